Background: an optimization exercise with open tools, aiming at small area. Do not read the settings as production practice. Where RTL was checked, it was by simulation tests only, not by an equivalence proof against the original. Order is by start time. A run may have started before the one above it ended, and the first run may already hold edits. The series may have gaps, and a smaller design here may also do less where the tests do not look. For run 3, only the layout was checked, not whether the RTL still works. No activity file was given, so power comes from the tool's default toggle rates.

===== design/flow/design.v =====
package ahb_sram_pkg;
  typedef enum logic [2:0] {
    IDLE = 3'd0,
    WAIT = 3'd1,
    LAST = 3'd2,
    ERR1 = 3'd3,
    ERR2 = 3'd4
  } state_t;
  localparam logic HRESP_OKAY    = 1'b0;
  localparam logic HRESP_ERROR   = 1'b1;
  localparam logic HTRANS_IDLE   = 1'b0;
  localparam logic HTRANS_ACTIVE = 1'b1;
endpackage
module ahb_sram_regfile #(
  parameter int DATA_WIDTH = 32,
  parameter int DEPTH      = 64,
  parameter int IDX_W      = (DEPTH > 1) ? $clog2(DEPTH) : 1
) (
  input  logic                  i_clk,
  input  logic                  i_clear,
  input  logic                  i_we,
  input  logic [IDX_W-1:0]      i_waddr,
  input  logic [DATA_WIDTH-1:0] i_wdata,
  input  logic [IDX_W-1:0]      i_raddr,
  output logic [DATA_WIDTH-1:0] o_rdata
);
  logic [DATA_WIDTH-1:0] mem_q [DEPTH];
  always_ff @(posedge i_clk) begin
    if (i_clear) begin
      for (int i = 0; i < DEPTH; i++) begin
        mem_q[i] <= '0;
      end
    end else if (i_we) begin
      mem_q[i_waddr] <= i_wdata;
    end
  end
  assign o_rdata = mem_q[i_raddr];
endmodule
module ahb_sram_slave #(
  parameter int                    ADDR_WIDTH  = 32,
  parameter int                    DATA_WIDTH  = 32,
  parameter int                    DEPTH       = 64,
  parameter int                    WAIT_STATES = 0,
  parameter logic [ADDR_WIDTH-1:0] BASE_ADDR   = '0
) (
  input  logic                  i_clk,
  input  logic                  i_reset,
  input  logic                  i_hselx,
  input  logic                  i_htrans,
  input  logic                  i_hwrite,
  input  logic [ADDR_WIDTH-1:0] i_haddr,
  input  logic [DATA_WIDTH-1:0] i_hwdata,
  input  logic                  i_hready,
  output logic                  o_hreadyout,
  output logic [DATA_WIDTH-1:0] o_hrdata,
  output logic                  o_hresp
);
  localparam int                  IDX_W   = (DEPTH > 1) ? $clog2(DEPTH) : 1;
  localparam logic [ADDR_WIDTH:0] LIMIT   = (ADDR_WIDTH + 1)'(DEPTH * 4);
  localparam logic [2:0]          WS_INIT = (WAIT_STATES > 0) ? 3'(WAIT_STATES - 1) : 3'd0;
  ahb_sram_pkg::state_t                state_q, state_d;
  logic [2:0]            cnt_q, cnt_d;
  logic                  write_q, write_d;
  logic [IDX_W-1:0]      idx_q, idx_d;
  logic                  accept;
  logic                  take;
  logic                  addr_err;
  logic [ADDR_WIDTH-1:0] offset;
  logic                  mem_we;
  logic [DATA_WIDTH-1:0] mem_rdata;
  assign offset   = i_haddr - BASE_ADDR;
  assign addr_err = (i_haddr[1:0] != 2'b00) || ({1'b0, offset} >= LIMIT);
  assign accept   = i_hselx && (i_htrans == ahb_sram_pkg::HTRANS_ACTIVE) && i_hready;
  always_comb begin
    state_d     = state_q;
    cnt_d       = cnt_q;
    write_d     = write_q;
    idx_d       = idx_q;
    take        = 1'b0;
    o_hreadyout = 1'b1;
    o_hresp     = ahb_sram_pkg::HRESP_OKAY;
    o_hrdata    = '0;
    case (state_q)
      ahb_sram_pkg::IDLE: take = accept;
      ahb_sram_pkg::WAIT: begin
        o_hreadyout = 1'b0;
        if (cnt_q == 3'd0) state_d = ahb_sram_pkg::LAST;
        else               cnt_d   = cnt_q - 3'd1;
      end
      ahb_sram_pkg::LAST: begin
        if (!write_q) o_hrdata = mem_rdata;
        state_d = ahb_sram_pkg::IDLE;
        take    = accept;
      end
      ahb_sram_pkg::ERR1: begin
        o_hreadyout = 1'b0;
        o_hresp     = ahb_sram_pkg::HRESP_ERROR;
        state_d     = ahb_sram_pkg::ERR2;
      end
      ahb_sram_pkg::ERR2: begin
        o_hresp = ahb_sram_pkg::HRESP_ERROR;
        state_d = ahb_sram_pkg::IDLE;
        take    = accept;
      end
      default: state_d = ahb_sram_pkg::IDLE;
    endcase
    if (take) begin
      write_d = i_hwrite;
      idx_d   = offset[IDX_W+1:2];
      if (addr_err) begin
        state_d = ahb_sram_pkg::ERR1;
      end else if (WAIT_STATES == 0) begin
        state_d = ahb_sram_pkg::LAST;
      end else begin
        state_d = ahb_sram_pkg::WAIT;
        cnt_d   = WS_INIT;
      end
    end
  end
  always_ff @(posedge i_clk) begin
    if (i_reset) begin
      state_q <= ahb_sram_pkg::IDLE;
      cnt_q   <= '0;
      write_q <= 1'b0;
      idx_q   <= '0;
    end else begin
      state_q <= state_d;
      cnt_q   <= cnt_d;
      write_q <= write_d;
      idx_q   <= idx_d;
    end
  end
  assign mem_we      = (state_q == ahb_sram_pkg::LAST) && write_q;
  ahb_sram_regfile #(
    .DATA_WIDTH (DATA_WIDTH),
    .DEPTH      (DEPTH),
    .IDX_W      (IDX_W)
  ) u_regfile (
    .i_clk   (i_clk),
    .i_clear (i_reset),
    .i_we    (mem_we),
    .i_waddr (idx_q),
    .i_wdata (i_hwdata),
    .i_raddr (idx_q),
    .o_rdata (mem_rdata)
  );
endmodule

===== design/flow/constraint.sdc =====
create_clock -name core_clock -period 7.0 [get_ports {i_clk}]
set_input_delay 1.4000 -clock core_clock [delete_from_list [all_inputs] [get_ports {i_clk}]]
set_output_delay 1.4000 -clock core_clock [all_outputs]
set_load 0.01 [all_outputs]

===== design/flow/config.mk =====
export PLATFORM = sky130hd
export DESIGN_NAME = ahb_sram_slave
export DESIGN_NICKNAME = ahb_sram_slave
export VERILOG_FILES = /design/flow/design.v
export SDC_FILE = /design/flow/constraint.sdc
export NUM_CORES = 4
export LEC_CHECK = 0
export CAP_MARGIN = 20
export CORE_MARGIN = 2
export CORE_UTILIZATION = 40
export SLEW_MARGIN = 20

===== design/flow/run.sh =====
#!/bin/bash
# synth_recipe.tcl (not shown) runs the flow's synth.tcl, then flattens the netlist and writes it again
# the make line also repeats each setting of config.mk as NAME=value (left out here)
make -C /OpenROAD-flow-scripts/flow DESIGN_CONFIG=/design/flow/config.mk WORK_HOME=/design/flow/orfs CLKGATE_MAP_FILE= SYNTH_SCRIPT=/design/flow/synth_recipe.tcl finish

==> summary.md, run 1 <==
| Metric | Value |
|---|---|
| Post-synthesis net count | 6,081 |
| DR iter-0 viols | 7,441 |
| Antenna-violating nets left | 0 |
| Die extent in x | 489.8 um |
| Worst Hold Class | reg2reg |
| Core box area | 235,000 um2 |
| Post-Layout Cell Count | 9,314 |
| Commonest register cell after synthesis | edfxtp_1 |
| Yosys reg bits | 2,067 |
| Drt first pass iters | 6 |
| Final HPWL DP | 173.8 mm |
| Worst path max stage delay | 1.05 ns |
| Via count | 53,284 |
| Slew @ Worst Pin | 1.153 ns |
| Overall routed net length | 300.9 mm |
| Hold Path Depth | 2 |
| LEAKAGE | 37.25 nW |
| Syn Inst Count | 6,009 |
| Xor/xnor share of the synthesized area | 0.009279% |
| Combinational share of power | 6.0% |
| Hold path startpoint | cnt_q[2] |
| Antenna violations before repair | 26 |
| Seq/Total Area, Yosys | 65.56% |
| Clk latency of the worst-skew pair | 0.88 ns |
| Post-synth top area cell | edfxtp_1 |
| F_max | 145.1 MHz |
| Yosys warnings | 2 |
| Type of origin of the critical path | flip-flop |
| RSZ-0062 raised after global routing | no |
| Vias in the first global route | 53,148 |
| Post-synth top cells | 2,049 x and2_1, 2,048 x edfxtp_1, 540 x mux4_2 |
| CP Cell Sequence | buf_12, buf_4, mux4_2, mux2i_1, nor3_1, o311ai_0, buf_4, o211ai_1, clkdlybuf4s50_1 |
| Adder-Cell Fraction of Synth Area | 0.02651% |
| Max VDD drop | 237.1 uV |
| Starting density of the core | 40.17% |
| Final nets | 6,050 |
| Clock buffer depth | 3 |
| Power share of the clock group | 41.4% |
| Total gr overflow | 0 |
| Share of the synthesized area in the top cell type | 65.16% |
| Final Setup Violations | 0 |
| Critical Path AT | 5.49 ns |
| Layout area overhead | 11.98% |
| Post-synth EDFFs | 2,048 |
| Sw frac | 23.12% |
| Register-to-register setup slack | 3.02 ns |
| Reg2reg end | u_regfile.mem_q[56][1] |
| Mux contribution to synthesized area | 14.59% |
| Seq pwr share | 52.5% |
| Tcrit/Tclk final | 98.46% |
| Critical Path RT | 5.60 ns |
| I/O pin cnt | 104 |
| Reg2reg path depth | 8 |
| Hold Slack | 0.5042 ns |
| Ranking of synthesized cells by area | edfxtp_1 65%, and2_1 14%, mux4_2 13% |
| Post-Route Utilization | 44.99% |
| Final slew viol count | 0 |
| Largest net degree at the start of global routing | 78 |
| Crit path kind | reg2out |
| Pwr per Cell Area | 254.0 nW/um2 |
| Fillers | 20,198 |
| Site row count | 178 |
| Crit. End Element | output port |
| CTS tree | built |
| Final hold vios | 0 |
| Gpl congestion | 0.9547 |
| Slowest cell on crit path | dfxtp_4 |
| Vert. Die Dim | 489.8 um |
| Vias/cell | 5.721 |
| Skew final | 0.03336 ns |
| Max-Cap Viols | 0 |
| Critical R2R Launch | state_q[1] |
| Seq. cell area | 61,900 um2 |
| Post-CTS Hold Fix Bufs | 0 |
| Placed cell count | 8,912 |
| Area fraction in compound gates after synthesis | 1.098% |
| Mapped cell area | 94,390 um2 |
| GR Util All Layers | 25.08% |
| CP Max Fanout | 48 |
| Clock period minus worst slack | 6.892 ns |
| PortBufs | 103 |
| Asr flop ratio synth | 0% |
| Area used by multi-input combinational logic | 29,990 um2 |
| DR WL/cell | 32.31 um |
| Overall die area | 239,900 um2 |
| CTS Buf Count | 212 |
| Global-route wire length before repair | 421.1 mm |
| Cell internal pwr | 20.64 mW |
| Root buf cell | clkbuf_16 |
| CTS H-tree lvls | 4 |
| Slew headroom | 22.19% |
| Clk slew on worst S/H paths | 0.06 ns |
| Syn avg cell area | 15.71 um2 |
| Yosys cell types | 61 |
| Status | no timing/DRC/antenna violations |
| Top-count cell post-synth | and2_1 |
| Sw power | 6.207 mW |
| Share of cells above drive strength 1 | 21.13% |
| Largest family of logic cells by synthesized area | simple AND/OR/NAND/NOR gates |
| Residual DRC | 0 |
| Clock sinks | 2,067 |
| Setup TNS | 0 ns |
| Hold EP | cnt_q[2] |
| Simple-Gate Fraction of Synth Area | 15.80% |
| CP dominant cell by count | buf_4 |
## power by group through the flow
stage          combinational (mW)  sequential [mW]  clock (mW)
2_1_floorplan               0.872             14.3           0
3_3_place_gp                 1.59             14.3           0
3_5_place_dp                 1.60             14.4           0
4_1_cts                      1.61             14.1        11.2
5_1_grt                      1.67             14.1        11.6
6_report                     1.62             14.1        11.1
## how the worst max path moves through the flow
stage	startpoint	end	slack (ns)	depth (start not counted)
final	flip-flop	o_hrdata[27]	0.11	9
after global routing	flip-flop	o_hrdata[12]	0.12	7
after CTS	flip-flop	o_hrdata[26]	0.22	8
after detailed placement	flip-flop	o_hrdata[26]	1.17	8
after global placement	flip-flop	o_hrdata[21]	0.95	8
after floorplan	flip-flop	o_hrdata[27]	3.49	8
## timing repair
action,CTS,global route
endpoints found under the hold margin,0,0
setup buffers,0,0
gates resized for setup,0,2
setup endpoints to repair,0,2
## through the flow
step           setup WS [ns]  instance area, um2  total power, mW
2_1_floorplan          3.491               94390            15.15
3_3_place_gp          0.9523               98890            15.93
3_5_place_dp           1.168               98920            15.96
4_1_cts               0.2200              105600            26.93
5_1_grt               0.1199              105700            27.45
6_report              0.1076              105700            26.84
## critical path: cells and delay by family, from the launching register on
| kind | cells | cell delay (ns) |
|---|---|---|
| buffers and inverters | 4 | 1.42 |
| AOI/OAI and AO/OA | 2 | 1.17 |
| DFF | 1 | 1.05 |
| muxes | 2 | 0.76 |
| and+or+nand+nor | 1 | 0.15 |
## cell type report
| class | count | share of cell area, % |
|---|---|---|
| Antenna cell | 6 | 0.01420 |
| Clock buffer | 267 | 5.281 |
| Clock inverter | 127 | 1.056 |
| Inverter | 9 | 0.03906 |
| Multi-Input combinational cell | 3320 | 28.37 |
| Sequential cell | 2067 | 58.56 |
| Tap cell | 3150 | 3.729 |
| Timing Repair Buffer | 368 | 2.950 |
## flip-flops by register name, summed over array words and instances, names as in the netlist, named ones only
signal,flops
u_regfile.mem_q,2048
state_q,3
cnt_q,3
write_q,1
idx_q,6
## layout by cell type (no fill, tap or decap), types with 6 or more instances in the layout
master,instances
nand2b_1,9
nor2b_1,13
nor2_2,59
and2_1,2049
o211ai_1,10
buf_12,21
dfxtp_1,14
o22ai_1,10
edfxtp_1,2048
clkbuf_8,7
mux2i_1,124
clkbuf_16,212
a32oi_1,13
o21ai_0,19
nand3_1,44
nand3b_1,6
nand2_1,125
clkinv_1,48
mux4_1,6
a22oi_1,15
a21oi_1,27
mux2_2,17
nor2_1,36
nor3_1,23
or2_4,9
bufinv_16,14
clkdlybuf4s50_1,70
clkinv_2,44
nor4_1,8
buf_2,33
clkbuf_1,48
a211oi_1,7
or2_2,57
diode_2,6
buf_4,244
a31oi_1,17
nand4_1,13
mux4_2,540
inv_1,6
## cells by family (layout without fill, tap and decap cells)
kind of cell / Yosys count / count (layout)
other: 0 / 6
adder cells (fa/ha/maj): 2 / 2
XOR/XNOR: 1 / 1
AO/OA/AOI/OAI: 152 / 152
flip-flops: 2067 / 2067
buffers and inverters: 622 / 771
multiplexers: 688 / 688
AND/OR/NAND/NOR: 2477 / 2477
## layer usage
| metal | wire length (um) | track usage [%] |
|---|---|---|
| met5 | 41 | 0 |
| met3 | 27780 | 5.136 |
| met4 | 14770 | 10.89 |
| met2 | 136600 | 38.28 |
| met1 | 121700 | 34.89 |
==> inputs of run 2 (changes only) <==
==> design/flow/design.v (replaced) <==
package ahb_sram_pkg;
  localparam logic HRESP_OKAY    = 1'b0;
  localparam logic HRESP_ERROR   = 1'b1;
  localparam logic HTRANS_IDLE   = 1'b0;
  localparam logic HTRANS_ACTIVE = 1'b1;
endpackage
module ahb_sram_regfile #(
  parameter int DATA_WIDTH = 32,
  parameter int DEPTH      = 64,
  parameter int IDX_W      = (DEPTH > 1) ? $clog2(DEPTH) : 1
) (
  input  logic                  i_clk,
  input  logic                  i_clear,
  input  logic                  i_we,
  input  logic                  i_re,
  input  logic [IDX_W-1:0]      i_idx,
  input  logic [DATA_WIDTH-1:0] i_wdata,
  output logic [DATA_WIDTH-1:0] o_rdata
);
  logic [DATA_WIDTH-1:0] mem_q [DEPTH];
  logic [DATA_WIDTH-1:0] wdata;
  logic [DEPTH-1:0]      hit;
  logic [DEPTH-1:0]      load;
  logic [DEPTH-1:0]      rsel;
  assign wdata = i_wdata & {DATA_WIDTH{~i_clear}};
  always_comb begin
    for (int i = 0; i < DEPTH; i++) begin
      hit[i]  = (i_idx == IDX_W'(i));
      load[i] = i_clear | (i_we & hit[i]);
      rsel[i] = i_re & hit[i];
    end
  end
  always_ff @(posedge i_clk) begin
    for (int i = 0; i < DEPTH; i++) begin
      if (load[i]) mem_q[i] <= wdata;
    end
  end
  always_comb begin
    o_rdata = '0;
    for (int i = 0; i < DEPTH; i++) begin
      o_rdata = o_rdata | (mem_q[i] & {DATA_WIDTH{rsel[i]}});
    end
  end
endmodule
module ahb_sram_slave #(
  parameter int                    ADDR_WIDTH  = 32,
  parameter int                    DATA_WIDTH  = 32,
  parameter int                    DEPTH       = 64,
  parameter int                    WAIT_STATES = 0,
  parameter logic [ADDR_WIDTH-1:0] BASE_ADDR   = '0
) (
  input  logic                  i_clk,
  input  logic                  i_reset,
  input  logic                  i_hselx,
  input  logic                  i_htrans,
  input  logic                  i_hwrite,
  input  logic [ADDR_WIDTH-1:0] i_haddr,
  input  logic [DATA_WIDTH-1:0] i_hwdata,
  input  logic                  i_hready,
  output logic                  o_hreadyout,
  output logic [DATA_WIDTH-1:0] o_hrdata,
  output logic                  o_hresp
);
  localparam int                  IDX_W = (DEPTH > 1) ? $clog2(DEPTH) : 1;
  localparam logic [ADDR_WIDTH:0] LIMIT = (ADDR_WIDTH + 1)'(DEPTH * 4);
  logic                  rd_q, wr_q, err1_q, err2_q;
  logic [IDX_W-1:0]      idx_q;
  logic                  take;
  logic                  addr_err;
  logic [ADDR_WIDTH-1:0] offset;
  assign offset   = i_haddr - BASE_ADDR;
  assign addr_err = (i_haddr[1:0] != 2'b00) || ({1'b0, offset} >= LIMIT);
  assign take     = i_hselx && (i_htrans == ahb_sram_pkg::HTRANS_ACTIVE) && i_hready && !err1_q;
  always_ff @(posedge i_clk) begin
    if (i_reset) begin
      rd_q   <= 1'b0;
      wr_q   <= 1'b0;
      err1_q <= 1'b0;
      err2_q <= 1'b0;
    end else begin
      rd_q   <= take && !addr_err && !i_hwrite;
      wr_q   <= take && !addr_err && i_hwrite;
      err1_q <= take && addr_err;
      err2_q <= err1_q;
    end
  end
  always_ff @(posedge i_clk) begin
    idx_q <= offset[IDX_W+1:2];
  end
  assign o_hreadyout = !err1_q;
  assign o_hresp     = err1_q || err2_q;
  ahb_sram_regfile #(
    .DATA_WIDTH (DATA_WIDTH),
    .DEPTH      (DEPTH),
    .IDX_W      (IDX_W)
  ) u_regfile (
    .i_clk   (i_clk),
    .i_clear (i_reset),
    .i_we    (wr_q),
    .i_re    (rd_q),
    .i_idx   (idx_q),
    .i_wdata (i_hwdata),
    .o_rdata (o_hrdata)
  );
endmodule
==> run 2 against run 1 <==
  * Utilization grew 2.3 points
  * Die area fell by 20%
  * Hold slack got worse by 0.037 ns
  * Clock skew shrank 0.0077 ns
  * Largest power group unchanged
  * Synthesized cell count down 31%
  * The layout now fails its checks (negative setup slack)
  * Global-route usage is 9.8 points higher
  * Critical path type unchanged
==> summary.md, run 2 <==
| Metric | Value |
|---|---|
| Status | finished with violations |
| SO Viols | negative setup slack |
| Crit. End Element | output port |
| Total gr overflow | 0 (unchanged) |
| Max FFs per register | 2,048 (unchanged) |
| PortBufs | 103 (unchanged) |
| Mux contribution to synthesized area | 1.320% (-13 points) |
| Asr flop ratio synth | 0% (unchanged) |
| Clock buffer depth | 3 (unchanged) |
| Post-CTS sizing | 0 (unchanged) |
| Post-CTS Hold Fix Bufs | 0 (unchanged) |
| Commonest register cell after synthesis | edfxtp_1 |
| Adder-Cell Fraction of Synth Area | 0% (-0.027 points) |
| Critical Path AT | 5.66 ns (+0.17 ns) |
| Most flop-heavy register | u_regfile.mem_q |
| GR Util All Layers | 34.91% (+9.8 points) |
| Starting density of the core | 40.32% (+0.15 points) |
| Vias in the first global route | 46,482 (-13%) |
| Clk slew on worst S/H paths | 0.06 ns (about the same) |
| Final instance area | 88,970 um2 (-16%) |
| Slew headroom | 11.09% (-11 points) |
| Most frequent cells in the layout | 2,048 x edfxtp_1, 649 x a22oi_1, 272 x buf_4 |
| Overall routed net length | 344.6 mm (+15%) |
| Type of origin of the critical path | flip-flop |
| Clk latency of the worst-skew pair | 0.87 ns (about the same) |
| Pwr per Cell Area | 299.4 nW/um2 (+18%) |
| Vias/cell | 7.218 (+26%) |
| Dpl ws | 1.144 ns (-0.02475 ns) |
| Simple-Gate Fraction of Synth Area | 4.608% (-11 points) |
| Slew @ Worst Pin | 1.334 ns (+0.1811 ns) |
| Tcrit/Tclk final | 100.8% (+2.3 points) |
| Antenna-violating nets left | 0 (unchanged) |
| Post-synth EDFFs | 2,048 (unchanged) |
| Most common cell after layout, fill and taps aside | edfxtp_1 |
| Gpl congestion | 0.9584 (+0.39%) |
| Root buf cell | clkbuf_16 |
| Post-Layout Cell Count | 7,162 (-23%) |
| Final slew viol count | 0 (unchanged) |
| Ranking of synthesized cells by area | edfxtp_1 81%, a22oi_1 6.4%, mux2i_1 1.1% |
| RSZ-0062 raised after global routing | no |
| Global-route wire length before repair | 442.2 mm (+5.0%) |
| Biggest regs | u_regfile.mem_q x2048, idx_q x6 |
| Share of cells above drive strength 1 | 16.53% (-4.6 points) |
| I/O pin cnt | 104 (unchanged) |
| Max VDD drop | 218.2 uV (-8.0%) |
| Setup TNS | -0.1100 ns (-0.1100 ns) |
| Setup WS post-layout | -0.05670 ns (-0.1643 ns) |
| Clock period minus worst slack | 7.057 ns (+0.1643 ns) |
| LEAKAGE | 29.72 nW (-20%) |
| Antenna violations before repair | 24 (-7.7%) |
| Crit path kind | reg2out |
| DR WL/cell | 48.12 um (+49%) |
| Post-CTS setup buffer count | 0 (unchanged) |
| Area fraction in compound gates after synthesis | 11.17% (+10 points) |
| Site row count | 159 (-11%) |
| CTS tree | built |
| Skew final | 0.02564 ns (-0.007713 ns) |
| DR iter-0 viols | 12,466 (+68%) |
| Max-Cap Viols | 0 (unchanged) |
| Clock sinks | 2,058 (-0.44%) |
| Worst Hold Class | reg2reg |
| Overall die area | 193,000 um2 (-20%) |
| Placed cell count | 6,780 (-24%) |
| Largest net degree at the start of global routing | 65 (-17%) |
| Top-count cell post-synth | edfxtp_1 |
| Post-synth top cells | 2,048 x edfxtp_1, 649 x a22oi_1, 149 x clkbuf_1 |
| Vert. Die Dim | 439.3 um (-10%) |
| CTS Buf Count | 196 (-7.5%) |
| F_max | 141.7 MHz (-2.3%) |
| Core box area | 188,000 um2 (-20%) |
| Xor/xnor share of the synthesized area | 0% (-0.0093 points) |
| Via count | 51,698 (-3.0%) |
| Post-synthesis net count | 4,219 (-31%) |
| Yosys cell types | 69 (+13%) |
| Final Setup Violations | 3 (+3) |
| Mapped cell area | 75,810 um2 (-20%) |
| Final hold vios | 0 (unchanged) |
| Post-synth top area cell | edfxtp_1 |
| Yosys reg bits | 2,058 (-0.44%) |
| Yosys warnings | 3 (+1) |
| CTS H-tree lvls | 4 (unchanged) |
| Final nets | 4,556 (-25%) |
| Syn Inst Count | 4,149 (-31%) |
| Layout area overhead | 17.37% |
| Die extent in x | 439.3 um (-10%) |
| Largest family of logic cells by synthesized area | compound AO/OA/AOI/OAI gates |
| CP Max Fanout | 28 (-42%) |
| Residual DRC | 0 (unchanged) |
| Seq/Total Area, Yosys | 81.39% (+16 points) |
| Drt first pass iters | 10 (+4) |
| Dpl cell area | 82,600 um2 (-17%) |
| Critical Path RT | 5.60 ns (about the same) |
| Share of the synthesized area in the top cell type | 81.13% (+16 points) |
| Syn avg cell area | 18.27 um2 (+16%) |
| Final HPWL DP | 202.0 mm (+16%) |
## run 2: cell count changes after synthesis, sizes merged, moves of 87 or more
| cell | change |
|---|---|
| clkbuf | -293 |
| nand4 | +100 |
| a22oi | +634 |
| mux4 | -546 |
| and2 | -2045 |
| a22o | +87 |
## run 2: final timing paths
path                                from                       to  slack (ns)  cells past startpoint
worst max-delay path            idx_q[2]              o_hrdata[4]       -0.06                      9
worst min-delay path              err1_q                   err2_q        0.47                      2
worst max register to register  idx_q[5]  u_regfile.mem_q[51][13]        2.15                      6
worst min register to register    err1_q                   err2_q        0.47                      2
## run 2: metal layers
layer	vias up	part of all wire [%]	track usage, %
met3	1551	18	14.84
met5	-	0.088	0.2233
met4	18	8.8	24.59
li1	18164	-	-
met1	25903	32	42.99
met2	6062	41	49.35
## run 2: critical path: stages, from the launching register on
cell and delay (ns):
dfxtp_2 0.83, buf_4 0.36, nand4b_2 0.61, nor2_4 1.09, buf_4 0.57, a22oi_1 0.17
nand4_1 0.18, nor3_1 0.11, nand4_1 0.23, clkdlybuf4s50_1 0.59
## run 2: through the flow
stage | hold slack [ns] | power, mW | util, %
after global placement | 0.4517 | 16.16 | 43.85
after global routing | 0.4900 | 27.01 | 47.30
after detailed placement | 0.4700 | 16.21 | 43.93
after floorplan | 0.4915 | 15.40 | -
after CTS | 0.4780 | 26.47 | 47.25
final | 0.4673 | 26.64 | 47.33
## run 2: final cells by class
type | count | area (um2)
antenna | 21 | 52.55
clock buffer | 239 | 5107
clock inverter | 119 | 1134
fill | 15584 | 99030
inverter | 2 | 7.507
multi-input combinational | 1834 | 14350
sequential | 2058 | 61710
tap | 2495 | 3122
timing repair buffer | 394 | 3491
## run 2: cells by family (layout without fill, tap and decap cells)
kind of cell	count (synthesis)	in the layout
flip-flops	2058	2058
AO/OA/AOI/OAI	1102	1102
multiplexers	98	98
other	0	21
AND/OR/NAND/NOR	634	634
buffers and inverters	257	754
## run 2: report_power, final
group          total, mW  switching [mW]  internal, mW
combinational       1.28            1.06         0.226
sequential          14.8           0.248          14.5
clock               10.6            4.78          5.79
==> inputs of run 3 (changes only) <==
--- a/design/flow/design.v
+++ b/design/flow/design.v
@@ -4,6 +4,26 @@
   localparam logic HTRANS_IDLE   = 1'b0;
   localparam logic HTRANS_ACTIVE = 1'b1;
 endpackage
+module ahb_sram_bit (
+  input  logic i_clk,
+  input  logic i_d,
+  input  logic i_ld,
+  input  logic i_hold,
+  output logic o_q
+);
+  always_ff @(posedge i_clk) begin
+    o_q <= (i_d & i_ld) | (o_q & i_hold);
+  end
+endmodule
+module ahb_sram_rd2 (
+  input  logic i_q0,
+  input  logic i_sel0_n,
+  input  logic i_q1,
+  input  logic i_sel1_n,
+  output logic o_zero
+);
+  assign o_zero = ~((i_q0 | i_sel0_n) & (i_q1 | i_sel1_n));
+endmodule
 module ahb_sram_regfile #(
   parameter int DATA_WIDTH = 32,
   parameter int DEPTH      = 64,
@@ -17,29 +37,49 @@
   input  logic [DATA_WIDTH-1:0] i_wdata,
   output logic [DATA_WIDTH-1:0] o_rdata
 );
-  logic [DATA_WIDTH-1:0] mem_q [DEPTH];
-  logic [DATA_WIDTH-1:0] wdata;
-  logic [DEPTH-1:0]      hit;
-  logic [DEPTH-1:0]      load;
-  logic [DEPTH-1:0]      rsel;
-  assign wdata = i_wdata & {DATA_WIDTH{~i_clear}};
+  localparam int NPAIR = (DEPTH + 1) / 2;
+  logic [DATA_WIDTH-1:0]  mem_q [2*NPAIR];
+  logic [DATA_WIDTH-1:0]  zero  [NPAIR];
+  logic [2*NPAIR-1:0]     hit;
+  logic [2*NPAIR-1:0]     ld;
+  logic [2*NPAIR-1:0]     hold;
+  logic [2*NPAIR-1:0]     rsel_n;
   always_comb begin
-    for (int i = 0; i < DEPTH; i++) begin
-      hit[i]  = (i_idx == IDX_W'(i));
-      load[i] = i_clear | (i_we & hit[i]);
-      rsel[i] = i_re & hit[i];
+    for (int i = 0; i < 2*NPAIR; i++) begin
+      hit[i]    = (i < DEPTH) && (i_idx == IDX_W'(i));
+      ld[i]     = !i_clear && i_we && hit[i];
+      hold[i]   = !i_clear && !(i_we && hit[i]);
+      rsel_n[i] = !(i_re && hit[i]);
     end
   end
-  always_ff @(posedge i_clk) begin
-    for (int i = 0; i < DEPTH; i++) begin
-      if (load[i]) mem_q[i] <= wdata;
+  for (genvar w = 0; w < 2*NPAIR; w++) begin : g_word
+    for (genvar b = 0; b < DATA_WIDTH; b++) begin : g_bit
+      ahb_sram_bit u_bit (
+        .i_clk  (i_clk),
+        .i_d    (i_wdata[b]),
+        .i_ld   (ld[w]),
+        .i_hold (hold[w]),
+        .o_q    (mem_q[w][b])
+      );
+    end
+  end
+  for (genvar p = 0; p < NPAIR; p++) begin : g_pair
+    for (genvar b = 0; b < DATA_WIDTH; b++) begin : g_bit
+      ahb_sram_rd2 u_rd (
+        .i_q0     (mem_q[2*p][b]),
+        .i_sel0_n (rsel_n[2*p]),
+        .i_q1     (mem_q[2*p+1][b]),
+        .i_sel1_n (rsel_n[2*p+1]),
+        .o_zero   (zero[p][b])
+      );
     end
   end
   always_comb begin
     o_rdata = '0;
-    for (int i = 0; i < DEPTH; i++) begin
-      o_rdata = o_rdata | (mem_q[i] & {DATA_WIDTH{rsel[i]}});
+    for (int p = 0; p < NPAIR; p++) begin
+      o_rdata = o_rdata | zero[p];
     end
+    o_rdata = ~o_rdata & {DATA_WIDTH{i_re}};
   end
 endmodule
 module ahb_sram_slave #(
--- a/design/flow/config.mk
+++ b/design/flow/config.mk
@@ -7,5 +7,7 @@
 export LEC_CHECK = 0
 export CAP_MARGIN = 20
 export CORE_MARGIN = 2
-export CORE_UTILIZATION = 40
+export CORE_UTILIZATION = 60
+export CTS_BUF_LIST = sky130_fd_sc_hd__clkbuf_4
 export SLEW_MARGIN = 20
+export SYNTH_HIERARCHICAL = 1
==> run 3 against run 2 <==
  * Still fails the layout checks on negative setup slack
  * First-iteration DRC count is 23% lower
  * Global-route usage is 13 points higher
  * Maximum frequency shrank 0.81%
  * Cell count up 21%
  * Non-clock buffer count grew 81
  * Design area shrank 7.1%
  * Via count is 27% higher
==> summary.md, run 3 <==
| Metric | Value |
|---|---|
| Status | finished with violations |
| SO Viols | negative setup slack |
| Layout area overhead | 19.20% |
| Post-synth top area cell | dfxtp_1 |
| GR Util All Layers | 47.52% (+13 points) |
| PortBufs | 103 (unchanged) |
| Core box area | 114,500 um2 (-39%) |
| Gpl congestion | 0.9545 (-0.41%) |
| Syn avg cell area | 11.91 um2 (-35%) |
| Critical Path RT | 5.60 ns (about the same) |
| Clk latency of the worst-skew pair | 1.36 ns (+0.49 ns) |
| Final Setup Violations | 1 (-2) |
| Setup TNS | -0.1142 ns (-0.004238 ns) |
| Final hold vios | 0 (unchanged) |
| Clock buffer depth | 4 (+1) |
| Max VDD drop | 284.9 uV (+31%) |
| Die extent in x | 344.0 um (-22%) |
| Hold Slack | 0.4728 ns (+0.005454 ns) |
| Seq pwr share | 52.1% (-3.4 points) |
| Most flop-heavy register | u_regfile.g_word.g_bit.u_bit.o_q |
| Worst Hold Class | reg2reg |
| CTS Buf Count | 538 (+170%) |
| Antenna violations before repair | 13 (-46%) |
| Root buf cell | clkbuf_4 |
| Asr flop ratio synth | 0% (unchanged) |
| CTS H-tree lvls | 6 (+2) |
| Dpl ws | 0.7543 ns (-0.3893 ns) |
| Most frequent cells in the layout | 2,054 x dfxtp_1, 2,048 x a22o_1, 1,024 x o22ai_1 |
| CP Cell Sequence | and3_1, nand2_1, buf_4, o22ai_1, nor4_1, nand4_1, nor3_1, buf_4, clkdlybuf4s50_1 |
| DR iter-0 viols | 9,618 (-23%) |
| Crit. End Element | output port |
| CP Max Fanout | 17 (-39%) |
| Power share of the clock group | 44.6% (+4.9 points) |
| Dpl cell area | 75,950 um2 (-8.0%) |
| Crit path kind | reg2out |
| Final instance area | 82,660 um2 (-7.1%) |
| Clock period minus worst slack | 7.114 ns (+0.05753 ns) |
| F_max | 140.6 MHz (-0.81%) |
| Final nets | 6,873 (+51%) |
| Sw frac | 24.27% (+1.4 points) |
| Syn Inst Count | 5,822 (+40%) |
| Biggest regs | u_regfile.g_word.g_bit.u_bit.o_q x2048, idx_q x6 |
| I/O pin cnt | 104 (unchanged) |
| CTS tree | built |
| Starting density of the core | 60.56% (+20 points) |
| LEAKAGE | 33.68 nW (+13%) |
| Overall die area | 118,300 um2 (-39%) |
| CP dominant cell by count | buf_4 |
| Largest net degree at the start of global routing | 65 (unchanged) |
| Share of the synthesized area in the top cell type | 59.42% (-22 points) |
| Vert. Die Dim | 344.0 um (-22%) |
| Share of cells above drive strength 1 | 19.83% (+3.3 points) |
| Slew @ Worst Pin | 1.267 ns (-0.06617 ns) |
| Site row count | 124 (-22%) |
| Post-Route Utilization | 72.19% (+25 points) |
| Critical R2R Launch | idx_q[2] |
| Clk slew on worst S/H paths | 0.06 ns (about the same) |
| Drt first pass iters | 6 (-4) |
| Cell internal pwr | 17.01 mW (-17%) |
| Top-count cell post-synth | dfxtp_1 |
| Most common cell after layout, fill and taps aside | dfxtp_1 |
| Yosys warnings | 11 (+8) |
| Post-Layout Cell Count | 8,655 (+21%) |
| Worst path max stage delay | 0.89 ns (-0.20 ns) |
| Ranking of synthesized cells by area | dfxtp_1 59%, a22o_1 26%, o22ai_1 9.2% |
| Overall routed net length | 290.6 mm (-16%) |
| Global-route wire length before repair | 418.4 mm (-5.4%) |
| Yosys reg bits | 2,058 (unchanged) |
| Residual DRC | 0 (unchanged) |
| Via count | 65,605 (+27%) |
| Post-synthesis net count | 5,892 (+40%) |
| Slew headroom | 15.31% (+4.2 points) |
| Final HPWL DP | 161.8 mm (-20%) |
| Skew final | 0.04887 ns (+0.02323 ns) |
| Vias in the first global route | 62,596 (+35%) |
| Crit path from | idx_q[4] |
| Commonest register cell after synthesis | dfxtp_1 |
| Pwr per Cell Area | 271.8 nW/um2 (-9.2%) |
| Placed cell count | 7,771 (+15%) |
| Critical Path AT | 5.71 ns (+0.05 ns) |
| Sw power | 5.453 mW (-10%) |
| Register-to-register setup slack | 4.27 ns (+2.12 ns) |
| Post-synth top cells | 2,058 x dfxtp_1, 2,048 x a22o_1, 1,024 x o22ai_1 |
| Type of origin of the critical path | flip-flop |
| Max FFs per register | 2,048 (unchanged) |
| Mapped cell area | 69,340 um2 (-8.5%) |
| Post-synth EDFFs | 0 (-100%) |
| Tcrit/Tclk final | 101.6% (+0.82 points) |
| Total gr overflow | 0 (unchanged) |
| Vias/cell | 7.580 (+5.0%) |
| Yosys cell types | 25 (-64%) |
| Hold path startpoint | u_regfile.g_word[40].g_bit[15].u_bit.o_q |
| Max-Cap Viols | 0 (unchanged) |
| Seq/Total Area, Yosys | 59.42% (-22 points) |
| Combinational share of power | 3.3% (-1.5 points) |
| Tot Pwr | 22.47 mW (-16%) |
| DR WL/cell | 33.57 um (-30%) |
| Clock sinks | 2,058 (unchanged) |
| Antenna-violating nets left | 0 (unchanged) |
| Slowest cell on crit path | nand2_1 |
| Setup WS post-layout | -0.1142 ns (-0.05753 ns) |
| Final slew viol count | 0 (unchanged) |
[run 3: what timing repair did]
item                                    in CTS  in global routing
gates resized for setup                     33                 18
hold buffers                                 0                  0
cloned                                       0                  0
endpoints found under the setup margin      25                 26
pin swaps                                    2                  5
setup buffers                                0                  0
[run 3: logic make-up after synthesis]
logic type             after synthesis  synth area share, %
buffers and inverters               36               0.2237
flip-flops                        2058                59.42
AND/OR/NAND/NOR                    590                4.771
AO/OA/AOI/OAI                     3138                35.59
[run 3: worst paths after layout]
kind,to,cells after the start
max,o_hrdata[14],9
min,u_regfile.g_word[40].g_bit[15].u_bit.o_q,1
max reg2reg,u_regfile.g_word[7].g_bit[10].u_bit.o_q,5
min reg2reg,u_regfile.g_word[40].g_bit[15].u_bit.o_q,1
[run 3: modules after synthesis, one instance, submodules excluded, a selection]
module / cells / copies in the design / cell area (um2)
ahb_sram_bit: 2 / 2048 / 28.78
ahb_sram_rd2: 1 / 1024 / 6.256
ahb_sram_slave: 32 / 1 / 356.6
[run 3: final cells by class]
class	count	area, um2
Clock buffer	751	5638
Timing Repair Buffer	475	3949
Antenna cell	16	40.04
Multi-Input combinational cell	3728	29270
Sequential cell	2058	41200
Inverter	2	7.507
Tap cell	1512	1892
Clock inverter	113	655.6
Fill cell	8362	31840
[run 3: power by group through the flow]
| stage | Clock, mW | Combinational [mW] | Sequential [mW] |
|---|---|---|---|
| floorplan | 0 | 0.161 | 12.0 |
| global placement | 0 | 0.664 | 12.0 |
| detailed placement | 0 | 0.677 | 12.0 |
| CTS | 10.0 | 0.678 | 11.7 |
| global route | 10.7 | 0.722 | 11.7 |
| finish | 10.0 | 0.731 | 11.7 |
[run 3: layer usage]
layer,wire [um],track usage (%),vias to the layer above,part of all wire (%)
met4,25890,39.72,8,8.9
met5,52,0,-,0.018
li1,-,-,27004,-
met2,117300,65.25,5695,40
met3,41570,17.21,1064,14
met1,105800,59.36,31834,36
[run 3: critical path, delay by kind of cell (launching register included)]
family                 cells  cell delay, ns
AOI/OAI and AO/OA          1            0.14
buffers and inverters      3            1.15
DFF                        1            0.34
and+or+nand+nor            5            2.74
==> inputs of run 4 (changes only) <==
--- a/design/flow/design.v
+++ b/design/flow/design.v
@@ -27,29 +27,36 @@
 module ahb_sram_regfile #(
   parameter int DATA_WIDTH = 32,
   parameter int DEPTH      = 64,
-  parameter int IDX_W      = (DEPTH > 1) ? $clog2(DEPTH) : 1
+  parameter int LO_N       = 8,
+  parameter int HI_N       = 8
 ) (
   input  logic                  i_clk,
   input  logic                  i_clear,
-  input  logic                  i_we,
-  input  logic                  i_re,
-  input  logic [IDX_W-1:0]      i_idx,
+  input  logic [LO_N-1:0]       i_lo_rd,
+  input  logic [LO_N-1:0]       i_lo_wr,
+  input  logic [HI_N-1:0]       i_hi,
   input  logic [DATA_WIDTH-1:0] i_wdata,
   output logic [DATA_WIDTH-1:0] o_rdata
 );
   localparam int NPAIR = (DEPTH + 1) / 2;
   logic [DATA_WIDTH-1:0]  mem_q [2*NPAIR];
   logic [DATA_WIDTH-1:0]  zero  [NPAIR];
-  logic [2*NPAIR-1:0]     hit;
+  logic [2*NPAIR-1:0]     we;
   logic [2*NPAIR-1:0]     ld;
   logic [2*NPAIR-1:0]     hold;
   logic [2*NPAIR-1:0]     rsel_n;
+  logic [DATA_WIDTH-1:0]  any_zero;
   always_comb begin
     for (int i = 0; i < 2*NPAIR; i++) begin
-      hit[i]    = (i < DEPTH) && (i_idx == IDX_W'(i));
-      ld[i]     = !i_clear && i_we && hit[i];
-      hold[i]   = !i_clear && !(i_we && hit[i]);
-      rsel_n[i] = !(i_re && hit[i]);
+      if (i < DEPTH) begin
+        we[i]     = i_lo_wr[i % LO_N] && i_hi[i / LO_N];
+        rsel_n[i] = !(i_lo_rd[i % LO_N] && i_hi[i / LO_N]);
+      end else begin
+        we[i]     = 1'b0;
+        rsel_n[i] = 1'b1;
+      end
+      ld[i]   = !i_clear && we[i];
+      hold[i] = !i_clear && !we[i];
     end
   end
   for (genvar w = 0; w < 2*NPAIR; w++) begin : g_word
@@ -75,11 +82,11 @@
     end
   end
   always_comb begin
-    o_rdata = '0;
+    any_zero = '0;
     for (int p = 0; p < NPAIR; p++) begin
-      o_rdata = o_rdata | zero[p];
+      any_zero = any_zero | zero[p];
     end
-    o_rdata = ~o_rdata & {DATA_WIDTH{i_re}};
+    o_rdata = ~any_zero & {DATA_WIDTH{|i_lo_rd}};
   end
 endmodule
 module ahb_sram_slave #(
@@ -102,44 +109,62 @@
   output logic                  o_hresp
 );
   localparam int                  IDX_W = (DEPTH > 1) ? $clog2(DEPTH) : 1;
+  localparam int                  LO_W  = IDX_W - IDX_W / 2;
+  localparam int                  HI_W  = (IDX_W / 2 > 0) ? IDX_W / 2 : 1;
+  localparam int                  LO_N  = 1 << LO_W;
+  localparam int                  HI_N  = 1 << HI_W;
   localparam logic [ADDR_WIDTH:0] LIMIT = (ADDR_WIDTH + 1)'(DEPTH * 4);
-  logic                  rd_q, wr_q, err1_q, err2_q;
-  logic [IDX_W-1:0]      idx_q;
+  logic [LO_N-1:0]       lo_rd_q, lo_wr_q;
+  logic [HI_N-1:0]       hi_q;
+  logic                  err1_q, err2_q;
   logic                  take;
+  logic                  ok;
   logic                  addr_err;
   logic [ADDR_WIDTH-1:0] offset;
+  logic [IDX_W-1:0]      idx;
+  logic [LO_W-1:0]       idx_lo;
+  logic [HI_W-1:0]       idx_hi;
   assign offset   = i_haddr - BASE_ADDR;
   assign addr_err = (i_haddr[1:0] != 2'b00) || ({1'b0, offset} >= LIMIT);
   assign take     = i_hselx && (i_htrans == ahb_sram_pkg::HTRANS_ACTIVE) && i_hready && !err1_q;
+  assign ok       = take && !addr_err;
+  assign idx      = offset[IDX_W+1:2];
+  assign idx_lo   = idx[LO_W-1:0];
+  assign idx_hi   = (IDX_W > LO_W) ? HI_W'(idx >> LO_W) : '0;
   always_ff @(posedge i_clk) begin
     if (i_reset) begin
-      rd_q   <= 1'b0;
-      wr_q   <= 1'b0;
-      err1_q <= 1'b0;
-      err2_q <= 1'b0;
+      lo_rd_q <= '0;
+      lo_wr_q <= '0;
+      err1_q  <= 1'b0;
+      err2_q  <= 1'b0;
     end else begin
-      rd_q   <= take && !addr_err && !i_hwrite;
-      wr_q   <= take && !addr_err && i_hwrite;
+      for (int i = 0; i < LO_N; i++) begin
+        lo_rd_q[i] <= ok && !i_hwrite && (idx_lo == LO_W'(i));
+        lo_wr_q[i] <= ok && i_hwrite && (idx_lo == LO_W'(i));
+      end
       err1_q <= take && addr_err;
       err2_q <= err1_q;
     end
   end
   always_ff @(posedge i_clk) begin
-    idx_q <= offset[IDX_W+1:2];
+    for (int j = 0; j < HI_N; j++) begin
+      hi_q[j] <= (idx_hi == HI_W'(j));
+    end
   end
   assign o_hreadyout = !err1_q;
   assign o_hresp     = err1_q || err2_q;
   ahb_sram_regfile #(
     .DATA_WIDTH (DATA_WIDTH),
     .DEPTH      (DEPTH),
-    .IDX_W      (IDX_W)
+    .LO_N       (LO_N),
+    .HI_N       (HI_N)
   ) u_regfile (
-    .i_clk   (i_clk),
-    .i_clear (i_reset),
-    .i_we    (wr_q),
-    .i_re    (rd_q),
-    .i_idx   (idx_q),
-    .i_wdata (i_hwdata),
-    .o_rdata (o_hrdata)
+    .i_clk    (i_clk),
+    .i_clear  (i_reset),
+    .i_lo_rd  (lo_rd_q),
+    .i_lo_wr  (lo_wr_q),
+    .i_hi     (hi_q),
+    .i_wdata  (i_hwdata),
+    .o_rdata  (o_hrdata)
   );
 endmodule
==> design/flow/flow/run.sh (new file) <==
#!/bin/bash
# Own flow: the standard layout (standard synthesis, floorplan, placement, routing) with
# two changes: port buffers use a plain buffer cell instead of the delay buffer the resizer
# picks, and clock tree synthesis uses clkbuf_8 leaf clusters without dummy loads.
# Each step's full output is in orfs/logs/ (ORFS writes one log per step); make's own output
# is in flow_make.log.
set -euo pipefail
CTS="-sink_clustering_enable -repair_clock_nets -dont_use_dummy_load"
CTS="$CTS -buf_list sky130_fd_sc_hd__clkbuf_8 -sink_clustering_size 18 -sink_clustering_max_diameter 60"
bash standard.sh \
  "CTS_ARGS=$CTS" \
  "BUFFER_PORTS_ARGS=-buffer_cell sky130_fd_sc_hd__buf_2" \
  finish > flow_make.log 2>&1
==> design/flow/standard.sh (new file) <==
#!/bin/bash
# synth_recipe.tcl (not shown) runs the flow's synth.tcl, then flattens the netlist and writes it again
# the make line also repeats each setting of config.mk as NAME=value (left out here)
make -C /OpenROAD-flow-scripts/flow DESIGN_CONFIG=/design/flow/config.mk WORK_HOME=/design/flow/orfs CLKGATE_MAP_FILE= SYNTH_SCRIPT=/design/flow/synth_recipe.tcl "${@:-finish}"
--- a/design/flow/config.mk
+++ b/design/flow/config.mk
@@ -8,6 +8,5 @@
 export CAP_MARGIN = 20
 export CORE_MARGIN = 2
 export CORE_UTILIZATION = 60
-export CTS_BUF_LIST = sky130_fd_sc_hd__clkbuf_4
 export SLEW_MARGIN = 20
 export SYNTH_HIERARCHICAL = 1
removed: design/flow/run.sh
==> run 4 against run 3 <==
  * Now clean on timing, DRC and antenna
  * Global-route usage fell by 3.6 points
  * Register-to-register slack got worse by 0.19 ns
  * Sequential share of layout area rose by 3.5 points
  * Via count fell by 6.2%
  * Non-clock buffer count fell by 32
  * Synthesized cell count fell by 0.40%
  * Die area rose by 0.51%
  * Wire length fell by 6.5%
  * Power fell by 20%
  * Clock skew fell by 0.012 ns
  * Clock-buffer cell count fell by 606
  * Highest routed layer unchanged
==> summary.md, run 4 <==
| Metric | Value |
|---|---|
| Skew final | 0.03675 ns (-0.01212 ns) |
| Final slew viol count | 0 (unchanged) |
| Final nets | 6,414 (-6.7%) |
| Total gr overflow | 0 (unchanged) |
| Clk latency of the worst-skew pair | 0.89 ns (-0.47 ns) |
| Gpl congestion | 0.9166 (-4.0%) |
| Max FFs per register | 2,048 (unchanged) |
| Most common cell after layout, fill and taps aside | dfxtp_1 |
| Type of origin of the critical path | flip-flop |
| Vert. Die Dim | 344.8 um (+0.26%) |
| Syn avg cell area | 12.02 um2 (+0.92%) |
| Asr flop ratio synth | 0% (unchanged) |
| Seq/Total Area, Yosys | 59.57% (+0.15 points) |
| CP Cell Sequence | nand2_1, buf_4, o22ai_1, nor4_1, nand4_1, nor3_1, buf_2 |
| Status | no timing/DRC/antenna violations |
| Global-route wire length before repair | 390.0 mm (-6.8%) |
| Yosys warnings | 11 (unchanged) |
| LEAKAGE | 31.09 nW (-7.7%) |
| Largest net degree at the start of global routing | 65 (unchanged) |
| Yosys cell types | 33 (+32%) |
| Antenna-violating nets left | 0 (unchanged) |
| Starting density of the core | 60.22% (-0.34 points) |
| DR iter-0 viols | 9,611 (-0.073%) |
| Ranking of synthesized cells by area | dfxtp_1 60%, a22o_1 26%, o22ai_1 9.2% |
| Top-count cell post-synth | dfxtp_1 |
| Vias in the first global route | 56,569 (-9.6%) |
| RSZ-0062 raised after global routing | no |
| Pwr per Cell Area | 231.9 nW/um2 (-15%) |
| WP buf/inv | 2 (-1) |
| Residual DRC | 0 (unchanged) |
| Worst path top cell family by delay | simple AND/OR/NAND/NOR gates |
| Slowest cell on crit path | nor4_1 |
| I/O pin cnt | 104 (unchanged) |
| Max-Cap Viols | 0 (unchanged) |
| Critical Path AT | 5.22 ns (-0.49 ns) |
| Hold path startpoint | u_regfile.g_word[40].g_bit[9].u_bit.o_q |
| Tcrit/Tclk final | 94.51% (-7.1 points) |
| Hold Slack | 0.4770 ns (+0.004224 ns) |
| Setup WS post-layout | 0.3846 ns (+0.4988 ns) |
| Layout area overhead | 11.59% |
| Final HPWL DP | 158.6 mm (-2.0%) |
| Post-synth EDFFs | 0 (unchanged) |
| Crit. End Element | output port |
| Hold EP | u_regfile.g_word[40].g_bit[9].u_bit.o_q |
| Clock sinks | 2,074 (+0.78%) |
| Post-CTS Hold Fix Bufs | 0 (unchanged) |
| Most flop-heavy register | u_regfile.g_word.g_bit.u_bit.o_q |
| Worst path max stage delay | 1.03 ns (+0.14 ns) |
| Post-CTS sizing | 0 (-100%) |
| Post-CTS setup buffer count | 0 (unchanged) |
| GR Util All Layers | 43.93% (-3.6 points) |
| Hold Path Depth | 1 (unchanged) |
| Die extent in x | 344.8 um (+0.26%) |
| Dpl ws | 1.550 ns (+0.7952 ns) |
| Clock buffer depth | 3 (-1) |
| Clock period minus worst slack | 6.615 ns (-0.4988 ns) |
| Final Setup Violations | 0 (-1) |
| Overall routed net length | 271.8 mm (-6.5%) |
| Via count | 61,510 (-6.2%) |
| Reg2reg end | u_regfile.g_word[51].g_bit[9].u_bit.o_q |
| Critical Path RT | 5.60 ns (about the same) |
| Root buf cell | clkbuf_8 |
| Post-synthesis net count | 5,869 (-0.39%) |
| Vias/cell | 7.815 (+3.1%) |
| Overall die area | 118,900 um2 (+0.51%) |
| CTS Buf Count | 145 (-73%) |
| Antenna violations before repair | 18 (+5) |
| Setup TNS | 0 ns (+0.1142 ns) |
| F_max | 151.2 MHz (+7.5%) |
| Mapped cell area | 69,700 um2 (+0.52%) |
| CTS H-tree lvls | 4 (-2) |
| Post-synth top cells | 2,074 x dfxtp_1, 2,048 x a22o_1, 1,024 x o22ai_1 |
| DR WL/cell | 34.53 um (+2.8%) |
| Max VDD drop | 208.8 uV (-27%) |
| Register-to-register setup slack | 4.08 ns (-0.19 ns) |
| CP Max Fanout | 17 (unchanged) |
| Worst Hold Class | reg2reg |
| CTS tree | built |
| PortBufs | 103 (unchanged) |
| Drt first pass iters | 6 (unchanged) |
| Crit path kind | reg2out |
| Post-synth top area cell | dfxtp_1 |
| Site row count | 125 (+0.81%) |
| Reg2reg path depth | 3 (-2) |
| Critical R2R Launch | hi_q[6] |
| Commonest register cell after synthesis | dfxtp_1 |
| Yosys reg bits | 2,074 (+0.78%) |
| Slew headroom | 11.36% (-3.9 points) |
| Share of the synthesized area in the top cell type | 59.57% (+0.15 points) |
| Syn Inst Count | 5,799 (-0.40%) |
| Slew @ Worst Pin | 1.317 ns (+0.04992 ns) |
| Most frequent cells in the layout | 2,073 x dfxtp_1, 2,048 x a22o_1, 1,024 x o22ai_1 |
| Share of cells above drive strength 1 | 11.76% (-8.1 points) |
| Final hold vios | 0 (unchanged) |
| Clk slew on worst S/H paths | 0.09 ns (+0.03 ns) |
| Core box area | 115,700 um2 (+1.1%) |
-- run 4: cell count changes after synthesis, sizes merged, moves of 4 or more --
cell    before   now
and2         6    64
clkbuf      21    32
dfxtp     2058  2074
nand2       78    67
nand3        7     3
nor2       111     6
nor3        38    34
nor4       200   278
nor4b       33     0
or3         32     0
-- run 4: worst max-delay path by stage --
stage / from / end / slack (ns) / cells after the start
2_1_floorplan: hi_q[0] / o_hrdata[0] / 3.53 / 7
3_3_place_gp: hi_q[2] / o_hrdata[3] / 1.16 / 7
3_5_place_dp: hi_q[4] / o_hrdata[15] / 1.55 / 7
4_1_cts: hi_q[4] / o_hrdata[15] / 0.59 / 7
5_1_grt: hi_q[4] / o_hrdata[15] / 0.48 / 7
6_report: hi_q[4] / o_hrdata[15] / 0.38 / 7
-- run 4: power by group --
part / total [mW] / internal (mW) / switching (mW)
registers: 11.8 / 11.8 / 0.0124
logic: 0.687 / 0.0846 / 0.602
clock network: 5.54 / 1.87 / 3.67
-- run 4: routing by layer --
layer | vias up | part of all wire [%] | GRT usage [%] | wire length (um)
met3 | 673 | 15 | 15.41 | 39570
met5 | - | 0.041 | 0 | 111
li1 | 25581 | - | - | -
met4 | 16 | 5.3 | 21.14 | 14280
met1 | 30558 | 40 | 60.69 | 107700
met2 | 4682 | 41 | 61.10 | 110100
-- run 4: layout make-up --
class / instances / area, um2
well taps: 1524 / 1907
fillers: 8830 / 37960
diodes: 5 / 12.51
repair buffers: 443 / 3322
clock buffers: 145 / 1996
inverters: 2 / 7.507
multi-input cells: 3678 / 29010
flip-flops and latches: 2074 / 41520
-- run 4: per-stage QoR --
step	std cells	total power, mW	instance area (um2)	util [%]
after floorplan	5799	12.22	69700	-
after global placement	7682	12.70	74930	64.74
after detailed placement	7706	12.71	75390	65.14
after CTS	7851	17.97	77380	66.86
after global routing	7867	18.44	77770	67.19
final	7871	18.03	77780	67.20
-- run 4: cells by family (layout without fill, tap and decap cells) --
kind of cell	Yosys count	in the layout	share of synthesized area, %
and+or+nand+nor	541	541	4.710
other	0	5	0
buffers and inverters	47	590	0.3213
DFF	2074	2074	59.57
AOI/OAI and AO/OA	3137	3137	35.40
-- run 4: Yosys stat by module (local to each module, per instance), excerpt --
module,copies in the design,cells
ahb_sram_bit,2048,2
ahb_sram_slave,1,82
ahb_sram_rd2,1024,1
-- run 4: worst register-to-register path, delay by kind of cell (launching register included) --
kind	cells	cell delay, ns
flip-flops	1	1.06
AO/OA/AOI/OAI	1	0.30
AND/OR/NAND/NOR	2	1.49
==> inputs of run 5 (changes only) <==
==> design/flow/flow/run.sh (replaced) <==
#!/bin/bash
# Own flow: the standard layout (standard synthesis, floorplan, placement, routing) with
# two changes: port buffers use the smallest plain buffer cell instead of the delay buffer the resizer
# picks, and clock tree synthesis uses clkbuf_8 leaf clusters without dummy loads.
# Each step's full output is in orfs/logs/ (ORFS writes one log per step); make's own output
# is in flow_make.log.
set -euo pipefail
CTS="-sink_clustering_enable -repair_clock_nets -dont_use_dummy_load"
CTS="$CTS -buf_list sky130_fd_sc_hd__clkbuf_8 -sink_clustering_size 18 -sink_clustering_max_diameter 60"
bash standard.sh \
  "CTS_ARGS=$CTS" \
  "BUFFER_PORTS_ARGS=-buffer_cell sky130_fd_sc_hd__buf_1" \
  finish > flow_make.log 2>&1
--- a/design/flow/config.mk
+++ b/design/flow/config.mk
@@ -5,8 +5,8 @@
 export SDC_FILE = /design/flow/constraint.sdc
 export NUM_CORES = 4
 export LEC_CHECK = 0
-export CAP_MARGIN = 20
+export CAP_MARGIN = 5
 export CORE_MARGIN = 2
 export CORE_UTILIZATION = 60
-export SLEW_MARGIN = 20
+export SLEW_MARGIN = 5
 export SYNTH_HIERARCHICAL = 1
==> run 5 against run 4 <==
  * Combinational power decreased by 2%
  * Wire length increased by 0.91%
  * Largest power group unchanged
  * Now fails the layout checks on max-capacitance violations, max-slew violations
  * Hold slack improved by 0.0033 ns
  * Clock-buffer cell count fell by 3
  * Sequential share of layout area is 0.60 points higher
  * Critical endpoint is now o_hrdata[16]
==> summary.md, run 5 <==
| Metric | Value |
|---|---|
| Most frequent cells in the layout | 2,074 x dfxtp_1, 2,048 x a22o_1, 1,024 x o22ai_1 |
| Max FFs per register | 2,048 (unchanged) |
| Clock period minus worst slack | 6.988 ns (+0.3729 ns) |
| Total gr overflow | 0 (unchanged) |
| Post-synthesis net count | 5,869 (unchanged) |
| Placed cell count | 7,671 (-0.45%) |
| Final Setup Violations | 0 (unchanged) |
| CTS tree | built |
| I/O pin cnt | 104 (unchanged) |
| Slowest cell on crit path | nor4_1 |
| GR Util All Layers | 44.46% (+0.52 points) |
| CTS H-tree lvls | 4 (unchanged) |
| RSZ-0062 raised after global routing | no |
| Metal2 WL | 108.3 mm (-1.7%) |
| Tcrit/Tclk final | 99.83% (+5.3 points) |
| Seq/Total Area, Yosys | 59.57% (unchanged) |
| Pwr per Cell Area | 233.5 nW/um2 (+0.71%) |
| Post-CTS Hold Fix Bufs | 0 (unchanged) |
| Global-route wire length before repair | 393.0 mm (+0.76%) |
| Setup TNS | 0 ns (unchanged) |
| Asr flop ratio synth | 0% (unchanged) |
| WP buf/inv | 3 (+1) |
| Worst Hold Class | reg2reg |
| DR iter-0 viols | 9,563 (-0.50%) |
| Share of cells above drive strength 1 | 9.599% (-2.2 points) |
| Syn Inst Count | 5,799 (unchanged) |
| Commonest register cell after synthesis | dfxtp_1 |
| PortBufs | 103 (unchanged) |
| Site row count | 125 (unchanged) |
| Yosys reg bits | 2,074 (unchanged) |
| Met1 wire length | 108.7 mm (+0.85%) |
| Most flop-heavy register | u_regfile.g_word.g_bit.u_bit.o_q |
| Crit. End Element | output port |
| Vias/cell | 7.838 (+0.30%) |
| Drt first pass iters | 8 (+2) |
| Mapped cell area | 69,700 um2 (unchanged) |
| Setup WS post-layout | 0.01171 ns (-0.3729 ns) |
| Clk slew on worst S/H paths | 0.11 ns (+0.02 ns) |
| Overall die area | 118,900 um2 (unchanged) |
| Residual DRC | 0 (unchanged) |
| Vert. Die Dim | 344.8 um (unchanged) |
| Top layer in use | met5 |
| Max-Cap Viols | 3 (+3) |
| Starting density of the core | 60.22% (unchanged) |
| Skew final | 0.05802 ns (+0.02127 ns) |
| CP dominant cell by count | buf_4 |
| Register-to-register setup slack | 3.99 ns (-0.09 ns) |
| Final slew viol count | 2 (+2) |
| CP Max Fanout | 14 (-3) |
| Via count | 61,308 (-0.33%) |
| Critical Path AT | 5.59 ns (+0.37 ns) |
| Die extent in x | 344.8 um (unchanged) |
| Critical Path RT | 5.60 ns (about the same) |
| Slew headroom | -6.137% (-17 points) |
| Clock sinks | 2,074 (unchanged) |
| CTS Buf Count | 142 (-2.1%) |
| Clock buffer depth | 3 (unchanged) |
| Yosys cell types | 33 (unchanged) |
| Final hold vios | 0 (unchanged) |
| CP Cell Sequence | nand2_1, buf_4, buf_4, o22ai_1, nor4_1, nand4_1, nor3_1, buf_1 |
| Max VDD drop | 215.1 uV (+3.0%) |
| Type of origin of the critical path | flip-flop |
| Worst path max stage delay | 1.03 ns (about the same) |
| Tot Pwr | 17.96 mW (-0.41%) |
| Clk latency of the worst-skew pair | 0.91 ns (+0.02 ns) |
| Dpl ws | 1.332 ns (-0.2172 ns) |
| Post-CTS setup buffer count | 0 (unchanged) |
| LEAKAGE | 30.47 nW (-2.0%) |
| Layout area overhead | 10.34% |
| Post-synth top area cell | dfxtp_1 |
| Core box area | 115,700 um2 (unchanged) |
| Worst path top cell family by delay | simple AND/OR/NAND/NOR gates |
| Most common cell after layout, fill and taps aside | dfxtp_1 |
| Area used by multi-input combinational logic | 28,860 um2 (-0.52%) |
| Gpl congestion | 0.9088 (-0.85%) |
| Antenna violations before repair | 12 (-6) |
| Syn avg cell area | 12.02 um2 (unchanged) |
| Antenna-violating nets left | 0 (unchanged) |
| Root buf cell | clkbuf_8 |
| SO Viols | max-capacitance violations, max-slew violations |
| Vias in the first global route | 56,363 (-0.36%) |
| Final HPWL DP | 158.6 mm (about the same) |
| Overall routed net length | 274.3 mm (+0.91%) |
| Slew @ Worst Pin | 1.578 ns (+0.2601 ns) |
| Seq. cell area | 41,520 um2 (about the same) |
| Share of the synthesized area in the top cell type | 59.57% (unchanged) |
| Ranking of synthesized cells by area | dfxtp_1 60%, a22o_1 26%, o22ai_1 9.2% |
| Largest net degree at the start of global routing | 65 (unchanged) |
| Crit path kind | reg2out |
| Status | finished with violations |
| F_max | 143.1 MHz (-5.3%) |
| Fillers | 8,914 (+0.95%) |
| Yosys warnings | 11 (unchanged) |
| Post-synth top cells | 2,074 x dfxtp_1, 2,048 x a22o_1, 1,024 x o22ai_1 |
| Final nets | 6,364 (-0.78%) |
| Post-Layout Cell Count | 7,822 (-0.62%) |
| DR WL/cell | 35.06 um (+1.5%) |
| Post-CTS sizing | 0 (unchanged) |
| Routed wl met3 | 42.04 mm (+6.3%) |
| Post-synth EDFFs | 0 (unchanged) |
| Top-count cell post-synth | dfxtp_1 |
run 5: cell counts after synthesis:
Identical to the previous run, type by type.
run 5: path summary, 6_finish.rpt:
path | start | to | depth (start not counted)
worst min register to register | u_regfile.g_word[24].g_bit[3].u_bit.o_q | u_regfile.g_word[24].g_bit[3].u_bit.o_q | 1
worst min-delay path | u_regfile.g_word[24].g_bit[3].u_bit.o_q | u_regfile.g_word[24].g_bit[3].u_bit.o_q | 1
worst max-delay path | lo_rd_q[1] | o_hrdata[16] | 8
worst max register to register | hi_q[6] | u_regfile.g_word[48].g_bit[30].u_bit.o_q | 4
run 5: cell type report:
type                    count  area share, %
repair buffers            396          3.442
well taps                1524          2.479
diodes                      6        0.01952
multi-input cells        3678          37.52
flip-flops and latches   2074          53.98
inverters                   2       0.009761
clock buffers             142          2.541
run 5: per-module statistics from Yosys, one instance, submodules excluded, a selection:
module / area [um2] / copies in the design
ahb_sram_rd2: 6.256 / 1024
ahb_sram_slave: 904.6 / 1
ahb_sram_bit: 28.78 / 2048
run 5: report_power, final:
group	internal, mW	switching, mW
logic	0.0649	0.608
clock network	1.83	3.65
registers	11.8	0.0122
total	13.7	4.27
run 5: cell families (layout without fill, tap and decap cells):
group           count (synthesis)  in the layout  share of synthesized area (%)
compound gates               3137           3137                          35.40
buf+inv                        47            540                         0.3213
flops                        2074           2074                          59.57
other cells                     0              6                              0
simple gates                  541            541                          4.710
run 5: metal layers:
metal  global-route usage (%)  up-vias
met4                    21.48       14
met2                    60.10     4743
li1                         -    25500
met1                    62.40    30317
met3                    16.29      734
met5                        0        -
run 5: stage by stage:
stage | hold slack (ns) | utilization (%) | instance area (um2)
after global placement | 0.4562 | 64.55 | 74700
after global routing | 0.4872 | 66.44 | 76900
after detailed placement | 0.4552 | 64.72 | 74900
after floorplan | 0.4430 | - | 69700
after CTS | 0.4799 | 66.40 | 76850
final | 0.4803 | 66.45 | 76910
==> inputs of run 6 (changes only) <==
==> design/flow/config.mk (replaced) <==
export PLATFORM = sky130hd
export DESIGN_NAME = ahb_sram_slave
export DESIGN_NICKNAME = ahb_sram_slave
export VERILOG_FILES = /design/flow/design.v
export SDC_FILE = /design/flow/constraint.sdc
export NUM_CORES = 4
export LEC_CHECK = 0
export CAP_MARGIN = 20
export CORE_MARGIN = 2
export CORE_UTILIZATION = 65
export SLEW_MARGIN = 20
export SYNTH_HIERARCHICAL = 1
==> run 6 against run 5 <==
  * Worst setup slack improved by 0.039 ns
  * Area after synthesis stayed put
  * Now clean on timing, DRC and antenna
  * Highest routed layer unchanged
  * Utilization is 6.2 points higher
  * Sequential share of layout area down 0.46 points
==> summary.md, run 6 <==
| Metric | Value |
|---|---|
| LEAKAGE | 30.81 nW (+1.1%) |
| CTS tree | built |
| Drt first pass iters | 9 (+1) |
| Root buf cell | clkbuf_8 |
| Clock buffer depth | 3 (unchanged) |
| Largest net degree at the start of global routing | 65 (unchanged) |
| Post-synth top cells | 2,074 x dfxtp_1, 2,048 x a22o_1, 1,024 x o22ai_1 |
| Power share of the clock group | 30.5% (about the same) |
| Hold Slack | 0.4698 ns (-0.01048 ns) |
| Top layer in use | met5 |
| Type of origin of the critical path | flip-flop |
| Crit. End Element | output port |
| Post-synth top area cell | dfxtp_1 |
| Syn avg cell area | 12.02 um2 (unchanged) |
| Clk slew on worst S/H paths | 0.10 ns (about the same) |
| Final Setup Violations | 0 (unchanged) |
| Met1 wire length | 99.88 mm (-8.1%) |
| PortBufs | 103 (unchanged) |
| Combinational share of power | 3.8% (about the same) |
| Antenna violations before repair | 18 (+6) |
| Seq pwr share | 65.8% (about the same) |
| Site row count | 120 (-4.0%) |
| Status | no timing/DRC/antenna violations |
| Vert. Die Dim | 331.5 um (-3.9%) |
| Mux contribution to synthesized area | 0% (unchanged) |
| Post-CTS sizing | 0 (unchanged) |
| Clock sinks | 2,074 (unchanged) |
| Overall die area | 109,900 um2 (-7.6%) |
| Clk latency of the worst-skew pair | 0.90 ns (about the same) |
| Final nets | 6,400 (+0.57%) |
| GR Util All Layers | 46.23% (+1.8 points) |
| Max VDD drop | 209.1 uV (-2.8%) |
| Layout area overhead | 11.30% |
| Critical Path AT | 5.55 ns (-0.04 ns) |
| Setup TNS | 0 ns (unchanged) |
| Max FFs per register | 2,048 (unchanged) |
| Post-CTS Hold Fix Bufs | 0 (unchanged) |
| Clock period minus worst slack | 6.950 ns (-0.03877 ns) |
| Commonest register cell after synthesis | dfxtp_1 |
| F_max | 143.9 MHz (+0.56%) |
| Core box area | 106,800 um2 (-7.8%) |
| Ranking of synthesized cells by area | dfxtp_1 60%, a22o_1 26%, o22ai_1 9.2% |
| Routed wl met3 | 45.17 mm (+7.5%) |
| Placed cell count | 7,576 (-1.2%) |
| Share of the synthesized area in the top cell type | 59.57% (unchanged) |
| Max-Cap Viols | 0 (-3) |
| Crit path kind | reg2out |
| Total gr overflow | 0 (unchanged) |
| Tcrit/Tclk final | 99.28% (-0.55 points) |
| Final slew viol count | 0 (-2) |
| Yosys cell types | 33 (unchanged) |
| Largest family of logic cells by synthesized area | compound AO/OA/AOI/OAI gates |
| Mapped cell area | 69,700 um2 (unchanged) |
| Critical Path RT | 5.60 ns (about the same) |
| Area fraction in compound gates after synthesis | 35.40% (unchanged) |
| Slew @ Worst Pin | 1.306 ns (-0.2716 ns) |
| Cell internal pwr | 13.72 mW (+0.22%) |
| Post-Layout Cell Count | 7,742 (-1.0%) |
| DR iter-0 viols | 10,279 (+7.5%) |
| Overall routed net length | 265.1 mm (-3.4%) |
| Pwr per Cell Area | 231.3 nW/um2 (-0.94%) |
| Share of cells above drive strength 1 | 11.06% (+1.5 points) |
| RSZ-0062 raised after global routing | no |
| Yosys warnings | 11 (unchanged) |
| Post-synthesis net count | 5,869 (unchanged) |
| Asr flop ratio synth | 0% (unchanged) |
| Setup WS post-layout | 0.05047 ns (+0.03877 ns) |
| Global-route wire length before repair | 387.4 mm (-1.4%) |
| Skew final | 0.03781 ns (-0.02021 ns) |
| Antenna-violating nets left | 0 (unchanged) |
| DR WL/cell | 34.24 um (-2.4%) |
| Slew headroom | 12.14% (+18 points) |
| Worst Hold Class | reg2reg |
| Top-count cell post-synth | dfxtp_1 |
| Post-synth EDFFs | 0 (unchanged) |
| Most frequent cells in the layout | 2,074 x dfxtp_1, 2,048 x a22o_1, 1,024 x o22ai_1 |
| Final HPWL DP | 153.0 mm (-3.5%) |
| Seq/Total Area, Yosys | 59.57% (unchanged) |
| CTS Buf Count | 143 (+0.70%) |
| Final hold vios | 0 (unchanged) |
| Metal2 WL | 105.7 mm (-2.4%) |
| Post-CTS setup buffer count | 0 (unchanged) |
| Adder-Cell Fraction of Synth Area | 0% (unchanged) |
| Die extent in x | 331.5 um (-3.9%) |
| Dpl ws | 1.457 ns (+0.1244 ns) |
| Vias in the first global route | 58,360 (+3.5%) |
| Vias/cell | 8.046 (+2.7%) |
| Simple-Gate Fraction of Synth Area | 4.710% (unchanged) |
| Residual DRC | 0 (unchanged) |
| Starting density of the core | 65.29% (+5.1 points) |
| Syn Inst Count | 5,799 (unchanged) |
| I/O pin cnt | 104 (unchanged) |
| Yosys reg bits | 2,074 (unchanged) |
| Gpl congestion | 0.9711 (+6.9%) |
| Via count | 62,292 (+1.6%) |
| Sw power | 4.226 mW (-1.0%) |
| CTS H-tree lvls | 4 (unchanged) |
| Xor/xnor share of the synthesized area | 0% (unchanged) |
| Most flop-heavy register | u_regfile.g_word.g_bit.u_bit.o_q |
| Most common cell after layout, fill and taps aside | dfxtp_1 |
| Sw frac | 23.55% (-0.23 points) |
| CP Max Fanout | 22 (+8) |
run 6: cell counts after synthesis:
No cell type changed its count.
run 6: path summary, 6_finish.rpt:
path / from / endpoint / slack, ns / cells after the start
worst min register to register: err1_q / err2_q / 0.47 / 2
worst max-delay path: hi_q[0] / o_hrdata[12] / 0.05 / 7
worst min-delay path: err1_q / err2_q / 0.47 / 2
worst max register to register: hi_q[5] / u_regfile.g_word[42].g_bit[27].u_bit.o_q / 4.03 / 4
run 6: power groups by stage:
stage	Sequential, mW	Clock (mW)	Combinational [mW]
finish	11.8	5.47	0.673
global route	11.8	5.84	0.668
CTS	11.8	5.43	0.613
detailed placement	12.1	0	0.613
floorplan	12.1	0	0.158
global placement	12.1	0	0.603
run 6: final cells by class:
class                   instances  area [um2]
inverters                       2       7.507
multi-input cells            3678       29130
flip-flops and latches       2074       41520
fillers                      7703       29180
diodes                         11       27.53
well taps                    1403        1755
clock buffers                 143        1968
repair buffers                431        3171
run 6: logic make-up (layout without fill, tap and decap cells):
| logic type | count (synthesis) | count (layout) |
|---|---|---|
| DFF | 2074 | 2074 |
| AOI/OAI and AO/OA | 3137 | 3137 |
| other | 0 | 11 |
| buffers and inverters | 47 | 576 |
| and+or+nand+nor | 541 | 541 |
run 6: metal layers:
layer  track usage (%)  vias to the layer above
li1                  -                    25561
met1             61.77                    30557
met2             63.16                     5308
met4             23.11                       18
met5                 0                        -
met3             20.54                      848
run 6: worst max-delay path, cell delays in order, from the launching register on:
cell     delay [ns]
dfxtp_1        0.65
nand2_1        1.07
buf_4          0.29
o22ai_1        0.10
nor4_1         1.05
nand4_1        0.26
nor3_1         1.00
buf_1          0.22
run 6: through the flow:
step | util, % | area [um2] | power (mW)
floorplan | - | 69700 | 12.22
global placement | 69.83 | 74550 | 12.68
detailed placement | 70.43 | 75180 | 12.69
CTS | 72.27 | 77150 | 17.85
global route | 72.64 | 77550 | 18.32
finish | 72.67 | 77570 | 17.94
run 6: per-module statistics from Yosys (local to each module, per instance), a selection:
module / flip-flops and latches / area (um2) / cells
ahb_sram_slave: 26 / 904.6 / 82
ahb_sram_rd2: 0 / 6.256 / 1
ahb_sram_bit: 1 / 28.78 / 2
==> inputs of run 7 (changes only) <==
==> design/flow/flow/run.sh (replaced) <==
#!/bin/bash
# Own flow: the standard layout (standard synthesis, floorplan, placement, routing) with
# two changes: port buffers use a plain buffer cell instead of the delay buffer the resizer
# picks, and clock tree synthesis uses clkbuf_8 leaf clusters without dummy loads.
# Each step's full output is in orfs/logs/ (ORFS writes one log per step); make's own output
# is in flow_make.log.
set -euo pipefail
CTS="-sink_clustering_enable -repair_clock_nets -dont_use_dummy_load"
CTS="$CTS -buf_list sky130_fd_sc_hd__clkbuf_8 -sink_clustering_size 18 -sink_clustering_max_diameter 60"
bash standard.sh \
  "CTS_ARGS=$CTS" \
  "BUFFER_PORTS_ARGS=-buffer_cell sky130_fd_sc_hd__buf_2" \
  finish > flow_make.log 2>&1
==> run 7 against run 6 <==
  * Now fails the layout checks on negative setup slack
  * Hold slack improved by 0.010 ns
  * Die area did not move
  * Critical path depth did not move
  * Wire length rose by 1.4%
  * Worst setup slack got worse by 0.15 ns
  * Utilization fell by 0.48 points
  * Critical endpoint is now o_hrdata[15]
==> summary.md, run 7 <==
| Metric | Value |
|---|---|
| Status | finished with violations |
| SO Viols | negative setup slack |
| Clk latency of the worst-skew pair | 0.90 ns (about the same) |
| Syn avg cell area | 12.02 um2 (unchanged) |
| Hold EP | u_regfile.g_word[24].g_bit[15].u_bit.o_q |
| Clock sinks | 2,074 (unchanged) |
| Starting density of the core | 65.29% (unchanged) |
| DR WL/cell | 34.98 um (+2.2%) |
| Hold Path Depth | 1 (-1) |
| LEAKAGE | 30.79 nW (about the same) |
| Slew headroom | 11.59% (-0.55 points) |
| Post-synth top cells | 2,074 x dfxtp_1, 2,048 x a22o_1, 1,024 x o22ai_1 |
| CTS tree | built |
| Core box area | 106,800 um2 (unchanged) |
| Ranking of synthesized cells by area | dfxtp_1 60%, a22o_1 26%, o22ai_1 9.2% |
| Commonest register cell after synthesis | dfxtp_1 |
| Largest net degree at the start of global routing | 65 (unchanged) |
| Antenna violations before repair | 20 (+2) |
| Fillers | 7,680 (-0.30%) |
| Final HPWL DP | 155.8 mm (+1.8%) |
| CP Max Fanout | 17 (-23%) |
| Slew @ Worst Pin | 1.314 ns (+0.008183 ns) |
| Final slew viol count | 0 (unchanged) |
| Antenna-violating nets left | 0 (unchanged) |
| Final nets | 6,348 (-0.81%) |
| Final instance area | 77,060 um2 (-0.66%) |
| Drt first pass iters | 6 (-3) |
| Yosys cell types | 33 (unchanged) |
| Most common cell after layout, fill and taps aside | dfxtp_1 |
| Register-to-register setup slack | 3.79 ns (-0.24 ns) |
| Overall routed net length | 268.8 mm (+1.4%) |
| Vert. Die Dim | 331.5 um (unchanged) |
| Most flop-heavy register | u_regfile.g_word.g_bit.u_bit.o_q |
| Tot Pwr | 17.91 mW (-0.21%) |
| Post-CTS setup buffer count | 0 (unchanged) |
| Overall die area | 109,900 um2 (unchanged) |
| Site row count | 120 (unchanged) |
| Skew final | 0.04999 ns (+0.01218 ns) |
| Vias in the first global route | 57,806 (-0.95%) |
| Clock period minus worst slack | 7.102 ns (+0.1523 ns) |
| Tcrit/Tclk final | 101.5% (+2.2 points) |
| Most frequent cells in the layout | 2,074 x dfxtp_1, 2,048 x a22o_1, 1,024 x o22ai_1 |
| Post-CTS Hold Fix Bufs | 0 (unchanged) |
| GRT busiest layer | met2 |
| Layout area overhead | 10.56% |
| Die extent in x | 331.5 um (unchanged) |
| Met2 Usage GRT | 64.12% (+0.97 points) |
| Post-synthesis net count | 5,869 (unchanged) |
| Max FFs per register | 2,048 (unchanged) |
| CTS Buf Count | 140 (-2.1%) |
| GR Util met3 | 19.81% (-0.72 points) |
| Gpl congestion | 0.9394 (-3.3%) |
| F_max | 140.8 MHz (-2.1%) |
| Share of cells above drive strength 1 | 11.09% (+0.028 points) |
| Post-synth top area cell | dfxtp_1 |
| Mapped cell area | 69,700 um2 (unchanged) |
| Clk slew on worst S/H paths | 0.09 ns (about the same) |
| PortBufs | 103 (unchanged) |
| Total gr overflow | 0 (unchanged) |
| Global-route wire length before repair | 390.5 mm (+0.82%) |
| Via count | 62,378 (+0.14%) |
| DR iter-0 viols | 10,827 (+5.3%) |
| Crit path kind | reg2out |
| Share of the synthesized area in the top cell type | 59.57% (unchanged) |
| Critical R2R Launch | hi_q[0] |
| Max VDD drop | 202.3 uV (-3.2%) |
| RSZ-0062 raised after global routing | no |
| Post-CTS sizing | 0 (unchanged) |
| Critical Path AT | 5.70 ns (+0.15 ns) |
| I/O pin cnt | 104 (unchanged) |
| Final Setup Violations | 1 (+1) |
| Root buf cell | clkbuf_8 |
| Final hold vios | 0 (unchanged) |
| Residual DRC | 0 (unchanged) |
| Reg2reg end | u_regfile.g_word[7].g_bit[11].u_bit.o_q |
| Worst Hold Class | reg2reg |
| Type of origin of the critical path | flip-flop |
| Post-synth EDFFs | 0 (unchanged) |
| Seq/Total Area, Yosys | 59.57% (unchanged) |
| CTS H-tree lvls | 4 (unchanged) |
| Pwr per Cell Area | 232.4 nW/um2 (+0.45%) |
| Asr flop ratio synth | 0% (unchanged) |
| Yosys warnings | 11 (unchanged) |
| Clock buffer depth | 3 (unchanged) |
| Reg2reg path depth | 5 (+1) |
| Crit. End Element | output port |
| Setup WS post-layout | -0.1018 ns (-0.1523 ns) |
| Top-count cell post-synth | dfxtp_1 |
| GR Util All Layers | 46.78% (+0.55 points) |
| Vias/cell | 8.116 (+0.87%) |
| Syn Inst Count | 5,799 (unchanged) |
| Yosys reg bits | 2,074 (unchanged) |
| Met1 GRT Util | 63.48% (+1.7 points) |
| Max-Cap Viols | 0 (unchanged) |
| Setup TNS | -0.1018 ns (-0.1018 ns) |
| Hold path startpoint | u_regfile.g_word[24].g_bit[15].u_bit.o_q |
| Dpl cell area | 74,670 um2 (-0.68%) |
| Critical Path RT | 5.60 ns (about the same) |
## run 7: cell types whose count changed in the layout (fill, tap and decap cells not counted), sizes merged
| cell | before | now |
|---|---|---|
| clkbuf | 144 | 140 |
| buf | 430 | 382 |
| diode | 11 | 7 |
## run 7: Yosys stat by module (local to each module, per instance), excerpt
module / flip-flops and latches / cells inside / copies in the design
ahb_sram_slave: 26 / 82 / 1
ahb_sram_bit: 1 / 2 / 2048
ahb_sram_rd2: 0 / 1 / 1024
## run 7: worst max path at each step
stage / slack [ns] / endpoint / cells after the start / startpoint
5_1_grt: 0.20 / o_hrdata[16] / 7 / hi_q[2]
3_5_place_dp: 1.36 / o_hrdata[15] / 7 / hi_q[7]
3_3_place_gp: 1.0 / o_hrdata[16] / 7 / hi_q[3]
6_report: -0.10 / o_hrdata[15] / 7 / hi_q[7]
2_1_floorplan: 3.53 / o_hrdata[0] / 7 / hi_q[0]
4_1_cts: 0.39 / o_hrdata[15] / 7 / hi_q[7]
## run 7: area by class of cell
type	instances	area [um2]	share of cell area (%)
Inverter	2	7.507	0.009742
Antenna cell	7	17.52	0.02273
Timing Repair Buffer	382	2864	3.716
Tap cell	1403	1755	2.278
Clock buffer	140	1927	2.500
Sequential cell	2074	41520	53.88
Multi-Input combinational cell	3678	28970	37.60
## run 7: critical path, cell delays in order, from the launching register on
cell,delay [ns]
dfxtp_1,0.56
nand2_1,0.84
buf_4,0.44
o22ai_1,0.26
nor4_1,0.99
nand4_1,0.40
nor3_1,1.00
buf_2,0.28
## run 7: per-layer routing
| layer | up-vias | wire length, um |
|---|---|---|
| li1 | 25456 | - |
| met1 | 30603 | 102600 |
| met2 | 5467 | 107200 |
| met3 | 820 | 45130 |
| met4 | 32 | 13650 |
| met5 | - | 275 |
## run 7: cell families after synthesis
kind of cell	share of synthesized area, %
compound gates	35.40
flops	59.57
simple gates	4.710
buf+inv	0.3213
## run 7: power by group
part / switching (mW) / internal, mW
Clock: 3.61 / 1.81
Combinational: 0.600 / 0.0842
Sequential: 0.0109 / 11.8
## run 7: stage by stage
step           utilization (%)  setup slack, ns  instances  hold slack (ns)
2_1_floorplan                -            3.534       5799           0.4430
3_3_place_gp             69.74           0.9967       7516           0.4560
3_5_place_dp             69.95            1.356       7525           0.4552
4_1_cts                  71.75           0.3854       7665           0.4811
5_1_grt                  72.18           0.1977       7681           0.4930
6_report                 72.19          -0.1018       7686           0.4803

## what the ideal ports hide
In the flow no input, the clock included, has a driving cell. The finished layouts below were timed again as built, in two steps. Step 1 (the two cells are an assumption about what drives the block):
set clk [get_ports {i_clk}]
set_driving_cell -lib_cell sky130_fd_sc_hd__clkbuf_16 $clk
set_driving_cell -lib_cell sky130_fd_sc_hd__buf_2 [delete_from_list [all_inputs] $clk]
Step 2 also shifts input and output timing later by t, the mid clock arrival at the registers, as if the neighbouring blocks saw the same clock. Three values: ideal ports, drivers, drivers and shift; two values: the first two.
| run | t, ns | setup WS [ns] | hold slack, ns | pins driven straight from the clock port |
|---|---|---|---|---|
| run 1 | 0.960 | 0.108 / 0.013 / 0.973 | 0.504 / 0.504 / 0.504 | 1 |
| run 2 | 0.962 | -0.057 / -0.149 / 0.814 | 0.467 / 0.467 / 0.467 | 1 |
| run 3 | 1.413 | -0.114 / -0.198 / 1.214 | 0.473 / 0.424 / 0.473 | 1 |
| run 4 | 0.951 | 0.385 / 0.308 / 1.258 | 0.477 / 0.477 / 0.477 | 1 |
| run 5 | 0.962 | 0.012 / -0.067 / 0.895 | 0.480 / 0.480 / 0.480 | 1 |
| run 6 | 0.945 | 0.050 / -0.024 / 0.920 | 0.470 / 0.470 / 0.470 | 1 |
| run 7 | 0.956 | -0.102 / -0.179 / 0.777 | 0.480 / 0.480 / 0.480 | 1 |
